Background: an optimization exercise with open tools, aiming at small area. Do not read the settings as production practice. RTL that was checked went through simulation tests only; none was proved equivalent to the original. The runs stand in the order in which they began. Some may have run side by side, so a run need not build on the results above it, and the first need not be the original design. Some runs may be left out. An edit can pass the tests and still lose a function that they never use. For run 3, only the layout was checked, not whether the RTL still works. The clock port is modelled as an ideal driver; clocking choices that lean on that would not hold on a real chip. No activity file was given, so power comes from the tool's default toggle rates.

==> design/flow/design.v <==
package sram_pkg;
    localparam int WORD_W       = 64;
    localparam int PIX_PER_WORD = 8;
    localparam int LANE_W       = WORD_W / PIX_PER_WORD;
    typedef union packed {
        logic [WORD_W-1:0]                    raw;
        logic [PIX_PER_WORD-1:0][LANE_W-1:0]  lane;
    } sram_word_u;
    typedef struct packed {
        logic [1:0] slot;
        logic       pad;
        logic       last;
    } fetch_tag_t;
endpackage
package array_pkg;
    localparam int KERNEL   = 3;
    localparam int HEIGHT_W = 8;
    typedef logic signed [7:0] pixel_t;
    typedef struct packed {
        pixel_t left;
        pixel_t centre;
        pixel_t right;
    } kernel_row_t;
    typedef kernel_row_t [KERNEL-1:0] window_t;
    typedef struct packed {
        logic        valid;
        kernel_row_t data;
    } skew_lane_t;
    typedef skew_lane_t [KERNEL-1:0] skewed_out_t;
endpackage
module feeder_top #(
    parameter int ADDR_W    = 16,
    parameter int SKEW_STEP = 3
) (
    input  logic                            i_clk,
    input  logic                            i_rst,
    input  logic                            i_start,
    input  logic [7:0]                      i_channel,
    input  logic [array_pkg::HEIGHT_W-1:0]  i_img_height,
    output logic                            o_sram_rden,
    output logic [ADDR_W-1:0]               o_sram_addr,
    input  logic [sram_pkg::WORD_W-1:0]     i_sram_data,
    output logic [74:0]                     o_win,
    output logic                            o_busy,
    output logic                            o_done
);
    logic              run_q;      
    logic              rd_q;       
    logic [2:0]        ph_q;
    logic [7:0]        row_q;      
    logic [ADDR_W-1:0] addr_q;     
    logic              v0_q, v1_q, v2_q;    
    logic              real0_q;    
    logic              done_q;
    logic [7:0]        pix_q [1:12];        
    logic       start_ok;
    logic       empty;             
    logic       mul;               
    logic       rden;
    logic       fill;              
    logic [7:0] acc_in;
    logic [7:0] mcand;
    logic [9:0] acc_sum;
    logic [2:0] col_in;            
    logic [7:0] pix_in;            
    assign start_ok = i_start && !o_busy;
    assign empty    = (i_img_height == 8'd0);
    assign mul      = start_ok || (run_q && !v0_q && ph_q < 3'd3);
    assign rden     = run_q && !mul && !empty;
    assign fill     = (ph_q == 3'd4) && !real0_q && !empty;
    assign mcand   = start_ok ? i_channel : addr_q[7:0];
    assign acc_in  = start_ok ? 8'd0 : addr_q[15:8];
    assign acc_sum = {2'b00, acc_in}
                   + (mcand[0] ? {2'b00, i_img_height} : 10'd0)
                   + (mcand[1] ? {1'b0, i_img_height, 1'b0} : 10'd0);
    always_ff @(posedge i_clk) begin
        if (i_rst) begin
            run_q  <= 1'b0;
            v0_q   <= 1'b0;
            v1_q   <= 1'b0;
            v2_q   <= 1'b0;
            done_q <= 1'b0;
        end else begin
            if (start_ok) begin
                run_q <= 1'b1;
            end else if (ph_q == 3'd7 && row_q + 8'd1 == i_img_height) begin
                run_q <= 1'b0;
            end
            if (ph_q == 3'd3) v0_q <= run_q;
            if (ph_q == 3'd6) v1_q <= run_q;
            if (ph_q == 3'd1) v2_q <= v1_q;
            done_q <= (ph_q == 3'd1) && v2_q && !v1_q;
        end
    end
    always_ff @(posedge i_clk) begin
        rd_q <= rden;
        if (ph_q == 3'd3) real0_q <= v1_q;
        if (start_ok) begin
            ph_q  <= '0;
            row_q <= '0;
        end else begin
            ph_q <= ph_q + 3'd1;
            if (ph_q == 3'd7) begin
                row_q <= row_q + 8'd1;
            end
        end
        if (mul) begin
            addr_q <= {acc_sum, mcand[7:2]};
        end else if (ph_q == 3'd7) begin
            addr_q <= addr_q + 1'b1;
        end
    end
    assign col_in = ph_q - 3'd1;
    assign pix_in = rd_q ? i_sram_data[8*col_in +: 8] : 8'd0;
    always_ff @(posedge i_clk) begin
        pix_q[1] <= pix_in;
        if (fill) begin
            pix_q[2] <= ~i_sram_data[23:16];
            pix_q[3] <= ~i_sram_data[15:8];
            pix_q[4] <= ~i_sram_data[7:0];
        end else begin
            pix_q[2] <= ~pix_q[1];
            pix_q[3] <= pix_q[2];
            pix_q[4] <= pix_q[3];
        end
        for (int k = 5; k <= 12; k++) begin
            pix_q[k] <= pix_q[k-1];
        end
    end
    assign o_sram_rden = rden;
    assign o_sram_addr = addr_q;
    assign o_busy      = run_q || v0_q || v1_q || v2_q;
    assign o_done      = done_q;
    assign o_win[0 +: 25]  = {v0_q,
                              (ph_q == 3'd4 || !real0_q) ? 8'd0 : ~pix_q[12],
                              !real0_q ? 8'd0 : ~pix_q[11],
                              (ph_q == 3'd3 || !real0_q) ? 8'd0 : ~pix_q[10]};
    assign o_win[25 +: 25] = {v1_q,
                              (ph_q == 3'd7) ? 8'd0 : ~pix_q[7],
                              ~pix_q[6],
                              (ph_q == 3'd6) ? 8'd0 : ~pix_q[5]};
    assign o_win[50 +: 25] = {v2_q,
                              (ph_q == 3'd2) ? 8'd0 : ~pix_q[2],
                              pix_q[1],
                              (ph_q == 3'd1) ? 8'd0 : pix_in};
endmodule
==> design/flow/flow/run.sh <==
#!/bin/bash
# The standard layout with three changes:
#  - ABC maps for area (flow/abc_area.script) instead of for speed; the
#    synthesis is otherwise the standard one, so the registers are the same;
#  - the smallest buffer on each port;
#  - a clock tree without dummy loads, built from clkbuf_8.
set -euo pipefail
here=$(pwd)
rm -rf "$here/scripts_area"
cp -r "$FLOW_HOME/scripts" "$here/scripts_area"
cp "$here/flow/abc_area.script" "$here/scripts_area/abc_area.script"
bash standard.sh ABC_AREA=1 "SCRIPTS_DIR=$here/scripts_area" synth > synth.log 2>&1
export BUFFER_PORTS_ARGS="-buffer_cell sky130_fd_sc_hd__buf_1"
export CTS_ARGS="-sink_clustering_enable -repair_clock_nets -dont_use_dummy_load -buf_list sky130_fd_sc_hd__clkbuf_8"
bash standard.sh "BUFFER_PORTS_ARGS=$BUFFER_PORTS_ARGS" "CTS_ARGS=$CTS_ARGS" finish > finish.log 2>&1
==> design/flow/flow/abc_area.script <==
strash
dch -f
amap
strash
dch -f
amap
topo
==> design/flow/standard.sh <==
#!/bin/bash
# synth_recipe.tcl (not shown) runs the flow's synth.tcl, then flattens the netlist and writes it again
# the make line also repeats each setting of config.mk as NAME=value (left out here)
make -C /OpenROAD-flow-scripts/flow DESIGN_CONFIG=/design/flow/config.mk WORK_HOME=/design/flow/orfs CLKGATE_MAP_FILE= SYNTH_SCRIPT=/design/flow/synth_recipe.tcl "${@:-finish}"
==> design/flow/config.mk <==
export PLATFORM = sky130hd
export DESIGN_NAME = feeder_top
export DESIGN_NICKNAME = feeder_top
export VERILOG_FILES = /design/flow/design.v
export SDC_FILE = /design/flow/constraint.sdc
export NUM_CORES = 4
export LEC_CHECK = 0
export CAP_MARGIN = 20
export CORE_MARGIN = 2
export CORE_UTILIZATION = 40
export SLEW_MARGIN = 20
==> design/flow/constraint.sdc <==
create_clock -name core_clock -period 6.0 [get_ports {i_clk}]
set_input_delay 1.2000 -clock core_clock [delete_from_list [all_inputs] [get_ports {i_clk}]]
set_output_delay 1.2000 -clock core_clock [all_outputs]
set_load 0.01 [all_outputs]
==> results of run 1 <==
## power by group
part / internal [W] / switching (W) / total [W] / leakage (nW)
Sequential: 0.00128 / 0.000215 / 0.00150 / 1.10
Clock: 0.000249 / 0.000275 / 0.000523 / 0.122
Combinational: 0.000646 / 0.00109 / 0.00173 / 1.25
## placed cells by master (no fill, tap or decap), types with 2 or more instances in the layout
cell / synthesis / layout
sky130_fd_sc_hd__o21ai_0: 30 / 30
sky130_fd_sc_hd__a211oi_1: 3 / 3
sky130_fd_sc_hd__nor3_1: 8 / 8
sky130_fd_sc_hd__a31oi_1: 2 / 2
sky130_fd_sc_hd__a221oi_1: 3 / 3
sky130_fd_sc_hd__a22oi_1: 36 / 36
sky130_fd_sc_hd__dfxtp_1: 113 / 113
sky130_fd_sc_hd__a21oi_1: 20 / 20
sky130_fd_sc_hd__o32ai_1: 4 / 4
sky130_fd_sc_hd__and3_1: 5 / 5
sky130_fd_sc_hd__o21a_1: 2 / 2
sky130_fd_sc_hd__edfxtp_1: 17 / 17
sky130_fd_sc_hd__nor2_1: 99 / 98
sky130_fd_sc_hd__nand3_1: 4 / 4
sky130_fd_sc_hd__a2111oi_0: 3 / 2
sky130_fd_sc_hd__clkinv_1: 70 / 70
sky130_fd_sc_hd__a222oi_1: 2 / 2
sky130_fd_sc_hd__buf_4: 3 / 7
sky130_fd_sc_hd__ha_1: 18 / 18
sky130_fd_sc_hd__o22ai_1: 33 / 33
sky130_fd_sc_hd__nand2_1: 40 / 40
sky130_fd_sc_hd__buf_1: 0 / 176
sky130_fd_sc_hd__nor2b_1: 4 / 4
sky130_fd_sc_hd__fa_1: 8 / 8
sky130_fd_sc_hd__nand4_1: 2 / 2
sky130_fd_sc_hd__or2_0: 14 / 14
sky130_fd_sc_hd__o221ai_1: 8 / 8
sky130_fd_sc_hd__clkbuf_8: 0 / 17
## layer usage
metal  up-vias  track usage
met5         -            0
met4         0       0.0818
met3        22       0.0589
met2       199        0.326
met1      2240        0.257
li1       2388            -
## worst max path at each step
stage               startpoint          to  cells past startpoint
floorplan              i_start  addr_q[15]                     17
global placement       i_start  addr_q[15]                     19
detailed placement     i_start  addr_q[15]                     19
CTS                    ph_q[0]   o_win[56]                      9
global route           ph_q[0]   o_win[52]                      9
finish                 ph_q[0]   o_win[56]                      9
## through the flow
stage	hold slack (ns)	cells
final	0.295	934
after global routing	0.299	934
after CTS	0.299	934
after detailed placement	0.312	917
after global placement	0.310	917
after floorplan	0.310	565
## cell families (layout without fill, tap and decap cells)
| logic type | Yosys count | count (layout) | synth area share |
|---|---|---|---|
| AOI/OAI and AO/OA | 155 | 155 | 0.197 |
| adders and majority gates | 26 | 26 | 0.0733 |
| xor gates and xnor gates | 1 | 1 | 0.00167 |
| buffers and inverters | 73 | 270 | 0.0543 |
| DFF | 130 | 130 | 0.527 |
| and+or+nand+nor | 180 | 180 | 0.146 |
## area by class of cell
cell class	count	area [um^2]	share of cell area
multi-input cells	362	2200	0.344
clock buffers	17	234	0.0366
repair buffers	183	713	0.111
flip-flops and latches	130	2770	0.433
well taps	172	215	0.0336
inverters	70	263	0.0411
## state kept, by name, indices dropped and copies added, names as in the netlist
signal	cells
pix_q	96
addr_q	16
row_q	8
ph_q	3
done_q	1
rd_q	1
real0_q	1
run_q	1
v0_q	1
v1_q	1
v2_q	1
==> results.txt, run 1 <==
The run finished with no timing, DRC or antenna violations. Yosys printed 2 warnings. The net count after synthesis is 674. The routed length on met3 is 902 um, and the delay of the slowest cell on the worst path is 0.70 ns. The tree is rooted in a sky130_fd_sc_hd__clkbuf_8.

Ranked by instance count, the synthesized netlist is headed by sky130_fd_sc_hd__dfxtp_1, sky130_fd_sc_hd__nor2_1, sky130_fd_sc_hd__clkinv_1. The H-tree was split into 4 levels. Startpoint of the tightest hold check path: pix_q[4][0]. For the number of global-route vias before repair, the log shows 4625. The first global-routing pass estimated 22700 um of wire.

The count of buffers added on input and output ports is 176. In this run the core area contains 41 standard-cell rows. The tools report the total power draw as 0.00375 W. The most repeated cell in the gate-level netlist after synthesis is sky130_fd_sc_hd__dfxtp_1.

The worst register-to-register path begins at v0_q. The initial antenna violation count was 0; the area added between synthesis and finish was 21.8%. Prior to clock tree synthesis, the placed netlist has a worst setup slack of 1.26 ns. The detailed-routing iteration count for the pre-antenna-repair pass came out at 5. A synthesized cell averages 9.30 um^2.

Setup violations remaining at the end of the flow were counted as 0. The share of Yosys cell area claimed by the top area cell type is 0.430. The region available for standard cell placement spans 12700 um^2. The worst hold path terminates at pix_q[5][0]. Among all stages on the critical path, the largest delay is contributed by sky130_fd_sc_hd__ha_1.

The routed design uses 6770 um of met2 wire. The final worst-path cycle share came out at 0.812. The number of distinct library cells after synthesis was 40; the leakage dissipation was 2.47 nW. Gates resized during post-CTS repair numbered 0. Global routing finished with a remaining overflow of 0. For the total number of clock tree sinks, the log shows 130. The setup slack after layout was 1.13 ns. Among all flip-flop cells after synthesis, the most frequent one is sky130_fd_sc_hd__dfxtp_1. The longest clock path from root to sink contains 2 buffers.

For the number of hold-slack violations in the final timing report, the log shows 0. Buffers added to address setup during post-CTS repair amount to 0. TritonCTS built the clock tree. The final routed wire length divided by cell count came out at 15.2 um.

The number of CTS-inserted buffers came out at 17. The min-delay analysis places its worst path in the category register to register. The die width is 119 um, and the die extent in y is 119 um. The share of synthesized flip-flops with an asynchronous set or reset was 0; the number of antenna cells inserted was 0. Final standard cell utilization of the core: 0.503. The cell family contributing the most delay on the critical path is buffers and inverters. The run gives 0.527 as the sequential-to-total area share from yosys stat. The largest total area in the synthesized netlist belongs to sky130_fd_sc_hd__dfxtp_1.

The die covers 14100 um^2. After synthesis the netlist holds a flip-flop and latch count of 130. The critical path is of the register to output pin type. For the final count of pins violating max slew, the log shows 0. The max-cap violation count came out at 0. Summing all placed instances gives a cell area of 6160 um^2. Wire length on met1: 6240 um. The highest layer used for signal routing was met4. For the count of unresolved DRC violations after routing, the log shows 0. Counting every instance in the synthesized netlist gives 565. The tools report the overall fraction of global-route tracks in use as 0.203.

The first routing iteration left 245 violations. The total wire length after detailed routing came out at 14200 um. The instance count along the most critical hold path works out to 0. Final estimated routing congestion in global placement: 0.919. The fraction of final layout cells with drive strength greater than 1 is 0.0328, and the clock-pin slew on the worst setup and hold paths is 0.08 ns. The routed layout has 4849 vias. Once detail routing completed, the nets flagged for antenna violations numbered 0. In this run the power density over the cells is 587 nW/um^2. Measured in cells, the most critical reg-to-reg path has a length of 19.

For the worst-skew pair, the clock arrives at the later sink with an insertion delay of 0.43 ns. The synthesized area is 5260 um^2. For this run, the post-layout net count is 873. Along the worst path, the maximum fanout reaches 35. The setup slack on the worst flop-to-flop path was 1.55 ns.

The cts-stage hold buffer count is 0. The clock tree skew after final layout is 0.0270 ns, and the worst path required time is 4.80 ns. For the max-slew headroom at the worst pin, the log shows 0.389. The effective utilization at floorplan came out at 0.413. The critical path goes through buf_4 > clkinv_1 > buf_4 > ha_1 > clkinv_1 > o22ai_1 > o221ai_1 > nor2_1 > buf_1. During I/O placement, the number of pins put on the boundary was 177. Yosys attributes the largest share of cell area to sky130_fd_sc_hd__dfxtp_1, sky130_fd_sc_hd__edfxtp_1, sky130_fd_sc_hd__nor2_1. The number of vias per cell works out to 5.19. Setup repair after global routing left no endpoint under its margin. Post-detailed-placement half-perimeter wirelength: 10700 um. Entering global routing, the biggest net connects 41 pins.

Capturing element type of the critical path: an output pin. For the data arrival time of the critical path, the log shows 3.67 ns. The run gives 6400 um^2 as the post-route standard cell area excluding fillers. Endpoint of the worst register-to-register path: addr_q[15]. IR analysis of the VDD net gives a maximum drop of 0.000217 V. The worst setup path is launched from a register. The top achievable clock speed was 0.205 GHz; the number of enable-type register cells in the synthesized netlist was 17.

After filler insertion, the fill cell instance count of the layout stands at 1308. For the pin with the worst max-slew slack, the measured transition is 0.911 ns. Final period demand of the worst path: 4.87 ns. The worst path buffer plus inverter count is 5. Setup total negative slack on the finished layout was measured at 0 ns.
==> inputs of run 2 (changes only) <==
==> design/flow/run.sh (new file) <==
#!/bin/bash
# synth_recipe.tcl (not shown) runs the flow's synth.tcl, then flattens the netlist and writes it again
# the make line also repeats each setting of config.mk as NAME=value (left out here)
make -C /OpenROAD-flow-scripts/flow DESIGN_CONFIG=/design/flow/config.mk WORK_HOME=/design/flow/orfs CLKGATE_MAP_FILE= SYNTH_SCRIPT=/design/flow/synth_recipe.tcl finish
removed: design/flow/flow/run.sh
removed: design/flow/flow/abc_area.script
removed: design/flow/standard.sh
==> run 2 against run 1 <==
Against the previous run: still clean on timing, DRC and antenna; clock skew decreased by 0.019 ns; combinational power decreased by 14%; routed wire length increased by 2.2%; synthesized cell count decreased by 2.7%; largest cell class unchanged.
==> results.txt, run 2 <==
The count of vias placed by the detailed router came out at 4532 (-6.5%). More flip-flops sit in one register than any other, and that register is pix_q. For the post-route standard cell area excluding fillers, the log shows 8110 um^2 (+27%).

The count of buffers inserted at the top-level ports is 176 (unchanged). The count of unresolved DRC violations after routing came out at 0 (unchanged). Row count: 43 (+4.9%).

The worst supply voltage drop on vdd came out at 0.000258 V (+19%). Number of flip-flops in the largest register: 96 (unchanged). Counting instances in the post-synthesis netlist gives the leading cell types as sky130_fd_sc_hd__dfxtp_1, sky130_fd_sc_hd__nand2_1, sky130_fd_sc_hd__nor2_1. The share of Yosys cell area claimed by the top area cell type is 0.398 (-0.0321). Cell type with the highest aggregate area in the netlist: sky130_fd_sc_hd__dfxtp_1. For the data arrival time of the critical path, the log shows 3.50 ns (-0.17 ns). The worst setup path is launched from an input port. The largest registers in the layout are pix_q (96), addr_q (16), row_q (8). The run gives 2640 um^2 (+20%) as the multi-input logic area.

In the post-synthesis netlist, the biggest area contributors are sky130_fd_sc_hd__dfxtp_1, sky130_fd_sc_hd__edfxtp_1, sky130_fd_sc_hd__nand2_1. The post-detailed-placement cell area came out at 7520 um^2 (+22%). The register area was 2770 um^2 (unchanged). Leading cell type in the layout, fill and taps excluded: sky130_fd_sc_hd__clkdlybuf4s50_1.

The tools report the first-pass GRT wire length as 23000 um (+1.4%). For the leakage dissipation, the log shows 3.38 nW (+37%). The number of top-level pins was 177 (unchanged); the final hold slack was 0.318 ns (+0.0227 ns).

The multiplexer area fraction after synthesis is 0.0914 (+0.0914). The tools report the clock tree skew after final layout as 0.00840 ns (-0.0186 ns). Number of antenna cells inserted: 0 (unchanged). The fraction of final layout cells with drive strength greater than 1 is 0.0776 (+0.0447).

The tools report the share of total power in sequential cells as 0.365 (-0.034). Mean instance size in the synthesized netlist: 10.3 um^2 (+11%). For the core area, the log shows 13900 um^2 (+9.1%). The adder-cell share of the synthesized area was 0.0678 (-0.00547); the number of CTS-inserted buffers was 17 (unchanged). Total power divided by cell area: 482 nW/um^2 (-18%). The top achievable clock speed was 0.213 GHz (+3.7%).

The max-cap violation count is 0 (unchanged), and the number of enable-type register cells in the synthesized netlist is 17 (unchanged). The synthesized area was 5680 um^2 (+8.1%); the xor/xnor share of the synthesized area was 0.0478 (+0.0461). The primary flip-flop cell chosen by synthesis mapping is sky130_fd_sc_hd__dfxtp_1. The cts-stage hold buffer count was 0 (unchanged); the maximum clock insertion buffer count was 2 (unchanged). The largest fanout of any net on the critical path was 21 (-40%); the number of hold-slack violations in the final timing report was 0 (unchanged).

The overall fraction of global-route tracks in use was 0.198 (-0.00524). The power spent charging and discharging nets came out at 0.00136 W (-14%). The final estimated routing congestion in global placement is 0.860 (-6.4%). The tools report the number of nets in the layout as 831 (-4.8%). Setup repair after global routing left no endpoint under its margin. The sequential-to-total area share from yosys stat was 0.488 (-0.0394); the iteration-0 DRC count of the detailed router was 344 (+40%). The final worst-path cycle share works out to 0.783 (-0.0289). The tools report the die outline area as 15200 um^2 (+7.8%).

The detailed-routing iteration count for the pre-antenna-repair pass was 4 (-1). The highest layer used for signal routing is met4. The actual transition at the worst max-transition pin is 1.05 ns (+0.142 ns), and the net count after synthesis is 659 (-2.2%). The worst setup path is of the input port to output pin kind.

After synthesis, the largest family of logic cells by area is simple AND/OR/NAND/NOR gates. The flip-flop and latch count after synthesis is 130 (unchanged). The share of synthesized flip-flops with an asynchronous set or reset is 0 (unchanged), and the max-slew headroom at the worst pin is 0.296 (-0.0924).

The capturing element type of the critical path was an output pin. For the number of H-tree branching levels, the log shows 4 (unchanged). For the routed length on met3, the log shows 953 um (+5.7%).

The number of distinct library cells after synthesis is 52 (+30%), and the wire length on met1 is 6370 um (+2.1%). The setup TNS came out at 0 ns (unchanged). The number of buffers inserted by post-CTS setup repair was 0 (unchanged). For the total number of clock tree sinks, the log shows 130 (unchanged).

The total wire length after detailed routing came out at 14500 um (+2.2%). The tools report the initial antenna violation count as 0 (unchanged). TritonCTS built the clock tree.

The tools report the internal power component as 0.00255 W (+17%). The number of global-route vias before repair was 4549 (-1.6%); the final count of pins violating max slew was 0 (unchanged). Count of antenna-violating nets left after detailed routing: 0 (unchanged). The clock-pin slew on the worst setup and hold paths is 0.07 ns (about the same).

The worst hold-check path type is register to register. The run finished with no timing, DRC or antenna violations. The area added between synthesis and finish is 42.7%, and the total power draw is 0.00391 W (+4.1%). The tools report the worst path required time as 4.80 ns (about the same). The tools report the setup-violating endpoint count in the final report as 0 (unchanged). The final routed wire length divided by cell count is 15.8 um (+4.3%), and the share of power burned in the clock network is 0.254 (+0.115). The part of the power in combinational logic is 0.381 (-0.081), and the die width is 123 um (+3.8%). For the Yosys warning count, the log shows 2 (unchanged). The final period demand of the worst path is 4.70 ns (-0.173 ns). The library cells used most frequently in the layout, excluding fill and tap cells, are sky130_fd_sc_hd__clkdlybuf4s50_1, sky130_fd_sc_hd__dfxtp_1, sky130_fd_sc_hd__nand2_1, sky130_fd_sc_hd__nor2_1, sky130_fd_sc_hd__o21ai_0. Number of vias per cell: 4.95 (-4.6%). The post-cts gate resize count was 0 (unchanged). The run gives 31 (-24%) as the pin count of the biggest net entering global routing.

The tools report the effective utilization at floorplan as 0.409 (-0.00393). The clock root buffer was sky130_fd_sc_hd__clkbuf_16. The count of mapped cells out of synthesis was 550 (-2.7%); the net switching fraction of the power was 0.347 (-0.0732).

The tools report the later-pin clock latency in the skew report as 0.41 ns (-0.02 ns). The basic-gate share of the synthesized area counting and, or, nand and nor cells was 0.165 (+0.0188); the area fraction in compound gates after synthesis was 0.0925 (-0.105). The run gives 6960 um (+2.8%) as the routed wire length on met2.

The number of filler instances in the final layout was 1206 (-7.8%). The aggregate global routing overflow was 0 (unchanged); the die extent in y was 123 um (+3.8%). In the post-synthesis netlist, the cell with the most instances is sky130_fd_sc_hd__dfxtp_1.

The post-detailed-placement half-perimeter wirelength is 11100 um (+3.3%).
-- run 2: metal layers --
metal | global-route usage | vias up
met4 | 0.0724 | 0
met1 | 0.254 | 2135
met2 | 0.321 | 160
met3 | 0.0530 | 16
li1 | - | 2221
met5 | 0 | -
-- run 2: worst max-delay path: stages --
cell and delay [ns]:
sky130_fd_sc_hd__clkdlybuf4s50_1 0.41, sky130_fd_sc_hd__and2_1 0.39, sky130_fd_sc_hd__or2_1 0.33, sky130_fd_sc_hd__buf_4 0.21, sky130_fd_sc_hd__a211oi_1 0.29, sky130_fd_sc_hd__clkdlybuf4s50_1 0.64
-- run 2: layout make-up --
cell class / count / share of cell area
Clock inverter: 15 / 0.0193
Tap cell: 180 / 0.0278
Timing Repair Buffer: 179 / 0.220
Inverter: 28 / 0.0130
Multi-Input combinational cell: 366 / 0.325
Sequential cell: 130 / 0.342
Clock buffer: 17 / 0.0525
-- run 2: path summary, 6_finish.rpt --
check / to / slack (ns) / cells past startpoint / from
setup / recovery: o_sram_rden / 1.30 / 6 / i_start
hold / removal: pix_q[5][4] / 0.32 / 0 / pix_q[4][4]
setup reg to reg: addr_q[13] / 1.66 / 14 / v0_q
hold reg to reg: pix_q[5][4] / 0.32 / 0 / pix_q[4][4]
-- run 2: power groups by stage --
stage | sequential, W | combinational, W | clock, W
detailed placement | 0.00145 | 0.00150 | 0
CTS | 0.00143 | 0.00151 | 0.00101
global placement | 0.00143 | 0.00149 | 0
finish | 0.00143 | 0.00149 | 0.000993
floorplan | 0.00141 | 0.000870 | 0
global route | 0.00147 | 0.00165 | 0.00105
-- run 2: cell families after synthesis --
logic type                 count (synthesis)
and+or+nand+nor                          201
DFF                                      130
AOI/OAI and AO/OA                         78
buffers and inverters                     54
xor gates and xnor gates                  31
muxes                                     30
adders and majority gates                 26
-- run 2: metrics by stage --
step / std cells / utilization / setup slack (ns)
floorplan: 550 / - / 2.12
global placement: 883 / 0.542 / 1.25
detailed placement: 883 / 0.542 / 1.15
CTS: 915 / 0.584 / 1.28
global route: 915 / 0.584 / 1.17
finish: 915 / 0.584 / 1.30
==> inputs of run 3 (changes only) <==
--- a/design/flow/design.v
+++ b/design/flow/design.v
@@ -50,13 +50,13 @@
     logic [7:0]        row_q;      
     logic [ADDR_W-1:0] addr_q;     
     logic              v0_q, v1_q, v2_q;    
-    logic              real0_q;    
     logic              done_q;
     logic [7:0]        pix_q [1:12];        
     logic       start_ok;
     logic       empty;             
     logic       mul;               
     logic       rden;
+    logic       real0;             
     logic       fill;              
     logic [7:0] acc_in;
     logic [7:0] mcand;
@@ -67,7 +67,8 @@
     assign empty    = (i_img_height == 8'd0);
     assign mul      = start_ok || (run_q && !v0_q && ph_q < 3'd3);
     assign rden     = run_q && !mul && !empty;
-    assign fill     = (ph_q == 3'd4) && !real0_q && !empty;
+    assign real0    = (row_q[7:1] != 7'd0) || (row_q[0] && ph_q[2]);
+    assign fill     = (ph_q == 3'd4) && !real0 && !empty;
     assign mcand   = start_ok ? i_channel : addr_q[7:0];
     assign acc_in  = start_ok ? 8'd0 : addr_q[15:8];
     assign acc_sum = {2'b00, acc_in}
@@ -94,7 +95,6 @@
     end
     always_ff @(posedge i_clk) begin
         rd_q <= rden;
-        if (ph_q == 3'd3) real0_q <= v1_q;
         if (start_ok) begin
             ph_q  <= '0;
             row_q <= '0;
@@ -132,9 +132,9 @@
     assign o_busy      = run_q || v0_q || v1_q || v2_q;
     assign o_done      = done_q;
     assign o_win[0 +: 25]  = {v0_q,
-                              (ph_q == 3'd4 || !real0_q) ? 8'd0 : ~pix_q[12],
-                              !real0_q ? 8'd0 : ~pix_q[11],
-                              (ph_q == 3'd3 || !real0_q) ? 8'd0 : ~pix_q[10]};
+                              (ph_q == 3'd4 || !real0) ? 8'd0 : ~pix_q[12],
+                              !real0 ? 8'd0 : ~pix_q[11],
+                              (ph_q == 3'd3 || !real0) ? 8'd0 : ~pix_q[10]};
     assign o_win[25 +: 25] = {v1_q,
                               (ph_q == 3'd7) ? 8'd0 : ~pix_q[7],
                               ~pix_q[6],
==> design/flow/flow/run.sh (new file) <==
#!/bin/bash
# The standard layout with four changes:
#  - ABC maps for area (flow/abc_area.script) instead of for speed; the
#    synthesis is otherwise the standard one, so the registers are the same;
#  - the smallest buffer on each port;
#  - a clock tree without dummy loads, built from clkbuf_8;
#  - at the end of CTS, each leaf clock buffer shrunk as far as its
#    flip-flops' clock slew allows (flow/shrink_clk.tcl).
# Each step's output goes to a log of its own here.
set -euo pipefail
here=$(pwd)
rm -rf "$here/scripts_area"
cp -r "$FLOW_HOME/scripts" "$here/scripts_area"
cp "$here/flow/abc_area.script" "$here/scripts_area/abc_area.script"
bash standard.sh ABC_AREA=1 "SCRIPTS_DIR=$here/scripts_area" synth > synth.log 2>&1
bash standard.sh "BUFFER_PORTS_ARGS=-buffer_cell sky130_fd_sc_hd__buf_1" \
  "CTS_ARGS=-sink_clustering_enable -repair_clock_nets -dont_use_dummy_load -buf_list sky130_fd_sc_hd__clkbuf_8" \
  "POST_CTS_TCL=$here/flow/shrink_clk.tcl" finish > finish.log 2>&1
==> design/flow/flow/abc_area.script (new file) <==
strash
dch -f
amap
strash
dch -f
amap
topo
==> design/flow/flow/shrink_clk.tcl (new file) <==
# Run by ORFS at the end of CTS (POST_CTS_TCL). Shrink each leaf clock buffer (one that drives flip-flop clock pins) to the
# smallest clkbuf whose flip-flop clock pins keep an estimated slew under
# 0.09 ns. The root buffer is left as CTS made it.
set target 0.09
set sizes {sky130_fd_sc_hd__clkbuf_2 sky130_fd_sc_hd__clkbuf_4 sky130_fd_sc_hd__clkbuf_8}

proc sink_slew {inst} {
  set worst 0
  set out [get_pins -of_objects $inst -filter "direction==output"]
  foreach pin [get_pins -of_objects [get_nets -of_objects $out]] {
    if {[get_property $pin direction] != "input"} { continue }
    set s [get_property $pin slew_max]
    if {$s > $worst} { set worst $s }
  }
  return $worst
}

proc drives_flops {inst} {
  set out [get_pins -of_objects $inst -filter "direction==output"]
  foreach pin [get_pins -of_objects [get_nets -of_objects $out]] {
    if {[get_property $pin direction] != "input"} { continue }
    if {[get_property [get_property $pin lib_pin] name] == "CLK"} { return 1 }
  }
  return 0
}

estimate_parasitics -placement
foreach inst [get_cells *] {
  set orig [get_property $inst ref_name]
  if {![string match "sky130_fd_sc_hd__clkbuf_*" $orig]} { continue }
  if {![drives_flops $inst]} { continue }
  set best $orig
  foreach c $sizes {
    if {$c == $orig} { break }
    replace_cell $inst $c
    estimate_parasitics -placement
    if {[sink_slew $inst] <= $target} {
      set best $c
      break
    }
  }
  replace_cell $inst $best
  estimate_parasitics -placement
  puts "[get_property $inst name]: $orig -> $best, sink slew [sink_slew $inst]"
}
detailed_placement
check_placement -verbose
==> design/flow/standard.sh (new file) <==
#!/bin/bash
# synth_recipe.tcl (not shown) runs the flow's synth.tcl, then flattens the netlist and writes it again
# the make line also repeats each setting of config.mk as NAME=value (left out here)
make -C /OpenROAD-flow-scripts/flow DESIGN_CONFIG=/design/flow/config.mk WORK_HOME=/design/flow/orfs CLKGATE_MAP_FILE= SYNTH_SCRIPT=/design/flow/synth_recipe.tcl "${@:-finish}"
removed: design/flow/run.sh
==> run 3 against run 2 <==
Against the previous run: the run now fails in 4_1_cts; synthesized area fell by 7.6%; synthesized cell count increased by 3.1%.
==> results.txt, run 3 <==
By area the synthesized netlist is led by sky130_fd_sc_hd__dfxtp_1, sky130_fd_sc_hd__edfxtp_1, sky130_fd_sc_hd__nor2_1. The net count after synthesis is 676 (+2.6%), and the sequential-to-total area share from yosys stat is 0.523 (+0.0344). The stage where the run ended was 4_1_cts. The most repeated cell in the gate-level netlist after synthesis is sky130_fd_sc_hd__dfxtp_1.

The number of top-level pins was 177 (unchanged). The Yosys warning count is 2 (unchanged), and the number of distinct library cells after synthesis is 37 (-29%). The count of mapped cells out of synthesis was 567 (+3.1%); the share of Yosys cell area claimed by the top area cell type was 0.431 (+0.0328). The post-detailed-placement half-perimeter wirelength is 10700 um (-3.3%). The logs give 41 (-4.7%) for the row count and 0.413 (+0.00334) for the effective utilization at floorplan. The run stopped with a tool error. For this run, the leading register cell type out of synthesis is sky130_fd_sc_hd__dfxtp_1. The count of buffers inserted at the top-level ports is 176 (unchanged), and the number of enable-type register cells in the synthesized netlist is 16 (-1). The total number of clock tree sinks was 129 (-0.77%); the share of synthesized flip-flops with an asynchronous set or reset was 0 (unchanged). The synthesized area came out at 5250 um^2 (-7.6%).

Flip-flop and latch count after synthesis: 129 (-0.77%). sky130_fd_sc_hd__dfxtp_1 takes more of the synthesized area than any other cell. The die width was 119 um (-3.8%); the mean instance size in the synthesized netlist was 9.26 um^2 (-10%). For the final estimated routing congestion in global placement, the log shows 0.904 (+5.1%). The first error in the log reads "Error: cts.tcl, 90 pin objects do not have a lib_pin property". Die extent in y: 119 um (-3.8%). Counting instances in the post-synthesis netlist gives the leading cell types as sky130_fd_sc_hd__dfxtp_1, sky130_fd_sc_hd__nor2_1, sky130_fd_sc_hd__clkinv_1.
-- run 3: cells by family after synthesis --
logic type / synth area share
AOI/OAI and AO/OA: 0.206
DFF: 0.523
buffers and inverters: 0.0579
adders and majority gates: 0.0734
xor gates and xnor gates: 0.00167
and+or+nand+nor: 0.138
-- run 3: how the worst min path moves through the flow --
stage / startpoint / endpoint / slack, ns / cells past startpoint
after floorplan: pix_q[9][0] / pix_q[10][0] / 0.31 / 0
after global placement: pix_q[4][5] / pix_q[5][5] / 0.31 / 0
after detailed placement: pix_q[8][3] / pix_q[9][3] / 0.31 / 0
-- run 3: metrics by stage --
stage          total power (W)  hold slack [ns]  instance area [um^2]  cells  setup slack, ns
2_1_floorplan          0.00256            0.310                  5250    567            0.857
3_3_place_gp           0.00309            0.311                  6140    917             1.12
3_5_place_dp           0.00313            0.312                  6140    917             1.03
-- run 3: power by group through the flow --
stage	clock, W	combinational, W	sequential [W]
2_1_floorplan	0	0.00111	0.00144
3_3_place_gp	0	0.00166	0.00143
3_5_place_dp	0	0.00170	0.00144
==> inputs of run 4 (changes only) <==
--- a/design/flow/design.v
+++ b/design/flow/design.v
@@ -61,7 +61,7 @@
     logic [7:0] acc_in;
     logic [7:0] mcand;
     logic [9:0] acc_sum;
-    logic [2:0] col_in;            
+    logic [7:0] col_byte;          
     logic [7:0] pix_in;            
     assign start_ok = i_start && !o_busy;
     assign empty    = (i_img_height == 8'd0);
@@ -110,8 +110,19 @@
             addr_q <= addr_q + 1'b1;
         end
     end
-    assign col_in = ph_q - 3'd1;
-    assign pix_in = rd_q ? i_sram_data[8*col_in +: 8] : 8'd0;
+    always_comb begin
+        case (ph_q)
+            3'd0:    col_byte = i_sram_data[63:56];
+            3'd1:    col_byte = i_sram_data[7:0];
+            3'd2:    col_byte = i_sram_data[15:8];
+            3'd3:    col_byte = i_sram_data[23:16];
+            3'd4:    col_byte = i_sram_data[31:24];
+            3'd5:    col_byte = i_sram_data[39:32];
+            3'd6:    col_byte = i_sram_data[47:40];
+            default: col_byte = i_sram_data[55:48];
+        endcase
+    end
+    assign pix_in = rd_q ? col_byte : 8'd0;
     always_ff @(posedge i_clk) begin
         pix_q[1] <= pix_in;
         if (fill) begin
--- a/design/flow/flow/shrink_clk.tcl
+++ b/design/flow/flow/shrink_clk.tcl
@@ -19,7 +19,7 @@
   set out [get_pins -of_objects $inst -filter "direction==output"]
   foreach pin [get_pins -of_objects [get_nets -of_objects $out]] {
     if {[get_property $pin direction] != "input"} { continue }
-    if {[get_property [get_property $pin lib_pin] name] == "CLK"} { return 1 }
+    if {[string match "*/CLK" [get_full_name $pin]]} { return 1 }
   }
   return 0
 }
==> run 4 against run 3 <==
Against the previous run: now clean on timing, DRC and antenna; synthesized cell count down 2.1%; synthesized area is 1.0% lower.
==> results.txt, run 4 <==
For the post-detailed-placement half-perimeter wirelength, the log shows 11200 um (+4.5%). The worst path required time was 4.80 ns. The leakage dissipation is 2.40 nW, and the share of Yosys cell area claimed by the top area cell type is 0.436 (+0.00457). Slowest stage cell on the critical path: sky130_fd_sc_hd__nor4_2. Across the VDD grid, the largest voltage drop is 0.000193 V. Yosys instantiated no cell more often than sky130_fd_sc_hd__dfxtp_1. Setup violations remaining at the end of the flow were counted as 0.

The logs give 0 for the initial antenna violation count and 0 for the max-cap violation count. Leaving out fill and tap cells, the most frequent cell in the layout is sky130_fd_sc_hd__buf_1. Counting instances in the post-synthesis netlist gives the leading cell types as sky130_fd_sc_hd__dfxtp_1, sky130_fd_sc_hd__nor2_1, sky130_fd_sc_hd__clkinv_1.

The count of unresolved DRC violations after routing was 0; the die extent in y was 118 um (-0.51%). The area fraction in compound gates after synthesis works out to 0.178 (-0.0286). In this run the register-to-register setup slack is 1.57 ns. Of all cell types, the one taking the most synthesized area is sky130_fd_sc_hd__dfxtp_1. In this run the remaining antenna-violating nets after routing total 0. For this run, the top clock speed supported by timing is 0.191 GHz. The overall fraction of global-route tracks in use came out at 0.208. The iteration-0 DRC count of the detailed router was 310. The flip-flop and latch count after synthesis came out at 129 (unchanged). TritonCTS built the clock tree. In this design, the stage delay of the slowest critical-path cell is 1.00 ns. Setup repair after global routing left no endpoint under its margin. In this run the worst setup path terminates at o_win[53]. The mean instance size in the synthesized netlist is 9.36 um^2 (+1.1%). For the worst setup path, the data arrival time is 4.03 ns.

Setup slack after layout: 0.768 ns. The number of hold-slack violations in the final timing report was 0. Net count after synthesis: 663 (-1.9%).

The worst register-to-register path ends at addr_q[15]. The number of enable-type register cells in the synthesized netlist is 16 (unchanged). For the aggregate global routing overflow, the log shows 0.

For this design the ratio of total power to cell area is 553 nW/um^2. The clock-pin slew on the worst setup and hold paths was 0.07 ns; the multiplexer area fraction after synthesis was 0 (unchanged). The tools report the die outline area as 13900 um^2. The Yosys warning count came out at 2 (unchanged). The detailed-routing iteration count for the pre-antenna-repair pass is 5, and the synthesized area is 5190 um^2 (-1.0%).

For the final database, setup skew stands at 0.0303 ns. The final count of pins violating max slew was 0. Walking the worst path, the cells encountered are clkinv_1 > ha_1 > nor4_2 > a2111oi_0 > a31oi_1 > o21ai_0 > nor2_1 > buf_1. The share of synthesized flip-flops with an asynchronous set or reset was 0 (unchanged); the number of distinct library cells after synthesis was 41 (+11%). Sorting the synthesized cells by area gives the leading types as sky130_fd_sc_hd__dfxtp_1, sky130_fd_sc_hd__edfxtp_1, sky130_fd_sc_hd__nor2_1.

The adder-cell share of the synthesized area works out to 0.0718 (-0.00163). The run finished with no timing, DRC or antenna violations. The final worst-path cycle share works out to 0.872.

Count of vias placed by the detailed router: 4782. In this run the standard cell core region covers 12700 um^2. The path depth of the worst reg2reg path is 18. The run gives 555 (-2.1%) as the count of mapped cells out of synthesis.

The critical path is of the register to output pin type. Adding up every negative setup slack in the final design gives 0 ns. First-pass GRT wire length: 22800 um.

The logs give 0.276 for the max-slew headroom at the worst pin and 0.410 (-0.00267) for the effective utilization at floorplan. The count of buffers inserted at the top-level ports was 176 (unchanged). The largest registers in the layout are pix_q (96), addr_q (16), row_q (8).

The tools report the number of top-level pins as 177 (unchanged). The library cells used most frequently in the layout, excluding fill and tap cells, are sky130_fd_sc_hd__buf_1, sky130_fd_sc_hd__dfxtp_1, sky130_fd_sc_hd__nor2_1, sky130_fd_sc_hd__clkinv_1, sky130_fd_sc_hd__nand2_1. Final routed wire length divided by cell count: 15.6 um. The logs give 129 (unchanged) for the total number of clock tree sinks and 41 (unchanged) for the row count. Fraction of final layout cells with drive strength greater than 1: 0.0346.

In this run the worst hold path is classified as register to register. The worst hold path was traced through 0 stages. The total wire length after detailed routing is 14500 um. Actual transition at the worst max-transition pin: 1.08 ns. The run gives 0.528 (+0.00554) as the sequential-to-total area share from yosys stat. The critical path launch point type was a register. The die width works out to 118 um (-0.51%). The startpoint identified for the worst register-to-register timing path is v0_q. Final standard cell utilization of the core: 0.497. The final estimated routing congestion in global placement was 0.922 (+2.0%).

Top register by number of flip-flops: pix_q. STA classifies the critical path endpoint as an output pin. The number of flip-flops in the largest register was 96; the post-place setup slack was 1.18 ns (+0.155 ns). The number of vias per cell is 5.18.

In the synthesized netlist the dominant register cell turns out to be sky130_fd_sc_hd__dfxtp_1. The start point of the critical path was ph_q[2]. For the number of antenna cells inserted, the log shows 0.

The number of global-route vias before repair was 4665; the final period demand of the worst path was 5.23 ns. Relative to the synthesized area, the layout overhead comes to 21.3%. Entering global routing, the biggest net connects 42 pins. The xor/xnor share of the synthesized area works out to 0.00169 (+0.0000177). The later-pin clock latency in the skew report was 0.42 ns.

Along the worst path, the maximum fanout reaches 17. After synthesis, the largest family of logic cells by area is compound AO/OA/AOI/OAI gates. The final layout contains 862 nets. Basic-gate share of the synthesized area counting and, or, nand and nor cells: 0.168 (+0.0299).
## run 4: changes by cell type after synthesis, sizes merged, moves of 5 or more
cell,delta
a41oi,+6
o22ai,-17
and3,+10
a221oi,+5
a22oi,-23
nor2,-12
clkinv,-8
nand2,+10
a32oi,+8
o221ai,-6
nor2b,+10
## run 4: worst max-delay path: cells and delay by family, from the launching register on
family,cells,cell delay (ns)
simple gates,2,1.11
flops,1,0.75
buf+inv,2,0.69
fa+ha+maj,1,0.56
compound gates,3,0.54
## run 4: through the flow
stage | area (um^2) | power [W] | hold WS [ns] | std cells
floorplan | 5190 | 0.00246 | 0.310 | 555
global placement | 6110 | 0.00299 | 0.311 | 907
detailed placement | 6110 | 0.00303 | 0.312 | 907
global route | 6300 | 0.00376 | 0.317 | 924
finish | 6300 | 0.00348 | 0.313 | 924
## run 4: routing by layer
layer,GRT usage,share of wire
met5,0,0
met3,0.0509,0.062
met1,0.259,0.43
met4,0.0798,0.022
met2,0.346,0.48
## run 4: how the worst min path moves through the flow
stage	from	endpoint	slack, ns
2_1_floorplan	pix_q[9][0]	pix_q[10][0]	0.31
3_3_place_gp	pix_q[4][5]	pix_q[5][5]	0.31
3_5_place_dp	pix_q[4][5]	pix_q[5][5]	0.31
5_1_grt	pix_q[4][7]	pix_q[5][7]	0.32
6_report	pix_q[4][7]	pix_q[5][7]	0.31
## run 4: kinds of logic after synthesis
| logic type | Yosys count |
|---|---|
| compound gates | 134 |
| xor+xnor | 1 |
| fa+ha+maj | 25 |
| buf+inv | 70 |
| flops | 129 |
| simple gates | 196 |
## run 4: area by class of cell
cell class,instances,area [um^2]
Clock buffer,17,190
Fill cell,1300,6370
Inverter,67,251
Multi-Input combinational cell,356,2190
Sequential cell,129,2740
Tap cell,172,215
Timing Repair Buffer,183,713
## run 4: power breakdown
group          internal (W)  switching (W)  total, W
clock              0.000201       0.000271  0.000472
sequential          0.00126       0.000205   0.00146
combinational      0.000562       0.000985   0.00155
total               0.00202        0.00146   0.00348
==> inputs of run 5 (changes only) <==
--- a/design/flow/flow/shrink_clk.tcl
+++ b/design/flow/flow/shrink_clk.tcl
@@ -1,7 +1,7 @@
 # Run by ORFS at the end of CTS (POST_CTS_TCL). Shrink each leaf clock buffer (one that drives flip-flop clock pins) to the
 # smallest clkbuf whose flip-flop clock pins keep an estimated slew under
-# 0.09 ns. The root buffer is left as CTS made it.
-set target 0.09
+# 0.11 ns. The root buffer is left as CTS made it.
+set target 0.11
 set sizes {sky130_fd_sc_hd__clkbuf_2 sky130_fd_sc_hd__clkbuf_4 sky130_fd_sc_hd__clkbuf_8}
 
 proc sink_slew {inst} {
==> design/flow/config.mk (replaced) <==
export PLATFORM = sky130hd
export DESIGN_NAME = feeder_top
export DESIGN_NICKNAME = feeder_top
export VERILOG_FILES = /design/flow/design.v
export SDC_FILE = /design/flow/constraint.sdc
export NUM_CORES = 4
export LEC_CHECK = 0
export CAP_MARGIN = 0
export CORE_MARGIN = 2
export CORE_UTILIZATION = 65
export SLEW_MARGIN = 0
==> run 5 against run 4 <==
Against the previous run: synthesized area unchanged; cell count down 7.6%; sequential power about the same; non-clock buffer count unchanged; clock-buffer cell count unchanged; maximum frequency up 3.9%; routed wire length down 5.5%.
==> results.txt, run 5 <==
The cell type with the highest aggregate area in the netlist is sky130_fd_sc_hd__dfxtp_1. The tools report the overall fraction of global-route tracks in use as 0.319 (+0.111). The max-slew headroom at the worst pin was 0.201 (-0.0750); the worst supply voltage drop on vdd was 0.000284 V (+47%).

The logs give 0.964 ns (+0.196 ns) for the setup slack after layout and 0.111 (-0.025) for the share of power burned in the clock network. The multiplexer area fraction after synthesis was 0 (unchanged). For the post-place setup slack, the log shows 1.08 ns (-0.105 ns).

The data arrival time of the critical path is 3.84 ns (-0.19 ns). STA classifies the critical path startpoint as a register. Most repeated cell in the gate-level netlist after synthesis: sky130_fd_sc_hd__dfxtp_1. Actual transition at the worst max-transition pin: 1.19 ns (+0.117 ns). The area fraction in compound gates after synthesis was 0.178 (unchanged); the post-detailed-placement cell area was 6010 um^2 (-1.6%). The most used flip-flop cell after synthesis is sky130_fd_sc_hd__dfxtp_1. The share of synthesized flip-flops with an asynchronous set or reset was 0 (unchanged). The worst setup path is of the register to output pin kind. The number of vias per cell is 5.72 (+11%). The xor/xnor share of the synthesized area is 0.00169 (unchanged). Setup repair after global routing left no endpoint under its margin. The die width is 93.4 um (-21%).

The tools report the Yosys warning count as 2 (unchanged). The pin count of the biggest net entering global routing was 42 (unchanged). TritonCTS built the clock tree. Total wire length after detailed routing: 13700 um (-5.5%). The run gives 0 (unchanged) as the count of antenna-violating nets left after detailed routing.

Ranked by flip-flop count, first place goes to pix_q. The basic-gate share of the synthesized area counting and, or, nand and nor cells is 0.168 (unchanged). The leakage dissipation is 2.38 nW (-1.1%).

In the post-synthesis netlist, the biggest area contributors are sky130_fd_sc_hd__dfxtp_1, sky130_fd_sc_hd__edfxtp_1, sky130_fd_sc_hd__nor2_1. The largest registers in the layout are pix_q (96), addr_q (16), row_q (8). Number of enable-type register cells in the synthesized netlist: 16 (unchanged). Number of filler instances in the final layout: 559 (-57%). The total power divided by cell area was 556 nW/um^2 (+0.63%); the core area was 7730 um^2 (-39%). The final period demand of the worst path is 5.04 ns (-0.196 ns). The logs give 0.430 (+0.010) for the share of total power in sequential cells and 555 (unchanged) for the count of mapped cells out of synthesis. The run gives 41 (unchanged) as the number of distinct library cells after synthesis. The tools report the sequential-to-total area share from yosys stat as 0.528 (unchanged). The run finished with no timing, DRC or antenna violations. The count of buffers inserted at the top-level ports was 176 (unchanged).

The logs give 177 (unchanged) for the number of top-level pins and 0 (unchanged) for the count of unresolved DRC violations after routing. The setup TNS came out at 0 ns (unchanged). The first-pass GRT wire length is 21300 um (-6.3%), and the setup-violating endpoint count in the final report is 0 (unchanged). The tools report the count of vias placed by the detailed router as 4884 (+2.1%).

The flip-flop and latch count after synthesis is 129 (unchanged), and the share of Yosys cell area claimed by the top area cell type is 0.436 (unchanged). The run gives 8720 um^2 (-37%) as the die outline area. The mean instance size in the synthesized netlist came out at 9.36 um^2 (unchanged).

The run gives 0.939 (+1.8%) as the final estimated routing congestion in global placement. The row count is 32 (-22%). The logs give 4.80 ns (about the same) for the worst path required time and 129 (unchanged) for the total number of clock tree sinks. The die extent in y was 93.4 um (-21%); the part of the power in combinational logic was 0.459 (+0.015). By count the netlist is led by sky130_fd_sc_hd__dfxtp_1, sky130_fd_sc_hd__nor2_1, sky130_fd_sc_hd__clkinv_1. The number of antenna cells inserted came out at 0 (unchanged).

The number of flip-flops in the largest register was 96 (unchanged). The tools report the internal power component as 0.00196 W (-3.1%). The logs give 314 (+1.3%) for the iteration-0 DRC count of the detailed router and 5190 um^2 (unchanged) for the synthesized area.

The tools report the later-pin clock latency in the skew report as 0.40 ns (-0.02 ns). The area added between synthesis and finish works out to 18.2%. In this run the worst hold path is classified as register to register. The net switching fraction of the power came out at 0.426 (+0.00693). In the layout the commonest cells are sky130_fd_sc_hd__buf_1, sky130_fd_sc_hd__dfxtp_1, sky130_fd_sc_hd__nor2_1, sky130_fd_sc_hd__clkinv_1, sky130_fd_sc_hd__nand2_1. The tools report the number of hold-slack violations in the final timing report as 0 (unchanged). The post-detailed-placement half-perimeter wirelength was 10100 um (-9.2%). The max-cap violation count was 0 (unchanged); the clock-pin slew on the worst setup and hold paths was 0.11 ns (+0.04 ns). The number of nets in the layout was 862 (unchanged). The number of global-route vias before repair was 4657 (-0.17%).

STA classifies the critical path endpoint as an output pin. The final worst-path cycle share is 0.839 (-0.0327), and the net count after synthesis is 663 (unchanged). The run gives 0.00146 W (-0.33%) as the power spent charging and discharging nets. The library cell used most frequently in the layout, excluding fill and tap cells, is sky130_fd_sc_hd__buf_1.

The tools report the post-route standard cell area excluding fillers as 6140 um^2 (-2.6%). The fraction of final layout cells with drive strength greater than 1 is 0.0319 (-0.00266). The dominant combinational cell family by area after synthesis was compound AO/OA/AOI/OAI gates. The clock tree skew after final layout is 0.0617 ns (+0.0314 ns). The run gives 0.672 (+0.262) as the effective utilization at floorplan. The logs give 4 (-1) for the detailed-routing iteration count for the pre-antenna-repair pass and 0 (unchanged) for the initial antenna violation count. The final routed wire length divided by cell count works out to 16.0 um (+2.2%). Final standard cell utilization of the core: 0.795 (+0.297). The adder-cell share of the synthesized area works out to 0.0718 (unchanged). Aggregate global routing overflow: 0 (unchanged). The top achievable clock speed was 0.199 GHz (+3.9%); the largest fanout of any net on the critical path was 17 (unchanged). The tools report the final count of pins violating max slew as 0 (unchanged).
run 5: stage by stage:
stage | power [W] | std cells | hold slack [ns]
2_1_floorplan | 0.00246 | 555 | 0.310
3_3_place_gp | 0.00295 | 837 | 0.310
3_5_place_dp | 0.00302 | 837 | 0.312
5_1_grt | 0.00366 | 854 | 0.279
6_report | 0.00341 | 854 | 0.279
run 5: layout make-up:
cell class                 count  area (um^2)  area share
sequential                   129         2740       0.447
multi-input combinational    356         2180       0.355
timing repair buffer         183          713       0.116
inverter                      67          251      0.0410
clock buffer                  17          128      0.0208
tap                          102          128      0.0208
run 5: power groups by stage:
stage	combinational, W	clock (W)	sequential, W
global route	0.00174	0.000420	0.00150
global placement	0.00149	0	0.00146
floorplan	0.00101	0	0.00146
finish	0.00157	0.000379	0.00147
detailed placement	0.00154	0	0.00148
run 5: logic make-up (layout without fill, tap and decap cells):
family | after synthesis | in the layout
adders and majority gates | 25 | 25
DFF | 129 | 129
buffers and inverters | 70 | 267
AOI/OAI and AO/OA | 134 | 134
xor gates and xnor gates | 1 | 1
and+or+nand+nor | 196 | 196
run 5: worst max-delay path, cell delays in order (launching register included):
cell and delay [ns]:
sky130_fd_sc_hd__dfxtp_1 0.74, sky130_fd_sc_hd__clkinv_1 0.53, sky130_fd_sc_hd__ha_1 0.55, sky130_fd_sc_hd__nor4_1 0.62, sky130_fd_sc_hd__buf_4 0.27, sky130_fd_sc_hd__a2111oi_0 0.08, sky130_fd_sc_hd__a31oi_1 0.24, sky130_fd_sc_hd__o21ai_0 0.16
sky130_fd_sc_hd__nor2_1 0.11, sky130_fd_sc_hd__buf_1 0.16
run 5: path summary, 6_finish.rpt:
kind	startpoint	end	slack (ns)	cells after the start
max reg2reg	v0_q	addr_q[15]	1.31	18
min reg2reg	pix_q[9][3]	pix_q[10][3]	0.28	0
min	pix_q[9][3]	pix_q[10][3]	0.28	0
max	ph_q[2]	o_win[53]	0.96	9
run 5: routing by layer:
metal	global-route usage	wire (um)	vias up
met3	0.0806	1330	31
li1	-	-	2343
met5	0	0	-
met1	0.405	5450	2231
met2	0.525	6580	279
met4	0.121	295	0
==> inputs of run 6 (changes only) <==
--- a/design/flow/design.v
+++ b/design/flow/design.v
@@ -45,17 +45,18 @@
     output logic                            o_done
 );
     logic              run_q;      
-    logic              rd_q;       
     logic [2:0]        ph_q;
     logic [7:0]        row_q;      
     logic [ADDR_W-1:0] addr_q;     
-    logic              v0_q, v1_q, v2_q;    
+    logic              v1_q, v2_q;          
     logic              done_q;
     logic [7:0]        pix_q [1:12];        
     logic       start_ok;
     logic       empty;             
     logic       mul;               
     logic       rden;
+    logic       v0;                
+    logic       rd_last;           
     logic       real0;             
     logic       fill;              
     logic [7:0] acc_in;
@@ -65,7 +66,7 @@
     logic [7:0] pix_in;            
     assign start_ok = i_start && !o_busy;
     assign empty    = (i_img_height == 8'd0);
-    assign mul      = start_ok || (run_q && !v0_q && ph_q < 3'd3);
+    assign mul      = start_ok || (run_q && !v1_q && ph_q < 3'd3);
     assign rden     = run_q && !mul && !empty;
     assign real0    = (row_q[7:1] != 7'd0) || (row_q[0] && ph_q[2]);
     assign fill     = (ph_q == 3'd4) && !real0 && !empty;
@@ -77,7 +78,6 @@
     always_ff @(posedge i_clk) begin
         if (i_rst) begin
             run_q  <= 1'b0;
-            v0_q   <= 1'b0;
             v1_q   <= 1'b0;
             v2_q   <= 1'b0;
             done_q <= 1'b0;
@@ -87,14 +87,12 @@
             end else if (ph_q == 3'd7 && row_q + 8'd1 == i_img_height) begin
                 run_q <= 1'b0;
             end
-            if (ph_q == 3'd3) v0_q <= run_q;
             if (ph_q == 3'd6) v1_q <= run_q;
             if (ph_q == 3'd1) v2_q <= v1_q;
             done_q <= (ph_q == 3'd1) && v2_q && !v1_q;
         end
     end
     always_ff @(posedge i_clk) begin
-        rd_q <= rden;
         if (start_ok) begin
             ph_q  <= '0;
             row_q <= '0;
@@ -122,7 +120,8 @@
             default: col_byte = i_sram_data[55:48];
         endcase
     end
-    assign pix_in = rd_q ? col_byte : 8'd0;
+    assign rd_last = (ph_q == 3'd0 ? v1_q : run_q) && !empty;
+    assign pix_in  = rd_last ? col_byte : 8'd0;
     always_ff @(posedge i_clk) begin
         pix_q[1] <= pix_in;
         if (fill) begin
@@ -140,9 +139,10 @@
     end
     assign o_sram_rden = rden;
     assign o_sram_addr = addr_q;
-    assign o_busy      = run_q || v0_q || v1_q || v2_q;
+    assign v0          = ph_q[2] ? run_q : v1_q;
+    assign o_busy      = run_q || v1_q || v2_q;
     assign o_done      = done_q;
-    assign o_win[0 +: 25]  = {v0_q,
+    assign o_win[0 +: 25]  = {v0,
                               (ph_q == 3'd4 || !real0) ? 8'd0 : ~pix_q[12],
                               !real0 ? 8'd0 : ~pix_q[11],
                               (ph_q == 3'd3 || !real0) ? 8'd0 : ~pix_q[10]};
--- a/design/flow/flow/shrink_clk.tcl
+++ b/design/flow/flow/shrink_clk.tcl
@@ -1,7 +1,7 @@
 # Run by ORFS at the end of CTS (POST_CTS_TCL). Shrink each leaf clock buffer (one that drives flip-flop clock pins) to the
 # smallest clkbuf whose flip-flop clock pins keep an estimated slew under
-# 0.11 ns. The root buffer is left as CTS made it.
-set target 0.11
+# 0.10 ns. The root buffer is left as CTS made it.
+set target 0.10
 set sizes {sky130_fd_sc_hd__clkbuf_2 sky130_fd_sc_hd__clkbuf_4 sky130_fd_sc_hd__clkbuf_8}
 
 proc sink_slew {inst} {
==> run 6 against run 5 <==
Against the previous run: still clean on timing, DRC and antenna; combinational power increased by 12%; power increased by 6.7%; clock skew decreased by 0.015 ns; synthesized cell count decreased by 3.8%; synthesized area decreased by 2.2%; die area decreased by 2.1%; global-route usage decreased by 0.81 points; sequential power about the same; largest power group unchanged.
==> results.txt, run 6 <==
The logic depth of the worst path, buffers included was 18 (+9). The count of buffers inserted at the top-level ports was 176 (unchanged); the count of vias placed by the detailed router was 4794 (-1.8%). The critical path capture point is addr_q[15].

The run gives 0 ns (unchanged) as the setup TNS. The tools report the core area as 7650 um^2 (-1.0%). The final routed wire length divided by cell count is 16.1 um (+0.55%), and the total number of clock tree sinks is 127 (-1.6%). The run gives 0.197 GHz (-0.66%) as the top achievable clock speed. The total power divided by cell area was 603 nW/um^2 (+8.4%). The critical path goes through buf_1 > nor2b_1 > clkinv_1 > o22ai_1 > nor2_1 > fa_1 > ha_1 > clkinv_1 > fa_1 > clkinv_1 > a21oi_1 > o21ai_0 > and2_0 > o21a_1 > nor2_1 > nor2_1 > o21a_1 > o32a_1. The startpoint identified for the worst register-to-register timing path is v1_q.

For the number of hold-slack violations in the final timing report, the log shows 0 (unchanged). The clock tree skew after final layout is 0.0466 ns (-0.0151 ns), and the detailed-routing iteration count for the pre-antenna-repair pass is 7 (+3). The area added between synthesis and finish came out at 18.9%.

The die width is 92.4 um (-1.0%). The number of antenna cells inserted is 0 (unchanged). Ranked by total cell area, the synthesized netlist is headed by sky130_fd_sc_hd__dfxtp_1, sky130_fd_sc_hd__edfxtp_1, sky130_fd_sc_hd__nor2_1. The share of synthesized flip-flops with an asynchronous set or reset is 0 (unchanged). Max-cap violation count: 0 (unchanged). The largest fanout of any net on the critical path was 10 (-7); the number of top-level pins was 177 (unchanged). The count of mapped cells out of synthesis came out at 534 (-3.8%). The number of enable-type register cells in the synthesized netlist was 16 (unchanged); the synthesized area was 5080 um^2 (-2.2%). The number of global-route vias before repair was 4489 (-3.6%); the share of Yosys cell area claimed by the top area cell type was 0.437 (+0.00177). The final estimated routing congestion in global placement is 0.904 (-3.7%). The delay of the slowest cell on the worst path is 0.57 ns (-0.17 ns), and the number of nets in the layout is 840 (-2.6%). Number of flip-flops in the largest register: 96 (unchanged). The net count after synthesis was 642 (-3.2%).

The worst path buffer plus inverter count came out at 4 (+1). The clock-pin slew on the worst setup and hold paths was 0.09 ns (-0.02 ns). The row count was 32 (unchanged). For the overall fraction of global-route tracks in use, the log shows 0.311 (-0.00807). Worst supply voltage drop on vdd: 0.000279 V (-1.7%).

The post-detailed-placement half-perimeter wirelength was 10000 um (-0.95%); the worst path required time was 6.15 ns (+1.35 ns). For the aggregate global routing overflow, the log shows 0 (unchanged). The family with the most delay on the worst path is compound AO/OA/AOI/OAI gates. The later-pin clock latency in the skew report was 0.39 ns (about the same). The run gives 8540 um^2 (-2.1%) as the die outline area.

The library cell used most frequently in the layout, excluding fill and tap cells, is sky130_fd_sc_hd__buf_1. The final worst-path cycle share was 0.845 (+0.00557). The Yosys warning count is 2 (unchanged). The iteration-0 DRC count of the detailed router was 299 (-4.8%). The actual transition at the worst max-transition pin is 1.13 ns (-0.0599 ns), and the initial antenna violation count is 0 (unchanged). The number of distinct library cells after synthesis was 40 (-2.4%).

The tightest min-delay check is of the register to register type. Most repeated cell in the gate-level netlist after synthesis: sky130_fd_sc_hd__dfxtp_1. The fraction of final layout cells with drive strength greater than 1 was 0.0315 (-0.000408).

In this run the critical register-to-register path is captured at addr_q[15]. The final count of pins violating max slew was 0 (unchanged). The logs give 0 (unchanged) for the count of unresolved DRC violations after routing and 558 (-0.18%) for the number of filler instances in the final layout. The start point of the critical path was i_start. The critical path in this run is classified as input port to register.

The data arrival time of the critical path is 5.22 ns (+1.38 ns), and the final period demand of the worst path is 5.07 ns (+0.0334 ns). The run gives 0.664 (-0.00769) as the effective utilization at floorplan. The register area came out at 2700 um^2 (-1.5%). Setup repair after global routing left no endpoint under its margin. The first-pass GRT wire length is 20700 um (-2.8%). The primary flip-flop cell chosen by synthesis mapping is sky130_fd_sc_hd__dfxtp_1. The tools report the setup-violating endpoint count in the final report as 0 (unchanged).

The flip-flop and latch count after synthesis is 127 (-1.6%). The largest registers in the layout are pix_q (96), addr_q (16), row_q (8). The tools report the multi-input logic area as 2090 um^2 (-4.0%).

The path depth of the worst reg2reg path came out at 18 (unchanged). sky130_fd_sc_hd__dfxtp_1 takes more of the synthesized area than any other cell. pix_q holds more flip-flops than any other register.

The tools report the count of antenna-violating nets left after detailed routing as 0 (unchanged). The mean instance size in the synthesized netlist is 9.52 um^2 (+1.7%). STA classifies the critical path startpoint as an input port. The die extent in y is 92.4 um (-1.0%).

The sequential-to-total area share from yosys stat came out at 0.532 (+0.00382). The tools report the pin count of the biggest net entering global routing as 42 (unchanged). The worst setup path is captured at a register. The run finished with no timing, DRC or antenna violations.

The total wire length after detailed routing was 13400 um (-2.0%). In the layout the commonest cells are sky130_fd_sc_hd__buf_1, sky130_fd_sc_hd__dfxtp_1, sky130_fd_sc_hd__nor2_1, sky130_fd_sc_hd__clkinv_1, sky130_fd_sc_hd__nand2_1. The leakage dissipation was 2.32 nW (-2.3%). By count the netlist is led by sky130_fd_sc_hd__dfxtp_1, sky130_fd_sc_hd__nor2_1, sky130_fd_sc_hd__clkinv_1. TritonCTS built the clock tree. The setup slack on the worst flop-to-flop path was 0.97 ns (-0.34 ns). The largest individual stage delay along the critical path comes from the cell sky130_fd_sc_hd__o22ai_1. The tools report the final hold slack as 0.303 ns (+0.0236 ns). The number of vias per cell is 5.76 (+0.75%), and the max-slew headroom at the worst pin is 0.241 (+0.0401).
-- run 6: how the worst min path moves through the flow --
stage | from | end | depth (start not counted)
final | pix_q[8][1] | pix_q[9][1] | 0
after global routing | pix_q[8][1] | pix_q[9][1] | 0
after detailed placement | pix_q[9][3] | pix_q[10][3] | 0
after global placement | pix_q[8][7] | pix_q[9][7] | 0
after floorplan | pix_q[9][0] | pix_q[10][0] | 0
-- run 6: metal layers --
metal	vias to the layer above	track usage	wire length, um
met3	27	0.0586	1100
met2	266	0.529	6710
li1	2278	-	-
met5	-	0	0
met4	0	0.147	329
met1	2223	0.381	5240
-- run 6: per-stage QoR --
stage,setup WS (ns),std cells,total power [W],instance area (um^2),util
2_1_floorplan,0.722,534,0.00263,5080,-
3_3_place_gp,0.925,815,0.00314,5890,0.770
6_report,0.931,832,0.00364,6040,0.790
5_1_grt,0.648,832,0.00392,6040,0.790
3_5_place_dp,0.624,815,0.00323,5890,0.770
-- run 6: worst register-to-register path, stage by stage (launching register included) --
cell	delay (ns)
sky130_fd_sc_hd__dfxtp_1	0.38
sky130_fd_sc_hd__or3_1	0.45
sky130_fd_sc_hd__nor2b_1	0.46
sky130_fd_sc_hd__clkinv_1	0.44
sky130_fd_sc_hd__o22ai_1	0.58
sky130_fd_sc_hd__nor2_1	0.15
sky130_fd_sc_hd__fa_1	0.50
sky130_fd_sc_hd__ha_1	0.23
sky130_fd_sc_hd__clkinv_1	0.07
sky130_fd_sc_hd__fa_1	0.19
sky130_fd_sc_hd__clkinv_1	0.08
sky130_fd_sc_hd__a21oi_1	0.15
sky130_fd_sc_hd__o21ai_0	0.11
sky130_fd_sc_hd__and2_0	0.19
sky130_fd_sc_hd__o21a_1	0.17
sky130_fd_sc_hd__nor2_1	0.13
sky130_fd_sc_hd__nor2_1	0.08
sky130_fd_sc_hd__o21a_1	0.17
sky130_fd_sc_hd__o32a_1	0.27
-- run 6: area by class of cell --
class	instances	share of cell area
multi-input combinational	333	0.346
timing repair buffer	182	0.117
sequential	127	0.447
tap	102	0.0211
inverter	71	0.0441
clock buffer	17	0.0251
-- run 6: power by group --
| group | internal (W) | leakage [nW] | switching [W] |
|---|---|---|---|
| clock network | 0.000157 | 0.0898 | 0.000249 |
| registers | 0.00127 | 1.08 | 0.000207 |
| logic | 0.000660 | 1.15 | 0.00110 |
-- run 6: cells by family after synthesis --
family / count (synthesis) / synth area share
adders and majority gates: 25 / 0.0734
buffers and inverters: 74 / 0.0569
and+or+nand+nor: 173 / 0.149
AOI/OAI and AO/OA: 135 / 0.189
DFF: 127 / 0.532
==> inputs of run 7 (changes only) <==
--- a/design/flow/design.v
+++ b/design/flow/design.v
@@ -61,6 +61,8 @@
     logic       fill;              
     logic [7:0] acc_in;
     logic [7:0] mcand;
+    logic [1:0] mbits;
+    logic       carry;
     logic [9:0] acc_sum;
     logic [7:0] col_byte;          
     logic [7:0] pix_in;            
@@ -72,9 +74,12 @@
     assign fill     = (ph_q == 3'd4) && !real0 && !empty;
     assign mcand   = start_ok ? i_channel : addr_q[7:0];
     assign acc_in  = start_ok ? 8'd0 : addr_q[15:8];
+    assign mbits   = mul ? mcand[1:0] : 2'b00;
+    assign carry   = !mul && (addr_q[7:0] == 8'hff);
     assign acc_sum = {2'b00, acc_in}
-                   + (mcand[0] ? {2'b00, i_img_height} : 10'd0)
-                   + (mcand[1] ? {1'b0, i_img_height, 1'b0} : 10'd0);
+                   + (mbits[0] ? {2'b00, i_img_height} : 10'd0)
+                   + (mbits[1] ? {1'b0, i_img_height, 1'b0} : 10'd0)
+                   + {9'd0, carry};
     always_ff @(posedge i_clk) begin
         if (i_rst) begin
             run_q  <= 1'b0;
@@ -105,7 +110,7 @@
         if (mul) begin
             addr_q <= {acc_sum, mcand[7:2]};
         end else if (ph_q == 3'd7) begin
-            addr_q <= addr_q + 1'b1;
+            addr_q <= {acc_sum[7:0], addr_q[7:0] + 8'd1};
         end
     end
     always_comb begin
==> run 7 against run 6 <==
Against the previous run: synthesized area shrank 2.4%; largest cell class unchanged; core utilization increased by 1.7 points; clock skew down 0.0030 ns; sequential share of layout area up 0.97 points; critical endpoint unchanged; still clean.
==> results.txt, run 7 <==
The run finished with no timing, DRC or antenna violations. The run gives 31 (-3.1%) as the row count. Sequential-to-total area share from yosys stat: 0.545 (+0.0132).

TritonCTS built the clock tree. The commonest cells after synthesis are sky130_fd_sc_hd__dfxtp_1, sky130_fd_sc_hd__nor2_1, sky130_fd_sc_hd__clkinv_1. sky130_fd_sc_hd__dfxtp_1 takes more of the synthesized area than any other cell.

STA classifies the critical path startpoint as an input port. The run gives 0 (unchanged) as the number of hold-slack violations in the final timing report. The top achievable clock speed is 0.207 GHz (+5.1%).

The number of flip-flops in the largest register was 96 (unchanged). The run gives 7330 um^2 (-4.1%) as the core area. The number of cells after detailed placement was 791 (-2.9%). For the overall fraction of global-route tracks in use, the log shows 0.312 (+0.00121). The logs give 0.000294 V (+5.3%) for the worst supply voltage drop on vdd and 0 (unchanged) for the setup-violating endpoint count in the final report.

The run gives 4470 (-0.42%) as the number of global-route vias before repair. Fraction of final layout cells with drive strength greater than 1: 0.0339 (+0.00234). Leaving out fill and tap cells, the most frequent cells in the layout are sky130_fd_sc_hd__buf_1, sky130_fd_sc_hd__dfxtp_1, sky130_fd_sc_hd__nor2_1, sky130_fd_sc_hd__clkinv_1, sky130_fd_sc_hd__nand2_1.

The final worst-path cycle share was 0.804 (-0.0411). The critical path is of the input port to register type. The number of vias per cell is 5.72 (-0.79%). The total power draw is 0.00342 W (-6.2%), and the leakage dissipation is 2.28 nW (-1.9%). The flip-flop and latch count after synthesis is 127 (unchanged). Counting flops per register, the top entry is pix_q. For the multi-input logic area, the log shows 1970 um^2 (-5.7%). The logs give 9760 um (-2.7%) for the post-detailed-placement half-perimeter wirelength and 7 (unchanged) for the detailed-routing iteration count for the pre-antenna-repair pass.

The logs give 493 (-12%) for the number of filler instances in the final layout and 1.18 ns (+0.247 ns) for the setup slack after layout. The count of vias placed by the detailed router came out at 4619 (-3.7%). The max-cap violation count was 0 (unchanged); the final period demand of the worst path was 4.82 ns (-0.247 ns). Leaving out fill and tap cells, the most frequent cell in the layout is sky130_fd_sc_hd__buf_1. Number of cells in the finished layout apart from fillers: 808 (-2.9%). The tools report the startpoint of the tightest hold check path as pix_q[8][3]. The final count of pins violating max slew was 0 (unchanged).

The most repeated cell in the gate-level netlist after synthesis was sky130_fd_sc_hd__dfxtp_1. The logs give 4.95 ns (-0.27 ns) for the data arrival time of the critical path and 0.38 ns (about the same) for the later-pin clock latency in the skew report. For the count of antenna-violating nets left after detailed routing, the log shows 0 (unchanged). The primary flip-flop cell chosen by synthesis mapping was sky130_fd_sc_hd__dfxtp_1. Aggregate global routing overflow: 0 (unchanged). The mean instance size in the synthesized netlist was 9.68 um^2 (+1.8%); the die outline area was 8340 um^2 (-2.3%). The post-place setup slack was 0.831 ns (+0.207 ns); the share of Yosys cell area claimed by the top area cell type was 0.448 (+0.0108). Number of enable-type register cells in the synthesized netlist: 16 (unchanged).

Number of antenna cells inserted: 0 (unchanged). The worst hold path belongs to the class register to register. The setup slack on the worst flop-to-flop path came out at 1.29 ns (+0.32 ns). The tools report the total number of clock tree sinks as 127 (unchanged).

The die extent in y works out to 91.3 um (-1.2%). The final routed wire length divided by cell count was 16.2 um (+0.47%); the register area was 2700 um^2 (unchanged). The path depth of the worst reg2reg path is 19 (+1).

The tools report the first-pass GRT wire length as 20400 um (-1.5%). The path with the worst hold slack has its endpoint at pix_q[9][3]. The net count after synthesis is 620 (-3.4%). The largest fanout of any net on the critical path is 11 (+1). The endpoint of the worst register-to-register path is addr_q[15]. STA classifies the critical path endpoint as a register. Sorting the synthesized cells by area gives the leading types as sky130_fd_sc_hd__dfxtp_1, sky130_fd_sc_hd__edfxtp_1, sky130_fd_sc_hd__nor2_1. Pin count of the biggest net entering global routing: 42 (unchanged). The die width is 91.3 um (-1.2%), and the iteration-0 DRC count of the detailed router is 371 (+24%). The run gives 0 (unchanged) as the count of unresolved DRC violations after routing.

The number of top-level pins is 177 (unchanged), and the count of mapped cells out of synthesis is 512 (-4.1%). The synthesized area came out at 4960 um^2 (-2.4%). The largest registers in the layout are pix_q (96), addr_q (16), row_q (8). The final estimated routing congestion in global placement was 0.921 (+1.9%).

The share of synthesized flip-flops with an asynchronous set or reset was 0 (unchanged). The instance count along the most critical hold path was 0 (unchanged). Compared with the post-synthesis result, the final layout area differs by 19.3%. The count of buffers inserted at the top-level ports was 176 (unchanged). The logs give 0.0435 ns (-0.00302 ns) for the clock tree skew after final layout and 819 (-2.5%) for the number of nets in the layout.

The clock-pin slew on the worst setup and hold paths came out at 0.09 ns (about the same). The tools report the total wire length after detailed routing as 13100 um (-2.4%). The startpoint identified for the worst register-to-register timing path is v1_q.

The setup TNS is 0 ns (unchanged). Total power divided by cell area: 578 nW/um^2 (-4.2%). The logs give 36 (-10%) for the number of distinct library cells after synthesis and 0.676 (+0.0120) for the effective utilization at floorplan.

The Yosys warning count is 2 (unchanged), and the initial antenna violation count is 0 (unchanged). Worst path required time: 6.13 ns (-0.02 ns). Setup repair after global routing left no endpoint under its margin.

Start point of the critical path: i_start. The actual transition at the worst max-transition pin was 1.14 ns (+0.00827 ns); the max-slew headroom at the worst pin was 0.235 (-0.00554).
## run 7: through the flow
step	instance area [um^2]	hold slack [ns]	util
6_report	5910	0.287	0.807
5_1_grt	5910	0.306	0.807
3_5_place_dp	5770	0.312	0.788
3_3_place_gp	5770	0.310	0.788
2_1_floorplan	4960	0.310	-
## run 7: how the worst max path moves through the flow
stage / end / slack (ns)
after floorplan: addr_q[15] / 0.98
after global routing: addr_q[15] / 0.85
after detailed placement: addr_q[15] / 0.83
final: addr_q[15] / 1.18
after global placement: addr_q[15] / 0.99
## run 7: power by group
group	total (W)	internal, W	leakage [nW]	switching [W]
Sequential	0.00146	0.00127	1.08	0.000187
Combinational	0.00156	0.000556	1.11	0.00100
Clock	0.000399	0.000147	0.0851	0.000252
Total	0.00342	0.00197	2.28	0.00144
## run 7: cells by family (layout without fill, tap and decap cells)
| kind of cell | count (synthesis) | count (layout) | share of synthesized area |
|---|---|---|---|
| buffers and inverters | 73 | 270 | 0.0575 |
| AND/OR/NAND/NOR | 161 | 161 | 0.143 |
| flip-flops | 127 | 127 | 0.545 |
| AO/OA/AOI/OAI | 126 | 126 | 0.178 |
| adder cells (fa/ha/maj) | 25 | 25 | 0.0767 |
## run 7: area by class of cell
class | count | area share
inverter | 70 | 0.0444
clock buffer | 17 | 0.0239
tap | 99 | 0.0209
sequential | 127 | 0.457
timing repair buffer | 183 | 0.121
multi-input combinational | 312 | 0.333
## run 7: routing by layer
| metal | wire [um] | GRT usage | vias to the layer above |
|---|---|---|---|
| met5 | 0 | 0 | - |
| met4 | 334 | 0.148 | 0 |
| met3 | 1170 | 0.0755 | 30 |
| met2 | 6550 | 0.536 | 283 |
| met1 | 5000 | 0.367 | 2111 |
| li1 | - | - | 2195 |
## run 7: critical path, cell delays in order
cell and delay, ns:
sky130_fd_sc_hd__buf_1 0.06, sky130_fd_sc_hd__nor2b_1 0.59, sky130_fd_sc_hd__a22oi_1 0.35, sky130_fd_sc_hd__or2_0 0.32
sky130_fd_sc_hd__fa_1 0.55, sky130_fd_sc_hd__clkinv_1 0.06, sky130_fd_sc_hd__ha_1 0.20, sky130_fd_sc_hd__clkinv_1 0.06
sky130_fd_sc_hd__fa_1 0.19, sky130_fd_sc_hd__clkinv_1 0.09, sky130_fd_sc_hd__a21oi_1 0.13, sky130_fd_sc_hd__o21ai_0 0.12
sky130_fd_sc_hd__nand2_1 0.11, sky130_fd_sc_hd__clkinv_1 0.06, sky130_fd_sc_hd__o21a_1 0.16, sky130_fd_sc_hd__nor2_1 0.12
sky130_fd_sc_hd__nor2_1 0.08, sky130_fd_sc_hd__o21a_1 0.17, sky130_fd_sc_hd__o32a_1 0.33
==> inputs of run 8 (changes only) <==
==> design/flow/flow/run.sh (replaced) <==
#!/bin/bash
# The standard layout with four changes:
#  - synthesis leaves adders to ABC (no full/half-adder cells) and ABC maps
#    for area (flow/abc_area.script) instead of for speed; the synthesis is
#    otherwise the standard one, so the registers are the same;
#  - the smallest buffer on each port;
#  - a clock tree without dummy loads, built from clkbuf_8;
#  - at the end of CTS, each leaf clock buffer shrunk as far as its
#    flip-flops' clock slew allows (flow/shrink_clk.tcl).
# Each step's output goes to a log of its own here.
set -euo pipefail
here=$(pwd)
rm -rf "$here/scripts_area"
cp -r "$FLOW_HOME/scripts" "$here/scripts_area"
cp "$here/flow/abc_area.script" "$here/scripts_area/abc_area.script"
bash standard.sh ABC_AREA=1 "SCRIPTS_DIR=$here/scripts_area" ADDER_MAP_FILE= synth > synth.log 2>&1
bash standard.sh "BUFFER_PORTS_ARGS=-buffer_cell sky130_fd_sc_hd__buf_1" \
  "CTS_ARGS=-sink_clustering_enable -repair_clock_nets -dont_use_dummy_load -buf_list sky130_fd_sc_hd__clkbuf_8" \
  "POST_CTS_TCL=$here/flow/shrink_clk.tcl" finish > finish.log 2>&1
==> design/flow/flow/abc_area.script (replaced) <==
strash
dc2
dch -f
amap
strash
dc2
dch -f
amap
topo
==> run 8 against run 7 <==
Against the previous run: global-route usage is 1.3 points higher; largest power group is now registers; largest cell class unchanged; clock-buffer cell count stayed put; highest routed layer unchanged; die area is 4.4% lower; routed wire length is 1.9% lower; still clean on timing, DRC and antenna; worst setup slack worse by 0.24 ns; critical path depth is 3 higher; critical endpoint is now addr_q[14].
==> results.txt, run 8 <==
For the number of antenna cells inserted, the log shows 0 (unchanged). After synthesis, the cell types taking the most area are sky130_fd_sc_hd__dfxtp_1, sky130_fd_sc_hd__edfxtp_1, sky130_fd_sc_hd__nor2_1. For the number of global-route vias before repair, the log shows 4178 (-6.5%).

The Yosys warning count is 2 (unchanged), and the share of synthesized flip-flops with an asynchronous set or reset is 0 (unchanged). The flip-flop and latch count after synthesis came out at 127 (unchanged). The net count after synthesis came out at 622 (+0.32%). The logs give 0 (unchanged) for the number of hold-slack violations in the final timing report and 6.18 ns (+0.05 ns) for the worst path required time. The number of vias per cell is 5.72 (about the same). Final worst-path cycle share: 0.844 (+0.0398). The later-pin clock latency in the skew report is 0.41 ns (+0.03 ns). The final routed wire length divided by cell count is 15.3 um (-5.2%). The post-route standard cell area excluding fillers was 5710 um^2 (-3.5%); the count of antenna-violating nets left after detailed routing was 0 (unchanged). The count of buffers inserted at the top-level ports is 176 (unchanged), and the power spent charging and discharging nets is 0.00135 W (-6.7%). The met3 routing resource usage after global routing is 0.0942 (+0.0187). The aggregate global routing overflow was 0 (unchanged). The top cell types in the final layout, fill and taps aside, are sky130_fd_sc_hd__buf_1, sky130_fd_sc_hd__dfxtp_1, sky130_fd_sc_hd__nor2_1, sky130_fd_sc_hd__o21ai_0, sky130_fd_sc_hd__nand2_1. The delay of the slowest cell on the worst path was 0.59 ns (about the same). The final period demand of the worst path came out at 5.06 ns (+0.239 ns). The first-pass GRT wire length was 19300 um (-5.5%); the share of Yosys cell area claimed by the top area cell type was 0.470 (+0.0218). Die outline area: 7970 um^2 (-4.4%). The effective utilization at floorplan was 0.663 (-0.0139). The die extent in y was 89.3 um (-2.2%). The leakage dissipation was 2.14 nW (-6.0%); the initial antenna violation count was 0 (unchanged). Setup repair after global routing left no endpoint under its margin. The sequential-to-total area share from yosys stat came out at 0.572 (+0.0265). The count of unresolved DRC violations after routing was 0 (unchanged). The run gives 0.435 (-0.022) as the part of the power in combinational logic. Total power divided by cell area: 558 nW/um^2 (-3.4%).

TritonCTS built the clock tree. The internal power component is 0.00184 W (-6.9%). Cell type with the highest occurrence count on the critical path: sky130_fd_sc_hd__o21ai_0.

The tools report the critical path launch point type as a register. The critical path goes through nand2_1 > clkinv_1 > nor4_1 > clkinv_1 > o21ai_0 > o21ai_0 > buf_4 > nor2_1 > nand2_1 > o21ai_0 > o21ai_0 > nand2_1 > o21ai_0 > o21ai_0 > nand2_1 > and2_0 > o21a_1 > o21a_1 > o21ai_0 > nand2_1 > and3_1 > o32ai_1. The flow ran to the end and the layout has no timing, DRC or antenna violations. For the total number of clock tree sinks, the log shows 127 (unchanged). The run gives 35 (-2.8%) as the number of distinct library cells after synthesis.

The tools report the setup TNS as 0 ns (unchanged). The top achievable clock speed was 0.198 GHz (-4.7%); the setup slack on the worst flop-to-flop path was 0.94 ns (-0.35 ns). Fraction of met1 tracks used by global routing: 0.380 (+0.0129). The clock-pin slew on the worst setup and hold paths came out at 0.09 ns (about the same). Primary flip-flop cell chosen by synthesis mapping: sky130_fd_sc_hd__dfxtp_1.

The number of filler instances in the final layout is 531 (+7.7%), and the met2 demand-to-capacity share in global routing is 0.554 (+0.0171). The pin count of the biggest net entering global routing was 42 (unchanged). The busiest layer in global routing was met2.

The core area was 7140 um^2 (-2.6%). The worst hold path belongs to the class register to register. For the setup-violating endpoint count in the final report, the log shows 0 (unchanged).

The number of top-level pins is 177 (unchanged). Worst supply voltage drop on vdd: 0.000317 V (+7.7%). The net switching fraction of the power was 0.423 (about the same). The number of nets in the layout is 822 (+0.37%). The slowest stage cell on the critical path is sky130_fd_sc_hd__nor4_1. Mean instance size in the synthesized netlist: 8.77 um^2 (-9.4%). The iteration-0 DRC count of the detailed router is 341 (-8.1%). The largest total area in the synthesized netlist belongs to sky130_fd_sc_hd__dfxtp_1. The share of power burned in the clock network came out at 0.126 (+0.009). Among all cell types in the netlist, the one instantiated most often is sky130_fd_sc_hd__dfxtp_1. Data arrival time of the critical path: 5.24 ns (+0.29 ns).

The number of enable-type register cells in the synthesized netlist is 16 (unchanged). The max-slew headroom at the worst pin was 0.191 (-0.0445). The share of total power in sequential cells is 0.440 (+0.014), and the clock tree skew after final layout is 0.0346 ns (-0.00892 ns). The fraction of final layout cells with drive strength greater than 1 was 0.0380 (+0.00414).

In the synthesized netlist, the cells that appear most often are sky130_fd_sc_hd__dfxtp_1, sky130_fd_sc_hd__nor2_1, sky130_fd_sc_hd__o21ai_0. The run gives 539 (+5.3%) as the count of mapped cells out of synthesis. The library cell used most frequently in the layout, excluding fill and tap cells, is sky130_fd_sc_hd__buf_1. The die width is 89.3 um (-2.2%). The number of flip-flops in the largest register came out at 96 (unchanged). The largest fanout of any net on the critical path works out to 10 (-1). STA classifies the critical path endpoint as a register. More flip-flops sit in one register than any other, and that register is pix_q. The total wire length after detailed routing came out at 12800 um (-1.9%). The final estimated routing congestion in global placement was 0.882 (-4.2%).

In the final layout, the registers with the most flip-flops are pix_q (96), addr_q (16), row_q (8). The logs give 4778 (+3.4%) for the count of vias placed by the detailed router and 4730 um^2 (-4.6%) for the synthesized area. The logs give 0.325 (+0.0127) for the overall fraction of global-route tracks in use and 9400 um (-3.7%) for the post-detailed-placement half-perimeter wirelength.

The run gives 5560 um^2 (-3.6%) as the post-detailed-placement cell area. The area added between synthesis and finish came out at 20.7%. The final count of pins violating max slew is 0 (unchanged). The row count came out at 31 (unchanged). The max-cap violation count came out at 0 (unchanged).

The class of the most critical setup path is register to register. The actual transition at the worst max-transition pin is 1.20 ns (+0.0617 ns), and the detailed-routing iteration count for the pre-antenna-repair pass is 7 (unchanged).
==> run 8: cell types whose count changed in the layout (fill, tap and decap cells not counted), sizes merged, moves of 9 or more <==
cell	change
ha	-16
nor2	+32
fa	-9
nor2b	-9
o21ai	+41
a222oi	-13
nand2	+23
or2	-13
clkinv	-21
==> run 8: path summary, 6_finish.rpt <==
check | start | end | cells after the start
min reg2reg | pix_q[8][2] | pix_q[9][2] | 0
min | pix_q[8][2] | pix_q[9][2] | 0
max | ph_q[1] | addr_q[14] | 22
max reg2reg | ph_q[1] | addr_q[14] | 22
==> run 8: layer usage <==
layer	up-vias	part of all wire
li1	2312	-
met1	2128	0.39
met2	303	0.49
met3	35	0.096
met4	0	0.026
met5	-	0
==> run 8: through the flow <==
stage / worst slack, ns / hold slack, ns / power [W] / std cells / utilization
global route: 0.462 / 0.297 / 0.00341 / 836 / 0.799
detailed placement: 1.07 / 0.313 / 0.00278 / 819 / 0.780
finish: 0.939 / 0.302 / 0.00318 / 836 / 0.799
global placement: 1.30 / 0.310 / 0.00272 / 819 / 0.780
floorplan: 0.902 / 0.310 / 0.00228 / 539 / -
==> run 8: logic make-up after synthesis <==
| family | after synthesis | share of synthesized area |
|---|---|---|
| buffers and inverters | 52 | 0.0437 |
| flip-flops | 127 | 0.572 |
| AND/OR/NAND/NOR | 195 | 0.166 |
| AO/OA/AOI/OAI | 165 | 0.219 |
==> run 8: power by group through the flow <==
stage | sequential, W | combinational, W | clock [W]
after floorplan | 0.00141 | 0.000871 | 0
after global placement | 0.00140 | 0.00132 | 0
after detailed placement | 0.00142 | 0.00136 | 0
after global routing | 0.00143 | 0.00154 | 0.000434
final | 0.00140 | 0.00138 | 0.000400
==> run 8: final cells by class <==
type | instances | area (um^2) | share of cell area
timing repair buffer | 184 | 721 | 0.126
tap | 99 | 124 | 0.0217
multi-input combinational | 360 | 1830 | 0.321
inverter | 49 | 184 | 0.0322
sequential | 127 | 2700 | 0.474
clock buffer | 17 | 141 | 0.0248
==> run 8: critical path, delay by kind of cell (launching register included) <==
kind	cells	cell delay [ns]
flip-flops	1	0.35
AND/OR/NAND/NOR	9	1.68
AO/OA/AOI/OAI	10	1.95
buffers and inverters	3	0.87
==> inputs of run 9 (changes only) <==
--- a/design/flow/config.mk
+++ b/design/flow/config.mk
@@ -8,4 +8,5 @@
 export CAP_MARGIN = 0
 export CORE_MARGIN = 2
 export CORE_UTILIZATION = 65
+export GPL_TIMING_DRIVEN = 0
 export SLEW_MARGIN = 0
==> run 9 against run 8 <==
Against the previous run: register-to-register slack lost 0.24 ns; synthesized cell count stayed put; still clean on timing, DRC and antenna; synthesized area is the same; largest power group is now combinational cells; die area did not move; critical path type is now input port to register; cell count down 0.12%; worst setup slack worse by 0.46 ns; global-route usage grew 0.19 points; critical endpoint is now addr_q[15]; non-clock buffer count down 1; power rose by 1.2%.
==> results.txt, run 9 <==
The largest registers in the layout are pix_q (96), addr_q (16), row_q (8). The run gives 0 (unchanged) as the count of antenna-violating nets left after detailed routing. The die width is 89.3 um (unchanged).

The share of Yosys cell area claimed by the top area cell type is 0.470 (unchanged), and the leakage dissipation is 2.15 nW (+0.42%). For the final estimated routing congestion in global placement, the log shows 0.922 (+4.5%). For the post-detailed-placement half-perimeter wirelength, the log shows 9190 um (-2.2%). Row count: 31 (unchanged).

The logs give 0 (unchanged) for the number of hold-slack violations in the final timing report and 0 ns (unchanged) for the setup TNS. Among all flip-flop cells after synthesis, the most frequent one is sky130_fd_sc_hd__dfxtp_1. After synthesis, the largest family of logic cells by area is compound AO/OA/AOI/OAI gates. The final worst-path cycle share is 0.920 (+0.0759), and the die outline area is 7970 um^2 (unchanged).

The number of distinct library cells after synthesis is 35 (unchanged), and the number of vias per cell is 5.71 (about the same). The worst path buffer plus inverter count came out at 4 (+1). The number of filler instances in the final layout was 495 (-6.8%). The logic depth of the worst path, buffers included was 18 (-18%); the total power divided by cell area was 560 nW/um^2 (+0.31%). The actual transition at the worst max-transition pin came out at 1.22 ns (+0.0202 ns).

The commonest cells after synthesis are sky130_fd_sc_hd__dfxtp_1, sky130_fd_sc_hd__nor2_1, sky130_fd_sc_hd__o21ai_0. The tools report the net count after synthesis as 622 (unchanged). The final hold slack came out at 0.310 ns (+0.00847 ns). The initial antenna violation count came out at 0 (unchanged).

The cell that appears most often on the critical path is sky130_fd_sc_hd__nand2_1. Count of unresolved DRC violations after routing: 0 (unchanged). Leading cell type in the layout, fill and taps excluded: sky130_fd_sc_hd__buf_1. For the number of top-level pins, the log shows 177 (unchanged).

The detailed-routing iteration count for the pre-antenna-repair pass is 8 (+1). sky130_fd_sc_hd__dfxtp_1 takes more of the synthesized area than any other cell. The aggregate global routing overflow is 0 (unchanged). The instance count along the most critical hold path works out to 0 (unchanged). Setup slack on the worst flop-to-flop path: 0.70 ns (-0.24 ns). The class of the most critical setup path was input port to register. Setup repair after global routing left no endpoint under its margin. For the clock tree skew after final layout, the log shows 0.0213 ns (-0.0134 ns).

The number of cells in the finished layout apart from fillers is 835 (-0.12%). The signal on the critical path passes through buf_1 > nand4_1 > clkinvlp_4 > nor2_4 > clkinv_1 > nor3_1 > nand2b_1 > nand2_1 > o21ai_0 > nand2_1 > and2_0 > o21a_1 > o21a_1 > o21ai_0 > nand2_1 > a21oi_1 > clkinv_1 > a32oi_1. The Yosys warning count is 2 (unchanged), and the data arrival time of the critical path is 5.74 ns (+0.50 ns). The most repeated cell in the gate-level netlist after synthesis is sky130_fd_sc_hd__dfxtp_1. The run gives 5760 um^2 (+0.90%) as the post-route standard cell area excluding fillers. Number of global-route vias before repair: 4330 (+3.6%).

The top achievable clock speed was 0.181 GHz (-8.3%). Among cell families on the critical path, the largest total delay comes from simple AND/OR/NAND/NOR gates. The number of cells after detailed placement was 817 (-0.24%); the multiplexer area fraction after synthesis was 0 (unchanged). The number of flip-flops in the largest register was 96 (unchanged).

The run gives 0.572 (unchanged) as the sequential-to-total area share from yosys stat. The effective utilization at floorplan came out at 0.663 (unchanged). Worst hold-check path type: register to register. First-pass GRT wire length: 19500 um (+1.2%). Die extent in y: 89.3 um (unchanged). The iteration-0 DRC count of the detailed router was 346 (+1.5%); the number of enable-type register cells in the synthesized netlist was 16 (unchanged). The xor/xnor share of the synthesized area came out at 0 (unchanged).

From synthesis to final layout, the design area changed by 21.8%. The mean instance size in the synthesized netlist is 8.77 um^2 (unchanged). The run gives 4730 um^2 (unchanged) as the synthesized area.

TritonCTS built the clock tree. The critical path launch point type was an input port. The final routed wire length divided by cell count was 15.4 um (+0.57%).

STA classifies the critical path endpoint as a register. The count of buffers inserted at the top-level ports was 176 (unchanged). The delay of the slowest cell on the worst path is 0.58 ns (about the same). Max-cap violation count: 0 (unchanged).

For the count of vias placed by the detailed router, the log shows 4769 (-0.19%). Startpoint of the tightest hold check path: pix_q[4][4]. For the core area, the log shows 7140 um^2 (unchanged). The path depth of the worst reg2reg path was 18 (-18%); the worst path required time was 6.22 ns (+0.04 ns). The run finished with no timing, DRC or antenna violations.

The final count of pins violating max slew is 0 (unchanged). The total number of clock tree sinks was 127 (unchanged). The share of synthesized flip-flops with an asynchronous set or reset is 0 (unchanged).

The adder-cell share of the synthesized area works out to 0 (unchanged). The tools report the number of nets in the layout as 821 (-0.12%). The overall fraction of global-route tracks in use came out at 0.326 (+0.00188). Fraction of final layout cells with drive strength greater than 1: 0.0435 (+0.00549). The top register by number of flip-flops is pix_q. The run gives 0.177 (-0.0135) as the max-slew headroom at the worst pin.

Later-pin clock latency in the skew report: 0.39 ns (-0.02 ns). Sorting the synthesized cells by area gives the leading types as sky130_fd_sc_hd__dfxtp_1, sky130_fd_sc_hd__edfxtp_1, sky130_fd_sc_hd__nor2_1. The worst supply voltage drop on vdd was 0.000317 V (about the same); the pin count of the biggest net entering global routing was 42 (unchanged). The final period demand of the worst path came out at 5.52 ns (+0.456 ns).

Clock-pin slew on the worst setup and hold paths: 0.09 ns (about the same). Largest fanout of any net on the critical path: 19 (+9). The area fraction in compound gates after synthesis came out at 0.219 (unchanged). In this run the critical register-to-register path is launched from v1_q.

The count of mapped cells out of synthesis is 539 (unchanged), and the flip-flop and latch count after synthesis is 127 (unchanged). The post-detailed-placement cell area is 5560 um^2 (about the same), and the number of antenna cells inserted is 0 (unchanged). The endpoint of the worst register-to-register path is addr_q[15].

The slowest stage cell on the critical path is sky130_fd_sc_hd__nand4_1. The tools report the setup-violating endpoint count in the final report as 0 (unchanged). The library cells used most frequently in the layout, excluding fill and tap cells, are sky130_fd_sc_hd__buf_1, sky130_fd_sc_hd__dfxtp_1, sky130_fd_sc_hd__nor2_1, sky130_fd_sc_hd__o21ai_0, sky130_fd_sc_hd__nand2_1. The worst hold path terminates at pix_q[5][4]. The basic-gate share of the synthesized area counting and, or, nand and nor cells came out at 0.166 (unchanged).

For the total wire length after detailed routing, the log shows 12900 um (+0.45%).
-- run 9: cell counts after synthesis --
No cell type changed its count.
-- run 9: worst max-delay path by stage --
stage / start / endpoint / slack (ns)
2_1_floorplan: i_start / addr_q[15] / 0.90
3_3_place_gp: i_start / addr_q[15] / -0.52
3_5_place_dp: i_start / addr_q[15] / -0.62
5_1_grt: i_start / addr_q[15] / 0.09
6_report: i_start / addr_q[15] / 0.48
-- run 9: layout make-up --
cell class / count / area (um^2) / area share
inverters: 49 / 188 / 0.0326
clock buffers: 17 / 156 / 0.0272
flip-flops and latches: 127 / 2700 / 0.469
repair buffers: 180 / 709 / 0.123
plain buffers: 3 / 22.5 / 0.00391
well taps: 99 / 124 / 0.0215
multi-input cells: 360 / 1850 / 0.322
-- run 9: logic make-up (layout without fill, tap and decap cells) --
kind of cell | Yosys count | count (layout)
simple gates | 195 | 195
buf+inv | 52 | 249
flops | 127 | 127
compound gates | 165 | 165
-- run 9: routing by layer --
layer  track usage  routed length, um
met2         0.559               6360
met3        0.0896               1400
met5             0                  0
met1         0.386               4720
met4         0.137                372
-- run 9: power breakdown --
group	internal, W	switching (W)	total [W]
Clock	0.000164	0.000253	0.000417
Sequential	0.00123	0.000162	0.00140
Combinational	0.000472	0.000938	0.00141
Total	0.00187	0.00135	0.00322
-- run 9: metrics by stage --
stage	total power, W	utilization	setup WS (ns)
floorplan	0.00228	-	0.902
global placement	0.00268	0.772	-0.517
finish	0.00322	0.807	0.483
global route	0.00346	0.807	0.0867
detailed placement	0.00278	0.779	-0.623
==> inputs of run 10 (changes only) <==
--- a/design/flow/config.mk
+++ b/design/flow/config.mk
@@ -7,6 +7,5 @@
 export LEC_CHECK = 0
 export CAP_MARGIN = 0
 export CORE_MARGIN = 2
-export CORE_UTILIZATION = 65
-export GPL_TIMING_DRIVEN = 0
+export CORE_UTILIZATION = 75
 export SLEW_MARGIN = 0
==> run 10 against run 9 <==
Against the previous run: the flow now stops in 5_1_grt; synthesized cell count did not move; synthesized area did not move.
==> results.txt, run 10 <==
The mean instance size in the synthesized netlist came out at 8.77 um^2 (unchanged). After synthesis, the cell types taking the most area are sky130_fd_sc_hd__dfxtp_1, sky130_fd_sc_hd__edfxtp_1, sky130_fd_sc_hd__nor2_1. The aggregate global routing overflow came out at 1.

Progress stopped at 5_1_grt. For the effective utilization at floorplan, the log shows 0.789 (+0.127). When the global-route repair_timing finished, the worst setup path ended at addr_q[15]$_DFFE_PP_/D. The run gives 622 (unchanged) as the net count after synthesis.

The adder-cell share of the synthesized area was 0 (unchanged); the pin count of the biggest net entering global routing was 42. The run gives 28 (-9.7%) as the row count. The logs give 0.572 (unchanged) for the sequential-to-total area share from yosys stat and 177 (unchanged) for the number of top-level pins. The basic-gate share of the synthesized area counting and, or, nand and nor cells works out to 0.166 (unchanged). The Yosys warning count was 2 (unchanged). The area fraction in compound gates after synthesis is 0.219 (unchanged). In the synthesized netlist, the cells that appear most often are sky130_fd_sc_hd__dfxtp_1, sky130_fd_sc_hd__nor2_1, sky130_fd_sc_hd__o21ai_0.

The die width came out at 83.4 um (-6.6%). In the post-synthesis netlist, the cell with the most instances is sky130_fd_sc_hd__dfxtp_1. The tools report the post-detailed-placement half-perimeter wirelength as 10900 um (+19%). Of all cell types, the one taking the most synthesized area is sky130_fd_sc_hd__dfxtp_1. The run gives 0.456 ns (+1.08 ns) as the post-place setup slack. The xor/xnor share of the synthesized area is 0 (unchanged). The tool reported: "[ERROR GRT-0232] Routing congestion too high. Check the congestion heatmap in the GUI". The number of enable-type register cells in the synthesized netlist works out to 16 (unchanged).

For the total number of clock tree sinks, the log shows 127 (unchanged). The flip-flop and latch count after synthesis is 127 (unchanged), and the number of distinct library cells after synthesis is 35 (unchanged). The tools report the overall fraction of global-route tracks in use as 0.696. Multiplexer area fraction after synthesis: 0 (unchanged). By area, the combinational part of the netlist is dominated by compound AO/OA/AOI/OAI gates. The share of Yosys cell area claimed by the top area cell type works out to 0.470 (unchanged). The count of buffers inserted at the top-level ports is 176 (unchanged). The pin type at the end of the worst path was a register data pin. Share of synthesized flip-flops with an asynchronous set or reset: 0 (unchanged).

The run stopped with a tool error. The most used flip-flop cell after synthesis is sky130_fd_sc_hd__dfxtp_1. The count of mapped cells out of synthesis is 539 (unchanged), and the synthesized area is 4730 um^2 (unchanged). The final estimated routing congestion in global placement was 0.895 (-2.9%); the die extent in y was 83.4 um (-6.6%).
[run 10: cell families after synthesis]
family                 count (synthesis)
buffers and inverters                 52
AO/OA/AOI/OAI                        165
AND/OR/NAND/NOR                      195
flip-flops                           127
[run 10: routing by layer]
metal,global-route usage,overflow
met4,0.705,0
met5,0.0985,0
met1,0.682,0
met3,0.490,0
met2,0.917,1
[run 10: how the worst min path moves through the flow]
stage / slack (ns) / end / cells after the start / startpoint
detailed placement: 0.31 / pix_q[10][6] / 0 / pix_q[9][6]
global placement: 0.31 / pix_q[10][1] / 0 / pix_q[9][1]
floorplan: 0.31 / pix_q[10][0] / 0 / pix_q[9][0]
[run 10: power by group through the flow]
stage	sequential [W]	clock [W]	combinational, W
after floorplan	0.00141	0	0.000871
after global placement	0.00139	0	0.00130
after detailed placement	0.00142	0	0.00139
[run 10: through the flow]
step                       util  total power [W]  std cells  area [um^2]
after floorplan               -          0.00228        539         4730
after global placement    0.923          0.00269        794         5530
after detailed placement  0.923          0.00282        794         5530
==> inputs of run 11 (changes only) <==
--- a/design/flow/config.mk
+++ b/design/flow/config.mk
@@ -7,5 +7,5 @@
 export LEC_CHECK = 0
 export CAP_MARGIN = 0
 export CORE_MARGIN = 2
-export CORE_UTILIZATION = 75
+export CORE_UTILIZATION = 85
 export SLEW_MARGIN = 0
==> run 11 against run 10 <==
Against the previous run: synthesized area did not move; the run fails in 3_3_place_gp; synthesized cell count did not move.
==> results.txt, run 11 <==
The die width works out to 78.6 um (-5.8%). The share of Yosys cell area claimed by the top area cell type works out to 0.470 (unchanged). The die extent in y was 78.6 um (-5.8%).

The tools report the net count after synthesis as 622 (unchanged). The mean instance size in the synthesized netlist came out at 8.77 um^2 (unchanged). By count the netlist is led by sky130_fd_sc_hd__dfxtp_1, sky130_fd_sc_hd__nor2_1, sky130_fd_sc_hd__o21ai_0. The count of mapped cells out of synthesis was 539 (unchanged); the number of enable-type register cells in the synthesized netlist was 16 (unchanged). The stage where the run ended is 3_3_place_gp.

The first error in the log reads "[ERROR GPL-0301] Utilization 109.952 % exceeds 100%". For the synthesized area, the log shows 4730 um^2 (unchanged). In the synthesized netlist the dominant register cell turns out to be sky130_fd_sc_hd__dfxtp_1. The logs give 0.572 (unchanged) for the sequential-to-total area share from yosys stat and 177 (unchanged) for the number of top-level pins.

The Yosys warning count came out at 2 (unchanged). The row count was 27 (-3.6%); the number of distinct library cells after synthesis was 35 (unchanged). Count of buffers inserted at the top-level ports: 176 (unchanged). In the post-synthesis netlist, the cell with the most instances is sky130_fd_sc_hd__dfxtp_1. For the effective utilization at floorplan, the log shows 0.869 (+0.0801).

The flow did not finish. The flip-flop and latch count after synthesis was 127 (unchanged). Cell type with the highest aggregate area in the netlist: sky130_fd_sc_hd__dfxtp_1.

The share of synthesized flip-flops with an asynchronous set or reset was 0 (unchanged). After synthesis, the cell types taking the most area are sky130_fd_sc_hd__dfxtp_1, sky130_fd_sc_hd__edfxtp_1, sky130_fd_sc_hd__nor2_1.
run 11: cell counts after synthesis:
Identical to the previous run, type by type.
run 11: kinds of logic after synthesis:
logic type / count (synthesis) / share of synthesized area
AO/OA/AOI/OAI: 165 / 0.219
buffers and inverters: 52 / 0.0437
flip-flops: 127 / 0.572
AND/OR/NAND/NOR: 195 / 0.166
==> inputs of run 12 (changes only) <==
==> design/flow/run.sh (new file) <==
#!/bin/bash
# synth_recipe.tcl (not shown) runs the flow's synth.tcl, then flattens the netlist and writes it again
# the make line also repeats each setting of config.mk as NAME=value (left out here)
make -C /OpenROAD-flow-scripts/flow DESIGN_CONFIG=/design/flow/config.mk WORK_HOME=/design/flow/orfs CLKGATE_MAP_FILE= SYNTH_SCRIPT=/design/flow/synth_recipe.tcl finish
--- a/design/flow/config.mk
+++ b/design/flow/config.mk
@@ -7,5 +7,6 @@
 export LEC_CHECK = 0
 export CAP_MARGIN = 0
 export CORE_MARGIN = 2
-export CORE_UTILIZATION = 85
+export CORE_UTILIZATION = 65
+export CTS_BUF_LIST = sky130_fd_sc_hd__clkbuf_8
 export SLEW_MARGIN = 0
removed: design/flow/flow/run.sh
removed: design/flow/flow/abc_area.script
removed: design/flow/flow/shrink_clk.tcl
removed: design/flow/standard.sh
==> run 12 against run 11 <==
Against the previous run: the run now finishes clean; synthesized area increased by 15%; synthesized cell count rose by 4.6%.
==> results.txt, run 12 <==
The endpoint of the worst register-to-register path was addr_q[14]. The number of enable-type register cells in the synthesized netlist is 16 (unchanged), and the iteration-0 DRC count of the detailed router is 463. TritonCTS built the clock tree. The die extent in y works out to 95.6 um (+22%). From synthesis to final layout, the design area changed by 39.1%. The mean instance size in the synthesized netlist was 9.66 um^2 (+10%); the largest fanout of any net on the critical path was 19. The top achievable clock speed is 0.199 GHz.

The worst setup path is launched from a register. The setup TNS is 0 ns, and the internal power component is 0.00217 W. The number of gates resized after CTS was 0. The worst setup path is captured at an output pin. The logs give 5450 um^2 (+15%) for the synthesized area and 2 for the maximum clock insertion buffer count. The later-pin clock latency in the skew report was 0.44 ns. For the total power draw, the log shows 0.00358 W.

The tools report the row count as 33 (+22%). The first global-routing pass estimated 28900 um of wire. The register with the most flip-flops in the layout has 96 of them. The count of antenna-violating nets left after detailed routing came out at 0. The library cell used most frequently in the layout, excluding fill and tap cells, is sky130_fd_sc_hd__clkdlybuf4s50_1.

Yosys warning count: 2 (unchanged). The max-slew headroom at the worst pin was 0.355. The count of buffers inserted at the top-level ports is 176 (unchanged), and the sequential-to-total area share from yosys stat is 0.496 (-0.0756).

Detailed placement finished with a half-perimeter wire length of 12200 um. The net count after synthesis came out at 672 (+8.0%). The tools report the worst hold path endpoint as pix_q[9][6].

The count of mapped cells out of synthesis is 564 (+4.6%). The run gives 0 as the final count of pins violating max slew. The clock root buffer is sky130_fd_sc_hd__clkbuf_8. After clock tree synthesis, the flow added hold-fix buffers numbering 0. The initial antenna violation count came out at 0. The leakage dissipation is 3.22 nW.

In the synthesized netlist the dominant register cell turns out to be sky130_fd_sc_hd__dfxtp_1. Setup repair after global routing left no endpoint under its margin. Fill cells in the final layout number 282.

The routed design has 19400 um of wire. The number of distinct library cells after synthesis came out at 55 (+57%). The flip-flop and latch count after synthesis came out at 127 (unchanged).

The final worst-path cycle share is 0.838. CTS saw 127 sinks. For the setup-violating endpoint count in the final report, the log shows 0. The tools report the setup slack on the worst flop-to-flop path as 1.58 ns.

The cell type with the highest aggregate area in the netlist was sky130_fd_sc_hd__dfxtp_1. The clock-pin slew on the worst setup and hold paths is 0.10 ns, and the fraction of final layout cells with drive strength greater than 1 is 0.0622. Instance count along the most critical hold path: 0. The overall fraction of global-route tracks in use was 0.431; the net switching fraction of the power was 0.393. For the worst setup path, the data required time is 4.80 ns. In the layout the commonest cells are sky130_fd_sc_hd__clkdlybuf4s50_1, sky130_fd_sc_hd__dfxtp_1, sky130_fd_sc_hd__nor2_1, sky130_fd_sc_hd__nand2_1, sky130_fd_sc_hd__inv_1.

Most repeated cell in the gate-level netlist after synthesis: sky130_fd_sc_hd__dfxtp_1. The data arrival time of the critical path was 3.83 ns. The final estimated routing congestion in global placement was 0.881. The worst register-to-register path begins at ph_q[2].

The run gives 9 as the detailed-routing iteration count for the pre-antenna-repair pass. The run finished with no timing, DRC or antenna violations. The top register by number of flip-flops is pix_q.

The number of global-route vias before repair came out at 5493. In this run the most critical hold path is launched from pix_q[8][6]. The logs give 0 for the number of hold-slack violations in the final timing report and 0 for the aggregate global routing overflow. The H-tree was split into 4 levels. The run gives 9130 um^2 as the die outline area. The run gives 0.0135 ns as the clock tree skew after final layout.

The path depth of the worst reg2reg path works out to 12. Share of Yosys cell area claimed by the top area cell type: 0.408 (-0.0622). The count of vias placed by the detailed router was 5413.

The share of synthesized flip-flops with an asynchronous set or reset was 0 (unchanged). The repair_antennas step left the layout with diodes totalling 0. The share of power burned in the clock network was 0.208; the number of top-level pins was 177 (unchanged). For this design the ratio of total power to cell area is 472 nW/um^2. The logs give 0.407 for the share of total power in sequential cells and 0 for the max-cap violation count. At the end of the flow, the number of nets in the layout was 835. The clock period could shrink to 5.03 ns. The critical path is of the register to output pin type. The part of the power in combinational logic was 0.385. The largest registers in the layout are pix_q (96), addr_q (16), row_q (8). The actual transition at the worst max-transition pin was 0.963 ns.

Number of buffers inserted by post-CTS setup repair: 0. The commonest cells after synthesis are sky130_fd_sc_hd__dfxtp_1, sky130_fd_sc_hd__nor2_1, sky130_fd_sc_hd__nand2_1. After floorplanning, the core was sized to cover 8180 um^2. For the pin count of the biggest net entering global routing, the log shows 41. Ranked by total cell area, the synthesized netlist is headed by sky130_fd_sc_hd__dfxtp_1, sky130_fd_sc_hd__edfxtp_1, sky130_fd_sc_hd__nor2_1. Dividing the detail-routed via count by the number of cells gives 6.41.

The logs give 0.00140 W for the power spent charging and discharging nets and 0 for the count of unresolved DRC violations after routing. The worst hold-check path type was register to register. The worst-case IR drop observed on VDD is 0.000258 V. After detailed routing, the average wire length per cell comes to 22.9 um. The die width works out to 95.6 um (+22%).

The tools report the effective utilization at floorplan as 0.667 (-0.203). The number of CTS-inserted buffers was 17.
-- run 12: worst max-delay path by stage --
stage	startpoint	endpoint	slack, ns	cells past startpoint
3_3_place_gp	i_start	addr_q[14]	1.17	12
2_1_floorplan	i_start	addr_q[14]	2.02	11
3_5_place_dp	i_start	addr_q[13]	1.03	14
5_1_grt	ph_q[2]	o_win[55]	0.87	6
4_1_cts	ph_q[2]	o_win[56]	1.06	6
6_report	ph_q[2]	o_win[53]	0.97	6
-- run 12: cell families (layout without fill, tap and decap cells) --
group / after synthesis / in the layout / share of synthesized area
mux: 24 / 24 / 0.0457
buf+inv: 61 / 237 / 0.0507
flops: 127 / 127 / 0.496
compound gates: 100 / 100 / 0.123
fa+ha+maj: 25 / 25 / 0.0698
simple gates: 201 / 201 / 0.173
xor+xnor: 26 / 26 / 0.0418
-- run 12: per-layer routing --
layer / global-route usage / vias up / part of all wire / wire length (um)
li1: - / 2262 / - / -
met1: 0.445 / 2488 / 0.32 / 6110
met2: 0.744 / 523 / 0.50 / 9620
met3: 0.131 / 140 / 0.12 / 2310
met4: 0.295 / 0 / 0.069 / 1330
met5: 0 / - / 0 / 0
-- run 12: power by group through the flow --
stage / clock network (W) / logic (W) / registers [W]
finish: 0.000744 / 0.00138 / 0.00146
global route: 0.000773 / 0.00145 / 0.00147
CTS: 0.000738 / 0.00134 / 0.00144
detailed placement: 0 / 0.00128 / 0.00142
global placement: 0 / 0.00121 / 0.00139
floorplan: 0 / 0.000709 / 0.00137
-- run 12: critical path: stages, from the launching register on --
cell and delay [ns]:
sky130_fd_sc_hd__dfxtp_1 0.86, sky130_fd_sc_hd__inv_2 0.26, sky130_fd_sc_hd__ha_1 0.46, sky130_fd_sc_hd__or4_1 0.76
sky130_fd_sc_hd__a21oi_1 0.33, sky130_fd_sc_hd__and2_1 0.17, sky130_fd_sc_hd__clkdlybuf4s50_1 0.54
-- run 12: through the flow --
stage | std cells | hold slack [ns] | area, um^2 | util | worst slack (ns)
after floorplan | 564 | 0.310 | 5450 | - | 2.02
after global placement | 813 | 0.310 | 7180 | 0.878 | 1.17
after detailed placement | 813 | 0.312 | 7180 | 0.878 | 1.03
after CTS | 845 | 0.327 | 7580 | 0.927 | 1.06
after global routing | 845 | 0.334 | 7580 | 0.927 | 0.872
final | 845 | 0.329 | 7580 | 0.927 | 0.970
-- run 12: area by class of cell --
type	count	area, um^2	area share
flip-flops and latches	127	2700	0.356
multi-input cells	376	2470	0.326
repair buffers	178	1780	0.234
clock buffers	17	234	0.0309
clock inverters	15	165	0.0218
well taps	105	131	0.0173
inverters	27	101	0.0134

-- what the ideal ports hide --
The results above use ideal ports. As a check the final layouts listed here were re-extracted and re-timed, cells and wires unchanged.
Step 1, drivers: a clkbuf_16 drives i_clk and a buf_2 each remaining input, both assumed.
Step 2, shift: input delay + t, output delay - t, t = (earliest + latest rising clock arrival at the registers) / 2. This alone moves slack from input paths to output paths.
a / b / c = ideal ports / drivers / drivers and shift; a / b = the first two.
| run | shift t [ns] | setup slack, ns | hold slack, ns | slew at the worst register clock pin (ns) |
|---|---|---|---|---|
| run 1 | 0.447 | 1.130 / 1.096 / 1.212 | 0.295 / 0.295 / 0.295 | 0.08 / 0.08 |
| run 2 | 0.446 | 1.303 / 1.279 / 1.115 | 0.318 / 0.318 / 0.318 | 0.07 / 0.07 |
| run 4 | 0.435 | 0.768 / 0.735 / 1.170 | 0.313 / 0.313 / 0.313 | 0.09 / 0.09 |
| run 5 | 0.405 | 0.964 / 0.930 / 0.947 | 0.279 / 0.279 / 0.279 | 0.11 / 0.11 |
| run 6 | 0.403 | 0.931 / 0.937 / 0.534 | 0.303 / 0.303 / 0.303 | 0.10 / 0.10 |
| run 7 | 0.392 | 1.177 / 1.185 / 0.793 | 0.287 / 0.287 / 0.287 | 0.09 / 0.09 |
| run 8 | 0.425 | 0.939 / 0.939 / 0.872 | 0.302 / 0.302 / 0.302 | 0.11 / 0.11 |
| run 9 | 0.421 | 0.483 / 0.494 / 0.073 | 0.310 / 0.310 / 0.310 | 0.10 / 0.10 |
| run 12 | 0.471 | 0.970 / 0.935 / 0.621 | 0.329 / 0.329 / 0.329 | 0.10 / 0.10 |
After both steps every run listed still meets setup and hold. For run 9, which loses most, drivers alone change the setup slack by +0.011 ns; drivers and shift together by -0.410 ns.
